What follows belongs to an exercise in optimizing a design on an open flow for small area; a production flow would make more cautious choices. In this exercise RTL edits were held to simulation tests only and were not proved equivalent to the original. The runs stand in the order in which they began. Some may have run side by side, so a run need not build on the results above it, and the first need not be the original design. Not every run is shown, and edits may drop behaviour that the tests do not exercise. No activity file was given, so power comes from the tool's default toggle rates.

## flow/design.v

```verilog
module decode_stage #(
    parameter int REG_ADDR_W  = 5,
    parameter int STALL_CNT_W = 16
) (
    input  logic                   clk,
    input  logic                   rst,
    input  logic [31:0]            instr_in,
    input  logic                   wb_en,
    input  logic [REG_ADDR_W-1:0]  wb_addr,
    input  logic [31:0]            wb_data,
    output logic                   is_hazard,
    output logic                   id_valid,
    output logic [5:0]             id_opcode,
    output logic [5:0]             id_funct,
    output logic [REG_ADDR_W-1:0]  id_rs,
    output logic [REG_ADDR_W-1:0]  id_rt,
    output logic [REG_ADDR_W-1:0]  id_dest,
    output logic [31:0]            id_imm,
    output logic [31:0]            id_rs_data,
    output logic [31:0]            id_rt_data,
    output logic                   id_reg_write,
    output logic                   id_mem_read,
    output logic                   id_mem_write,
    output logic [STALL_CNT_W-1:0] stall_count
);
    localparam int NUM_REGS = 2 ** REG_ADDR_W;
    localparam logic [5:0] OP_RTYPE = 6'h00;
    localparam logic [5:0] OP_LW    = 6'h23;
    localparam logic [5:0] OP_SW    = 6'h2B;
    localparam logic [5:0] OP_ADDI  = 6'h08;
    localparam logic [5:0] OP_BEQ   = 6'h04;
    typedef struct packed {
        logic                  valid;
        logic [5:0]            opcode;
        logic [5:0]            funct;
        logic [REG_ADDR_W-1:0] rs;
        logic [REG_ADDR_W-1:0] rt;
        logic [REG_ADDR_W-1:0] dest;
        logic [31:0]           imm;
        logic [31:0]           rs_data;
        logic [31:0]           rt_data;
        logic                  reg_write;
        logic                  mem_read;
        logic                  mem_write;
    } id_t;
    id_t                    id_q, id_d, dec;
    logic [31:0]            rf_q [NUM_REGS];
    logic [STALL_CNT_W-1:0] stall_count_q, stall_count_d;
    logic [REG_ADDR_W-1:0]  dec_rd;
    logic                   uses_rs, uses_rt;
    always_comb begin
        dec           = '0;
        uses_rs       = 1'b0;
        uses_rt       = 1'b0;
        dec.valid     = (instr_in != 32'h0);
        dec.opcode    = instr_in[31:26];
        dec.funct     = instr_in[5:0];
        dec.rs        = instr_in[25:21];
        dec.rt        = instr_in[20:16];
        dec_rd        = instr_in[15:11];
        dec.imm       = {{16{instr_in[15]}}, instr_in[15:0]};
        if (dec.valid) begin
            uses_rs = 1'b1;
            case (dec.opcode)
                OP_RTYPE: begin
                    dec.reg_write = 1'b1;
                    dec.dest      = dec_rd;
                    uses_rt       = 1'b1;
                end
                OP_LW: begin
                    dec.mem_read  = 1'b1;
                    dec.reg_write = 1'b1;
                    dec.dest      = dec.rt;
                end
                OP_SW: begin
                    dec.mem_write = 1'b1;
                    uses_rt       = 1'b1;
                end
                OP_ADDI: begin
                    dec.reg_write = 1'b1;
                    dec.dest      = dec.rt;
                end
                OP_BEQ:  uses_rt = 1'b1;
                default: ;
            endcase
            if (dec.dest == '0) dec.reg_write = 1'b0;
        end
        if (dec.rs == '0)                       dec.rs_data = 32'h0;
        else if (wb_en && (wb_addr == dec.rs))  dec.rs_data = wb_data;
        else                                    dec.rs_data = rf_q[dec.rs];
        if (dec.rt == '0)                       dec.rt_data = 32'h0;
        else if (wb_en && (wb_addr == dec.rt))  dec.rt_data = wb_data;
        else                                    dec.rt_data = rf_q[dec.rt];
    end
    assign is_hazard = id_q.valid & id_q.mem_read & (id_q.dest != '0) &
                       ((uses_rs & (dec.rs == id_q.dest)) |
                        (uses_rt & (dec.rt == id_q.dest)));
    always_comb begin
        id_d          = is_hazard ? '0 : dec;
        stall_count_d = stall_count_q;
        if (is_hazard && (stall_count_q != '1)) stall_count_d = stall_count_q + 1'b1;
    end
    always_ff @(posedge clk) begin
        if (!rst) begin
            id_q          <= '0;
            stall_count_q <= '0;
            for (int i = 0; i < NUM_REGS; i++) rf_q[i] <= '0;
        end else begin
            id_q          <= id_d;
            stall_count_q <= stall_count_d;
            if (wb_en && (wb_addr != '0)) rf_q[wb_addr] <= wb_data;
        end
    end
    assign id_valid     = id_q.valid;
    assign id_opcode    = id_q.opcode;
    assign id_funct     = id_q.funct;
    assign id_rs        = id_q.rs;
    assign id_rt        = id_q.rt;
    assign id_dest      = id_q.dest;
    assign id_imm       = id_q.imm;
    assign id_rs_data   = id_q.rs_data;
    assign id_rt_data   = id_q.rt_data;
    assign id_reg_write = id_q.reg_write;
    assign id_mem_read  = id_q.mem_read;
    assign id_mem_write = id_q.mem_write;
    assign stall_count  = stall_count_q;
endmodule
```

## flow/run.sh

```bash
#!/bin/bash
# synth_recipe.tcl (not shown) runs the flow's synth.tcl, then flattens the netlist and writes it again
# the make line also repeats each setting of config.mk as NAME=value (left out here)
make -C /OpenROAD-flow-scripts/flow DESIGN_CONFIG=/design/flow/config.mk WORK_HOME=/design/flow/orfs CLKGATE_MAP_FILE= SYNTH_SCRIPT=/design/flow/synth_recipe.tcl finish
```

## flow/config.mk

```make
export PLATFORM = sky130hd
export DESIGN_NAME = decode_stage
export DESIGN_NICKNAME = decode_stage
export VERILOG_FILES = /design/flow/design.v
export SDC_FILE = /design/flow/constraint.sdc
export NUM_CORES = 4
export LEC_CHECK = 0
export CAP_MARGIN = 20
export CORE_MARGIN = 2
export CORE_UTILIZATION = 40
export SLEW_MARGIN = 20
```

## flow/constraint.sdc

```tcl
create_clock -name core_clock -period 5.0 [get_ports {clk}]
set_input_delay 1.0000 -clock core_clock [delete_from_list [all_inputs] [get_ports {clk}]]
set_output_delay 1.0000 -clock core_clock [all_outputs]
set_load 0.01 [all_outputs]
```

==> impl_results.md, run 1 <==
- Gate Count Post-Synth: 4138
- Number of CTS-inserted buffers: around 120
- Worst Setup SP: instr_in[27]
- Maxcap violations: 0
- Buffers on Ports: 215
- Die width: 387 um
- Asr flop ratio synth: 0%
- Fill cell count: approximately 12000
- Area growth, synth to finish: 15.9%
- Hold_buf cts: 0
- Top cells by count, synth: and2_1 (1027), edfxtp_1 (1024), mux4_2 (434)
- Io pins: approximately 220
- Final setup fails: 0
- Die area: 0.150 mm^2
- GR Overflow Total: 0
- Power Dens Cells: 347 mW/mm^2
- Flops & latches, synth: 1145
- DR pass1 iterations: 6
- Setup TNS: 0 ps
- Peak VDD IR: about 0.3 mV
- Outcome: finished clean
- Layout Nets: 4290
- CTS H-Tree Depth: 3
- Worst Skew: 21.3 ps
- Layout cell share with drive strength beyond 1: 20.7%
- Ant. Diodes: 0
- Postcts setup bufs: 0
- Area leader, netlist: edfxtp_1
- Dpl cells: 6013
- Synth area leaders: edfxtp_1 (52%), mux4_2 (17%), and2_1 (11%), mux2i_1 (4.5%), dfxtp_1 (4.1%)
- P_leak: 23.4 nW
- Starting Density: 40.3%
- Non-Filler Instances: around 6200
- DR vias: slightly below 40000
- GRT Total Usage: between 20 and 30%
- Synth cell types: 64
- Synth top area share: a little over half
- Die H: 387 um
- Multi-input combinational cell area: 0.0243 mm^2
- Worst Setup Start Kind: input pin
- CTS tree: done
- Worst-skew pair later-pin latency: 760 ps
- Fmax: about 240 MHz
- Worst EP arrival: 3240 ps
- Post-synth EDFFs: 1024
- Number of cells on the worst reg-to-reg path: 8
- Resized Gates After CTS: 0
- Slew headroom: between 20% and 30%
- Period utilisation layout: 84.8%
- Worst Setup Path Type: input pin to primary output
- Number of buffers on the longest clock path: 3
- Worst Max-Slew Pin Slew: around 1200 ps
- CTS Root Buffer Type: clkbuf_16
- Routed len/inst: 34.4 um
- Max-slew violations: 0
- Syn avg cell area: 14.2 um^2
- Tmin final: 4240 ps
- Floorplan row count: 140
- Vias per cell: 6.19
- R2R Path End: id_q[34]
- Top-count cell post-synth: and2_1
- Setup crit end kind: primary output
- CORE AREA: 0.146 mm^2
- Worst hold start: stall_count_q[7]
- Hold worst-path end: stall_count_q[7]
- Hold Path Depth: 2
- DRC viols: 0
- R2r startpoint: id_q[101]
- Final HPWL DP: 128000 um
- RSZ-0062 raised after global routing: no
- Initial antenna violation count: 14
- Critical Path Fanout Max: 4
- Req. time, crit path: around 4000 ps
- Seq/Total Area, Yosys: ~57%
- Hold Fails Final Rpt: 0
- Global-route wire length before repair: 300000 um
- Post-Syn Area: 0.0586 mm^2
- GPL Wtd Cong: 0.848
- Storage element area: 0.0332 mm^2
- Total Routed Length: 214000 um
- Final Total Pwr: approximately 24 mW
- Hold Path Class: flip-flop to flip-flop
- Final core occ: 46.7%
- FF-to-FF setup slack: 1950 ps
- ANT nets after route: 0
- CTS clock-pin slew for the worst setup and hold paths: 60 ps
- Number of global-route vias before repair: 38100
- Clk sinks: around 1100
- Ys flop type: edfxtp_1
- Largest net degree at the start of global routing: 120
- 1st-iter DRT viols: 4935
- Synth warnings: 1
==> stage by stage <==
| step | setup slack, ps | hold WS (ps) | cell area [um^2] |
|---|---|---|---|
| floorplan | 431 | 498 | 58700 |
| global placement | 766 | 502 | 63700 |
| detailed placement | 779 | 511 | 63800 |
| CTS | 797 | 519 | 68000 |
| global route | 535 | 544 | 67900 |
| finish | 760 | 532 | 67900 |
==> where the power goes <==
| part | total (mW) | internal, mW | switching [mW] |
|---|---|---|---|
| clock | 9.59 | 5.63 | 3.96 |
| combinational | 2.73 | 1.16 | 1.57 |
| sequential | 11.3 | 11.0 | 0.302 |
| total | 23.6 | 17.7 | 5.84 |
==> cells by family after synthesis <==
family                   after synthesis  share of synthesized area [%]
other                                  1                        0.00640
XOR/XNOR                              20                          0.299
adder cells (fa/ha/maj)                1                         0.0213
flip-flops                          1145                           56.6
AND/OR/NAND/NOR                     1424                           14.3
multiplexers                         704                           21.3
AO/OA/AOI/OAI                        394                           4.27
buffers and inverters                449                           3.24
==> layout by cell type (no fill, tap or decap), types with 17 or more instances in the layout <==
cell type and n:
buf_4 105, buf_12 46, nor3_1 57, nand3_1 21
conb_1 32, and2_1 1027, o21ai_4 30, a211oi_1 42
edfxtp_1 1024, clkdlybuf4s50_1 191, clkbuf_1 28, clkinv_2 25
o22ai_1 117, mux4_2 434, nor2b_1 37, nor2_4 31
clkbuf_16 129, nor2_1 97, a22oi_1 17, buf_2 17
mux2i_1 265, o21ai_0 48, dfxtp_1 121, a21oi_1 56
nand2_1 75, o211ai_1 50
==> state kept, by name, summed over array words and instances (netlist names) <==
register	cells
rf_q	1024
id_q	105
stall_count_q	16
==> worst max-delay path, stage by stage <==
cell             delay [ps]
clkdlybuf4s50_1         460
nor4_1                  470
a31oi_1                 160
nor3_1                  260
o21ai_0                 180
inv_1                   160
clkdlybuf4s50_1         550
==> layer usage <==
| layer | track usage (%) | share of wire, % | wire length [um] | vias up |
|---|---|---|---|---|
| met5 | 0 | 0.012 | 25 | - |
| met3 | 5.96 | 11 | 22700 | 490 |
| met2 | 46.1 | 48 | 102000 | 2486 |
| met4 | 12.2 | 4.5 | 9620 | 4 |
| met1 | 36.7 | 37 | 80300 | 19900 |
| li1 | - | - | - | 15700 |
==> worst max path at each step <==
stage                             end  slack, ps  cells past startpoint
final                       is_hazard        760                      7
after global routing        is_hazard        540                      7
after CTS                   is_hazard        800                      7
after detailed placement    is_hazard        780                      7
after global placement      is_hazard        770                      7
after floorplan           rf_q[27][0]        430                      5
==> area by class of cell <==
| class | instances | area share [%] |
|---|---|---|
| Clock buffer | 169 | 5.15 |
| Multi-Input combinational cell | 2575 | 35.8 |
| Clock inverter | 59 | 1.02 |
| Inverter | 10 | 0.0553 |
| Timing Repair Buffer | 366 | 5.62 |
| Tap cell | 1917 | 3.53 |
| Sequential cell | 1145 | 48.8 |
==> run 2, diff against run 1 <==
==> flow/design.v (replaced) <==
module decode_stage #(
    parameter int REG_ADDR_W  = 5,
    parameter int STALL_CNT_W = 16
) (
    input  logic                   clk,
    input  logic                   rst,
    input  logic [31:0]            instr_in,
    input  logic                   wb_en,
    input  logic [REG_ADDR_W-1:0]  wb_addr,
    input  logic [31:0]            wb_data,
    output logic                   is_hazard,
    output logic                   id_valid,
    output logic [5:0]             id_opcode,
    output logic [5:0]             id_funct,
    output logic [REG_ADDR_W-1:0]  id_rs,
    output logic [REG_ADDR_W-1:0]  id_rt,
    output logic [REG_ADDR_W-1:0]  id_dest,
    output logic [31:0]            id_imm,
    output logic [31:0]            id_rs_data,
    output logic [31:0]            id_rt_data,
    output logic                   id_reg_write,
    output logic                   id_mem_read,
    output logic                   id_mem_write,
    output logic [STALL_CNT_W-1:0] stall_count
);
    localparam int NUM_REGS = 2 ** REG_ADDR_W;
    localparam logic [5:0] OP_RTYPE = 6'h00;
    localparam logic [5:0] OP_LW    = 6'h23;
    localparam logic [5:0] OP_SW    = 6'h2B;
    localparam logic [5:0] OP_ADDI  = 6'h08;
    localparam logic [5:0] OP_BEQ   = 6'h04;
    logic [31:0]                    ir_q;
    logic [NUM_REGS-1:1][31:0]      rf_q;
    logic [STALL_CNT_W-1:0]         stall_count_q;
    logic [5:0]            in_op;
    logic [REG_ADDR_W-1:0] in_rs, in_rt;
    logic                  in_uses_rt, id_load;
    assign in_op      = instr_in[31:26];
    assign in_rs      = instr_in[25:21];
    assign in_rt      = instr_in[20:16];
    assign in_uses_rt = (in_op == OP_RTYPE) | (in_op == OP_SW) | (in_op == OP_BEQ);
    assign id_load    = (ir_q[31:26] == OP_LW) & (ir_q[20:16] != '0);
    assign is_hazard  = id_load & ((in_rs == ir_q[20:16]) |
                                   (in_uses_rt & (in_rt == ir_q[20:16])));
    logic                   rf_wr_any;
    logic [31:0]            rf_wdata;
    assign rf_wr_any = ~rst | wb_en;
    assign rf_wdata  = wb_data & {32{rst}};
    always_ff @(posedge clk) begin
        if (!rst || is_hazard) ir_q <= '0;
        else                   ir_q <= instr_in;
        if (!rst)                                stall_count_q <= '0;
        else if (is_hazard && (stall_count_q != '1)) stall_count_q <= stall_count_q + 1'b1;
    end
    for (genvar r = 1; r < NUM_REGS; r++) begin : g_rf
        always_ff @(posedge clk) begin
            if (!rst || (wb_en && (wb_addr == r))) rf_q[r] <= rf_wdata;
        end
    end
    logic [5:0]            op;
    logic [REG_ADDR_W-1:0] rs, rt;
    assign op = ir_q[31:26];
    assign rs = ir_q[25:21];
    assign rt = ir_q[20:16];
    logic [NUM_REGS-1:0] sel_rs, sel_rt;
    logic [NUM_REGS-1:0][31:0] rf_all;
    assign rf_all = {rf_q, 32'h0};
    always_comb begin
        for (int r = 0; r < NUM_REGS; r++) begin
            sel_rs[r] = (rs == r);
            sel_rt[r] = (rt == r);
        end
    end
    for (genvar b = 0; b < 32; b++) begin : g_rd
        logic [10:0] ts, tt;
        for (genvar g = 0; g < 10; g++) begin : g_grp
            localparam int R0 = 3*g + 1;
            decode_stage_aoi222 u_s (
                .a1(sel_rs[R0]), .a2(rf_all[R0][b]), .b1(sel_rs[R0+1]), .b2(rf_all[R0+1][b]),
                .c1(sel_rs[R0+2]), .c2(rf_all[R0+2][b]), .y(ts[g]));
            decode_stage_aoi222 u_t (
                .a1(sel_rt[R0]), .a2(rf_all[R0][b]), .b1(sel_rt[R0+1]), .b2(rf_all[R0+1][b]),
                .c1(sel_rt[R0+2]), .c2(rf_all[R0+2][b]), .y(tt[g]));
        end
        assign ts[10] = ~(sel_rs[31] & rf_all[31][b]);
        assign tt[10] = ~(sel_rt[31] & rf_all[31][b]);
        decode_stage_or11n u_os (.t(ts), .y(id_rs_data[b]));
        decode_stage_or11n u_ot (.t(tt), .y(id_rt_data[b]));
    end
    always_comb begin
        case (op)
            OP_RTYPE:        id_dest = ir_q[15:11];
            OP_LW, OP_ADDI:  id_dest = rt;
            default:         id_dest = '0;
        endcase
    end
    assign id_valid     = (ir_q != '0);
    assign id_opcode    = op;
    assign id_funct     = ir_q[5:0];
    assign id_rs        = rs;
    assign id_rt        = rt;
    assign id_imm       = {{16{ir_q[15]}}, ir_q[15:0]};
    assign id_reg_write = (id_dest != '0);
    assign id_mem_read  = (op == OP_LW);
    assign id_mem_write = (op == OP_SW);
    assign stall_count  = stall_count_q;
endmodule
module decode_stage_aoi222 (
    input  logic a1, a2, b1, b2, c1, c2,
    output logic y
);
    assign y = ~((a1 & a2) | (b1 & b2) | (c1 & c2));
endmodule
module decode_stage_or11n (
    input  logic [10:0] t,
    output logic        y
);
    assign y = ~(&t);
endmodule
--- a/flow/config.mk
+++ b/flow/config.mk
@@ -9,3 +9,4 @@
 export CORE_MARGIN = 2
 export CORE_UTILIZATION = 40
 export SLEW_MARGIN = 20
+export SYNTH_HIERARCHICAL = 1
==> run 2 against run 1 <==
  * Global-route usage shrank 0.058 points
  * Register-to-register slack better by 620 ps
  * First-iteration DRC count increased by 57%
  * Worst setup slack got worse by 690 ps
  * Clock skew is 13 ps lower
  * Clock power is 19% lower
  * Synthesized cell count is 42% lower
  * Critical endpoint is now id_rt_data[10]
  * Largest cell class unchanged
  * Highest routed layer unchanged
==> impl_results.md, run 2 <==
- Asr flop ratio synth: 0%
- Post-Syn Area: between 0.04 and 0.05 mm^2
- Initial antenna violation count: 6
- Number of CTS-inserted buffers: 103
- 1st-iter DRT viols: 7748
- Maxcap violations: 0
- Post-synth EDFFs: 992
- Syn avg cell area: 17.2 um^2
- Final HPWL DP: 92900 um
- CORE AREA: 0.102 mm^2
- Flops & latches, synth: 1040
- Floorplan row count: ~120
- Area growth, synth to finish: 22.1%
- Worst Setup Start Kind: flip-flop
- Top-count cell post-synth: edfxtp_1
- Worst Setup Path Type: flip-flop to primary output
- Number of buffers on the longest clock path: 3
- DRC viols: 0
- R2r startpoint: ir_q[20]
- Largest net degree at the start of global routing: 62
- Sequential share of power: 53.3%
- Req. time, crit path: 4000 ps
- GR Overflow Total: 0
- Setup crit end kind: primary output
- Power Dens Cells: 402 mW/mm^2
- Number of global-route vias before repair: 30500
- Net Sw Frac: 23.8%
- Vias per cell: between 7 and 8
- Layout cell share with drive strength beyond 1: 14.9%
- CTS tree: done
- Period utilisation layout: 98.5%
- Worst EP arrival: 3930 ps
- Worst-skew pair later-pin latency: 690 ps
- DR pass1 iterations: 14
- Layout Nets: ~2900
- Synth top area share: 72.5%
- Synth warnings: 7
- Worst hold start: stall_count_q[8]
- FF-to-FF setup slack: 2570 ps
- Synth area leaders: edfxtp_1 (73%), a222oi_1 (16%), dfxtp_1 (2.3%), nand4_1 (2.1%), or3_1 (1.1%)
- Area leader, netlist: edfxtp_1
- Clk sinks: 1040
- Hold Path Class: flip-flop to flip-flop
- Final core occ: between 40% and 50%
- Buffers on Ports: between 200 and 250
- Hold Path Depth: 2
- Setup TNS: 0 ps
- CTS clock-pin slew for the worst setup and hold paths: roughly 60 ps
- Routed len/inst: between 30 and 40 um
- Storage element area: 0.0308 mm^2
- P_leak: approximately 16 nW
- CTS Root Buffer Type: clkbuf_16
- Global-route wire length before repair: 217000 um
- Gate Count Post-Synth: 2383
- Final setup fails: 0
- CTS H-Tree Depth: 3
- Hold_buf cts: 0
- GPL Wtd Cong: approximately 0.89
- Max reg flops: 992
- Largest Register: rf_q
- Fmax: 203 MHz
- Max-slew violations: 0
- Tmin final: about 5000 ps
- Multi-input combinational cell area: 0.0107 mm^2
- Slew headroom: a little over 20%
- Io pins: ~220
- Hold_ws: ~520 ps
- P_sw: 4.79 mW
- GRT Total Usage: 28.3%
- R2R Path End: stall_count_q[13]
- Ys flop type: edfxtp_1
- Fill cell count: approximately 8500
- DR vias: 31000
- Top cells by count, synth: edfxtp_1 (992), a222oi_1 (640), nand4_1 (135)
- Commonest non-fill, non-tap cell in the layout: edfxtp_1
- Regs by FF count: rf_q: 992 flops, ir_q: 32 flops, stall_count_q: 16 flops
- ANT nets after route: 0
- Die width: 324 um
- Hold worst-path end: stall_count_q[8]
- Gate power share: approximately 8%
- Critical Path Fanout Max: 32
- Internal power: roughly 15 mW
- Die H: 324 um
- Number of cells on the worst reg-to-reg path: 6
- Final Total Pwr: 20.2 mW
- Seq/Total Area, Yosys: around three quarters
- Most frequent cells in the layout: edfxtp_1 (992), a222oi_1 (640), clkdlybuf4s50_1 (214), nand4_1 (135), buf_4 (130)
- Worst Max-Slew Pin Slew: 1190 ps
- Die area: 0.105 mm^2
- Outcome: finished clean
- Total Routed Length: 155000 um
- Worst Skew: 8.37 ps
- Peak VDD IR: 0.335 mV
- Starting Density: 40.3%
- Power share of the clock group: 38.5%
- Hold Fails Final Rpt: 0
- Synth cell types: 49
[run 2: worst max-delay path, cell delays in order (launching register included)]
cell             delay [ps]
dfxtp_2                 470
nand2b_2                280
buf_4                   240
nor2_4                   30
buf_4                   320
a222oi_1                450
nand4_1                 280
or3_1                   600
clkdlybuf4s50_1         540
[run 2: power by group through the flow]
| stage | Clock (mW) | Sequential [mW] | Combinational, mW |
|---|---|---|---|
| detailed placement | 0 | 10.9 | 1.60 |
| CTS | 7.81 | 10.7 | 1.61 |
| floorplan | 0 | 10.8 | 0.634 |
| global placement | 0 | 10.8 | 1.58 |
| global route | 8.17 | 10.8 | 1.69 |
| finish | 7.76 | 10.7 | 1.64 |
[run 2: Yosys stat by module (local to each module, per instance)]
module | copies in the design | cells | flip-flops and latches | area [um^2]
decode_stage | 1 | 1487 | 1040 | 33200
decode_stage_aoi222 | 640 | 1 | 0 | 10.0
decode_stage_or11n | 64 | 4 | 0 | 23.8
[run 2: area by class of cell]
cell class              instances  area share (%)
flip-flops and latches       1040            61.3
clock inverters                58            1.19
clock buffers                 135            5.48
repair buffers                368            7.15
multi-input cells            1280            21.4
well taps                    1368            3.41
inverters                       7          0.0524
diodes                          2         0.00997
[run 2: timing repair]
action / in CTS / in global routing
setup buffers: 8 / 6
pin swaps: 4 / 4
cloned: 1 / 0
setup endpoints to repair: 44 / 36
gates resized for setup: 9 / 10
[run 2: cell families (layout without fill, tap and decap cells)]
| group | after synthesis | in the layout | synth area share (%) |
|---|---|---|---|
| flops | 1040 | 1040 | 74.8 |
| compound gates | 709 | 709 | 16.6 |
| fa+ha+maj | 1 | 1 | 0.0305 |
| buf+inv | 64 | 568 | 0.807 |
| simple gates | 556 | 557 | 7.41 |
| other cells | 0 | 2 | 0 |
| mux | 2 | 2 | 0.0518 |
| xor+xnor | 11 | 11 | 0.235 |
[run 2: stage by stage]
stage / setup WS (ps) / area [um^2] / std cells
detailed placement: 583 / 46600 / 4047
floorplan: 865 / 41100 / 2383
global route: -16.8 / 50200 / 4256
global placement: 622 / 46600 / 4046
CTS: 12.3 / 50100 / 4249
finish: 73.0 / 50200 / 4258
[run 2: worst max-delay path by stage]
stage          startpoint        endpoint  slack, ps  cells after the start
6_report         ir_q[17]  id_rt_data[10]         70                      8
5_1_grt          ir_q[25]   id_rs_data[9]        -20                      7
4_1_cts          ir_q[18]  id_rt_data[19]         10                      7
3_5_place_dp     ir_q[16]  id_rt_data[10]        580                      8
3_3_place_gp     ir_q[18]   id_rt_data[9]        620                      7
2_1_floorplan       wb_en       rf_q[160]        870                      3
[run 2: layer usage]
metal  GRT usage [%]  wire length [um]
met5               0                66
met2            42.3             67900
met1            37.8             53800
met3            8.67             24700
met4            13.2              8060
==> run 3, diff against run 2 <==
--- a/flow/config.mk
+++ b/flow/config.mk
@@ -7,6 +7,7 @@
 export LEC_CHECK = 0
 export CAP_MARGIN = 20
 export CORE_MARGIN = 2
-export CORE_UTILIZATION = 40
+export CORE_UTILIZATION = 70
+export CTS_BUF_LIST = sky130_fd_sc_hd__clkbuf_4 sky130_fd_sc_hd__clkbuf_8
 export SLEW_MARGIN = 20
 export SYNTH_HIERARCHICAL = 1
==> run 3 against run 2 <==
  * The layout now fails its checks (setup timing)
  * Non-clock buffer count down 27
  * Critical endpoint is now id_rs_data[0]
  * Final cell count down 13%
  * Routed wire length down 6.1%
  * Largest power group unchanged
==> impl_results.md, run 3 <==
- GRT met1 Usage: 60.9%
- CTS Root Buffer Type: clkbuf_8
- Worst Max-Slew Pin Slew: around 1200 ps
- Io pins: 216
- Layout Nets: 2903
- Synth warnings: 7
- Regs by FF count: rf_q: 992 flops, ir_q: 32 flops, stall_count_q: 16 flops
- GPL Wtd Cong: 1.00
- Fmax: 197 MHz
- GR Overflow Total: 0
- DR vias: 32300
- Floorplan row count: between 80 and 90
- Fin worst setup slack: -73.2 ps
- Die H: 246 um
- Peak VDD IR: 0.346 mV
- P_sw: 4.78 mW
- Number of buffers on the longest clock path: 3
- Violated Checks: setup timing
- Die area: just over 0.06 mm^2
- Hold Path Class: flip-flop to flip-flop
- Gate power share: 8.3%
- Ys flop type: edfxtp_1
- Hold_buf cts: 0
- Fill cell count: approximately 2800
- Area growth, synth to finish: 18.6%
- DR pass1 iterations: 17
- GRT Total Usage: 47.6%
- Total Routed Length: 145000 um
- Starting Density: 70.9%
- Maxcap violations: 0
- Synth area leaders: edfxtp_1 (73%), a222oi_1 (16%), dfxtp_1 (2.3%), nand4_1 (2.1%), or3_1 (1.1%)
- Global-route wire length before repair: 205000 um
- Sequential share of power: 56.2%
- Largest net degree at the start of global routing: 64
- CTS tree: done
- Critical Path Fanout Max: 32
- Flops & latches, synth: 1040
- 1st-iter DRT viols: 9096
- Placement Cell Area: about 0.045 mm^2
- Synth cell types: just under 50
- Number of cells on the worst reg-to-reg path: 8
- Dpl cells: 3427
- Syn avg cell area: 17.2 um^2
- Period utilisation layout: 101%
- Power Dens Cells: 394 mW/mm^2
- Setup crit end kind: primary output
- Worst Setup Path Type: flip-flop to primary output
- Most frequent cells in the layout: edfxtp_1 (992), a222oi_1 (640), clkdlybuf4s50_1 (214), clkbuf_8 (160), nand4_1 (135)
- Top-count cell post-synth: edfxtp_1
- P_leak: 16.0 nW
- Clk sinks: 1040
- Max reg flops: 992
- Largest Register: rf_q
- Initial antenna violation count: 2
- Seq/Total Area, Yosys: about three quarters
- Hold Path Depth: 2
- CORE AREA: between 0.05 and 0.06 mm^2
- Hold_ws: 520 ps
- DRC viols: 0
- Layout cell share with drive strength beyond 1: between 10% and 20%
- Buffers on Ports: around 220
- Final setup fails: 8
- Worst EP arrival: between 4000 and 5000 ps
- Number of global-route vias before repair: 31400
- Synth top area share: 72.5%
- Final Cell Area: 0.0487 mm^2
- Gate Count Post-Synth: ~2400
- Commonest non-fill, non-tap cell in the layout: edfxtp_1
- Slew headroom: 21.5%
- Worst Setup Start Kind: flip-flop
- Asr flop ratio synth: 0%
- Net Sw Frac: 24.9%
- Outcome: finished with violations
- Hold Fails Final Rpt: 0
- Non-Filler Instances: 3717
- Top Usage Layer GRT: met2
- CTS clock-pin slew for the worst setup and hold paths: ~60 ps
- Final HPWL DP: 83500 um
- CTS H-Tree Depth: 4
- Routed len/inst: 39.1 um
- Power share of the clock group: a little over a third
- Number of CTS-inserted buffers: 159
- Met3 Use GR: 15.5%
- Area leader, netlist: edfxtp_1
- Met2 usage: 70.3%
- Worst-skew pair later-pin latency: 830 ps
- Top cells by count, synth: edfxtp_1 (992), a222oi_1 (640), nand4_1 (135)
- Vias per cell: between 8 and 9
- ANT nets after route: 0
- Req. time, crit path: 4000 ps
- Post-Syn Area: 0.0411 mm^2
- Internal power: 14.4 mW
- Tmin final: between 5000 and 6000 ps
- Die width: 246 um
- Worst Skew: 12.0 ps
- Max-slew violations: 0
- Post-synth EDFFs: between 900 and 1000
==> run 3: cell counts after synthesis <==
Identical to the previous run, type by type.
==> run 3: cells by family (layout without fill, tap and decap cells) <==
logic type / count (synthesis) / in the layout / synth area share (%)
buffers and inverters: 64 / 629 / 0.807
xor gates and xnor gates: 11 / 11 / 0.235
adders and majority gates: 1 / 1 / 0.0305
and+or+nand+nor: 556 / 558 / 7.41
muxes: 2 / 2 / 0.0518
other: 0 / 2 / 0
AOI/OAI and AO/OA: 709 / 709 / 16.6
DFF: 1040 / 1040 / 74.8
==> run 3: final cells by class <==
cell class / instances / area [um^2] / share of cell area, %
timing repair buffer: 341 / 3210 / 6.59
clock buffer: 216 / 2620 / 5.38
sequential: 1040 / 30800 / 63.2
antenna: 2 / 5.00 / 0.0103
tap: 765 / 957 / 1.97
inverter: 7 / 26.3 / 0.0539
clock inverter: 65 / 375 / 0.771
multi-input combinational: 1281 / 10700 / 22.1
==> run 3: repair_timing <==
action,4_1_cts,5_1_grt
setup endpoints to repair,61,26
endpoints found under the hold margin,0,0
gates resized for setup,24,11
pin swaps,2,9
cloned,2,0
setup buffers,2,2
==> run 3: power by group through the flow <==
stage	clock network (mW)	logic [mW]	registers (mW)
global route	7.14	1.60	10.8
detailed placement	0	1.49	10.9
global placement	0	1.47	10.8
finish	6.81	1.59	10.8
floorplan	0	0.634	10.8
CTS	6.76	1.51	10.7
==> run 3: worst paths after layout <==
path	slack, ps	endpoint	from
worst max-delay path	-70	id_rs_data[0]	ir_q[22]
worst min register to register	520	stall_count_q[8]	stall_count_q[8]
worst max register to register	2080	stall_count_q[13]	ir_q[19]
worst min-delay path	520	stall_count_q[8]	stall_count_q[8]
==> run 3: per-stage QoR <==
stage / utilization (%) / TNS, ps / setup WS, ps / power [mW]
2_1_floorplan: - / 0 / 865 / 11.4
3_3_place_gp: 78.5 / 0 / 472 / 12.3
3_5_place_dp: 78.5 / 0 / 439 / 12.4
4_1_cts: 83.9 / -46.4 / -31.4 / 19.0
5_1_grt: 84.1 / -6.79 / -6.79 / 19.6
6_report: 84.1 / -269 / -73.2 / 19.2
==> run 3: per-module statistics from Yosys (local to each module, per instance) <==
module / flops+latches / cells inside
decode_stage: 1040 / 1487
decode_stage_or11n: 0 / 4
decode_stage_aoi222: 0 / 1
==> run 3: layer usage <==
metal | part of all wire, % | vias to the layer above
met3 | 19 | 841
met1 | 29 | 15000
met4 | 8.6 | 2
li1 | - | 12300
met5 | 0.0048 | -
met2 | 43 | 4135
==> run 3: critical path: stages, from the launching register on <==
cell	delay (ps)
dfxtp_2	450
nand2b_2	240
buf_4	240
nor2_2	50
buf_4	280
a222oi_1	370
nand4_1	460
or3_4	580
clkdlybuf4s50_1	510
==> run 4, diff against run 3 <==
==> flow/flow/run.sh (new file) <==
#!/bin/bash
# The standard layout, with the port buffers made from the smallest plain
# buffer (buf_1) instead of the delay buffer buffer_ports picks by default.
set -euo pipefail
export BUFFER_PORTS_ARGS="-buffer_cell sky130_fd_sc_hd__buf_1"
bash standard.sh > standard.log 2>&1
==> flow/standard.sh (new file) <==
#!/bin/bash
# synth_recipe.tcl (not shown) runs the flow's synth.tcl, then flattens the netlist and writes it again
# the make line also repeats each setting of config.mk as NAME=value (left out here)
make -C /OpenROAD-flow-scripts/flow DESIGN_CONFIG=/design/flow/config.mk WORK_HOME=/design/flow/orfs CLKGATE_MAP_FILE= SYNTH_SCRIPT=/design/flow/synth_recipe.tcl "${@:-finish}"
--- a/flow/config.mk
+++ b/flow/config.mk
@@ -7,7 +7,7 @@
 export LEC_CHECK = 0
 export CAP_MARGIN = 20
 export CORE_MARGIN = 2
-export CORE_UTILIZATION = 70
+export CORE_UTILIZATION = 50
 export CTS_BUF_LIST = sky130_fd_sc_hd__clkbuf_4 sky130_fd_sc_hd__clkbuf_8
 export SLEW_MARGIN = 20
 export SYNTH_HIERARCHICAL = 1
removed: flow/run.sh
==> run 4 against run 3 <==
  * Still fails the layout checks on setup timing
  * Count of clock-buffer cells in the layout is 8 higher
  * Synthesized cell count did not move
  * Cell area down 1.0%
  * Routed wire length is 4.1% higher
  * Global-route usage down 13 points
  * Synthesized area unchanged
  * Largest cell class unchanged
==> impl_results.md, run 4 <==
- R2R Path End: stall_count_q[15]
- Post-Syn Area: 0.0411 mm^2
- Fin worst setup slack: -36.0 ps
- Worst hold start: instr_in[0]
- CORE AREA: 0.0817 mm^2
- Top cells by count, synth: edfxtp_1 (992), a222oi_1 (640), nand4_1 (135)
- Flops & latches, synth: ~1000
- Dpl cells: 3732
- FF-to-FF setup slack: 2190 ps
- Hold Path Depth: 2
- Seq/Total Area, Yosys: between 70 and 80%
- Number of cells on the worst reg-to-reg path: 6
- Gate Count Post-Synth: between 2000 and 2500
- Final setup fails: 1
- Tmin final: 5040 ps
- Setup crit end kind: primary output
- GRT met1 Usage: around 46%
- Peak VDD IR: 0.223 mV
- Hold Path Class: input pin to flip-flop
- GR Overflow Total: 0
- Setup TNS: -36.0 ps
- Die width: 291 um
- P_sw: about 4.9 mW
- Final Cell Area: 0.0482 mm^2
- Largest net degree at the start of global routing: 58
- Worst Skew: 9.51 ps
- Number of buffers on the longest clock path: 3
- Final core occ: 59.0%
- Worst Setup Start Kind: flip-flop
- Number of CTS-inserted buffers: between 150 and 200
- Floorplan row count: approximately 110
- Global-route wire length before repair: ~210000 um
- Crit path cell chain: or3b_2 > nor2_4 > buf_12 > a222oi_1 > nand4_1 > or3_1 > buf_1
- Power share of the clock group: 37.5%
- Fmax: 199 MHz
- DR pass1 iterations: 11
- Max reg flops: about 990
- R2r startpoint: ir_q[19]
- Slew headroom: a little under a quarter
- Sequential share of power: 55.1%
- CTS H-Tree Depth: 4
- 1st-iter DRT viols: 7769
- Asr flop ratio synth: 0%
- Commonest non-fill, non-tap cell in the layout: edfxtp_1
- Max-slew violations: 0
- Hold_ws: 383 ps
- Buffers on Ports: 215
- Clk sinks: ~1000
- Top-count cell post-synth: edfxtp_1
- RSZ-0062 raised after global routing: yes
- Synth top area share: 72.5%
- Hold Fails Final Rpt: 0
- Largest Register: rf_q
- Hold worst-path end: ir_q[0]
- CTS clock-pin slew for the worst setup and hold paths: 60 ps
- Synth cell types: 49
- CTS tree: done
- DR vias: approximately 31000
- Syn avg cell area: ~17 um^2
- CTS Root Buffer Type: clkbuf_8
- Layout Nets: 2916
- Synth area leaders: edfxtp_1 (73%), a222oi_1 (16%), dfxtp_1 (2.3%), nand4_1 (2.1%), or3_1 (1.1%)
- Starting Density: 50.3%
- Vias per cell: 7.70
- Met2 usage: 52.5%
- Die area: 0.0845 mm^2
- Routed len/inst: 37.3 um
- P_leak: 15.7 nW
- Critical Path Fanout Max: 20
- Area growth, synth to finish: 17.3%
- Pre-CTS setup slack: 957 ps
- Layout cell share with drive strength beyond 1: 17.6%
- Ys flop type: edfxtp_1
- Final HPWL DP: 88800 um
- Worst Max-Slew Pin Slew: 1140 ps
- Placement Cell Area: 0.0447 mm^2
- Internal power: 14.6 mW
- GPL Wtd Cong: 0.926
- Worst Setup Path Type: flip-flop to primary output
- Net Sw Frac: 25.2%
- Synth warnings: 7
- Area leader, netlist: edfxtp_1
- Most frequent cells in the layout: edfxtp_1 (992), a222oi_1 (640), buf_1 (214), clkbuf_8 (175), nand4_1 (135)
- Violated Checks: setup timing
- Period utilisation layout: 101%
- Worst-skew pair later-pin latency: 840 ps
- Regs by FF count: rf_q: 992 flops, ir_q: 32 flops, stall_count_q: 16 flops
- Outcome: finished with violations
- Io pins: 216
- Req. time, crit path: 4000 ps
- Final Total Pwr: between 15 and 20 mW
- Worst Setup SP: ir_q[19]
- Max incr delay on CP: about 670 ps
- Power Dens Cells: slightly above 400 mW/mm^2
- Met3 Use GR: 9.38%
- Gate power share: 7.4%
- Top Usage Layer GRT: met2
- Number of global-route vias before repair: 30500
- Maxcap violations: 0
- Non-Filler Instances: 4050
- Total Routed Length: 151000 um
- Post-synth EDFFs: roughly 990
- Initial antenna violation count: 2
- CP max-delay cell: dfxtp_1
- DRC viols: 0
- Die H: roughly 290 um
- ANT nets after route: 0
- Worst EP arrival: 4040 ps
- GRT Total Usage: 34.7%
==> run 4: cell counts after synthesis <==
Identical to the previous run, type by type.
==> run 4: what timing repair did <==
item,in CTS,in global routing
hold buffers,0,0
setup buffers,0,3
resized for setup,0,7
endpoints found under the setup margin,0,24
==> run 4: how the worst max path moves through the flow <==
stage	end	slack (ps)	cells past startpoint
after global routing	id_rt_data[21]	-10	7
final	id_rt_data[21]	-40	7
after CTS	id_rt_data[7]	60	6
after detailed placement	id_rt_data[7]	960	6
after global placement	id_rt_data[22]	1010	7
after floorplan	rf_q[160]	870	3
==> run 4: per-module statistics from Yosys, one instance, submodules excluded <==
module | flops+latches | times used
decode_stage_aoi222 | 0 | 640
decode_stage_or11n | 0 | 64
decode_stage | 1040 | 1
==> run 4: cell families after synthesis <==
| family | synth area share, % |
|---|---|
| fa+ha+maj | 0.0305 |
| compound gates | 16.6 |
| flops | 74.8 |
| simple gates | 7.41 |
| buf+inv | 0.807 |
| mux | 0.0518 |
| xor+xnor | 0.235 |
==> run 4: final cells by class <==
class | instances | area, um^2
Fill cell | 6262 | 33500
Sequential cell | 1040 | 30700
Multi-Input combinational cell | 1282 | 10800
Clock buffer | 224 | 2780
Timing Repair Buffer | 342 | 1940
Tap cell | 1070 | 1340
Clock inverter | 82 | 552
Inverter | 7 | 26.3
Antenna cell | 3 | 7.51
==> run 4: routing by layer <==
| layer | wire, um | up-vias |
|---|---|---|
| li1 | - | 12400 |
| met1 | 51500 | 15300 |
| met2 | 66700 | 3043 |
| met3 | 24100 | 457 |
| met4 | 8950 | 0 |
| met5 | 0 | - |
==> run 4: worst max-delay path, delay by kind of cell, from the launching register on <==
kind,cells,cell delay (ps)
compound gates,1,470
buf+inv,2,370
flops,1,670
simple gates,4,1670
==> run 4: power by group through the flow <==
stage / registers [mW] / logic [mW] / clock network [mW]
3_5_place_dp: 10.9 / 1.37 / 0
5_1_grt: 10.8 / 1.46 / 7.76
2_1_floorplan: 10.8 / 0.634 / 0
4_1_cts: 10.7 / 1.37 / 7.35
3_3_place_gp: 10.8 / 1.35 / 0
6_report: 10.7 / 1.43 / 7.31
==> run 5, diff against run 4 <==
==> flow/flow/run.sh (replaced) <==
#!/bin/bash
# The standard layout, with two changes:
#  - the port buffers are the smallest plain buffer (buf_1) instead of the
#    delay buffer buffer_ports picks by default;
#  - clock tree synthesis uses small clock buffers and larger sink clusters,
#    without dummy loads.
set -euo pipefail
export BUFFER_PORTS_ARGS="-buffer_cell sky130_fd_sc_hd__buf_1"
export CTS_ARGS="-sink_clustering_enable -repair_clock_nets -dont_use_dummy_load -buf_list {sky130_fd_sc_hd__clkbuf_4 sky130_fd_sc_hd__clkbuf_8} -sink_clustering_size 16 -sink_clustering_max_diameter 60"
bash standard.sh > standard.log 2>&1
--- a/flow/config.mk
+++ b/flow/config.mk
@@ -7,7 +7,7 @@
 export LEC_CHECK = 0
 export CAP_MARGIN = 20
 export CORE_MARGIN = 2
-export CORE_UTILIZATION = 50
-export CTS_BUF_LIST = sky130_fd_sc_hd__clkbuf_4 sky130_fd_sc_hd__clkbuf_8
+export CORE_UTILIZATION = 45
+export SETUP_SLACK_MARGIN = 0.2
 export SLEW_MARGIN = 20
 export SYNTH_HIERARCHICAL = 1
==> run 5 against run 4 <==
  * The run now finishes clean
  * Clock skew is 21 ps higher
  * Non-clock buffer count is 17 higher
  * Die area is 11% higher
  * Sequential power hardly changed
  * Clock power is 44% lower
  * Global-route usage is 3.7 points lower
  * Critical path type unchanged
  * Critical endpoint is now id_rs_data[16]
  * Largest cell class unchanged
==> impl_results.md, run 5 <==
- Crit path cell chain: nand2b_1 > nor2_4 > buf_4 > a222oi_1 > nand4_1 > or3_1 > buf_1
- Routed len/inst: 38.0 um
- DR pass1 iterations: 15
- RSZ-0062 raised after global routing: yes
- Final Total Pwr: about 16 mW
- Maxcap violations: 0
- Gate Count Post-Synth: 2383
- Hold Path Class: input pin to flip-flop
- Fill cell count: 7410
- Max-slew violations: 0
- Largest net degree at the start of global routing: slightly below 60
- Slew headroom: 19.8%
- Final HPWL DP: around 91000 um
- Die area: between 0.09 and 0.1 mm^2
- Vias per cell: 7.76
- CTS tree: done
- Layout Nets: 2841
- Io pins: approximately 220
- Tmin final: 4770 ps
- Outcome: finished clean
- Peak VDD IR: 0.192 mV
- Power Dens Cells: 352 mW/mm^2
- Setup crit end kind: primary output
- CTS Root Buffer Type: clkbuf_8
- Regs by FF count: rf_q: 992 flops, ir_q: 32 flops, stall_count_q: 16 flops
- Post-synth EDFFs: 992
- Buffers on Ports: 215
- Worst EP arrival: 3770 ps
- Synth cell types: 49
- CP max-delay cell: nand2b_1
- Worst Skew: 30.7 ps
- Area leader, netlist: edfxtp_1
- Worst Setup Path Type: flip-flop to primary output
- Total Routed Length: 150000 um
- Worst Path Buf+Inv: 2
- Worst Setup Start Kind: flip-flop
- Req. time, crit path: 4000 ps
- Die width: 306 um
- Synth area leaders: edfxtp_1 (73%), a222oi_1 (16%), dfxtp_1 (2.3%), nand4_1 (2.1%), or3_1 (1.1%)
- DRC viols: 0
- Worst Max-Slew Pin Slew: ~1200 ps
- Top cells by count, synth: edfxtp_1 (992), a222oi_1 (640), nand4_1 (135)
- Top-count cell post-synth: edfxtp_1
- Die H: between 300 and 400 um
- Synth warnings: 7
- Number of CTS-inserted buffers: 81
- GPL Wtd Cong: 0.948
- Starting Density: between 40 and 50%
- Hold_buf cts: 0
- Floorplan row count: 110
- Initial antenna violation count: 6
- Hold Fails Final Rpt: 0
- Clk sinks: 1040
- CP delay by family, top: simple AND/OR/NAND/NOR gates
- Most frequent cells in the layout: edfxtp_1 (992), a222oi_1 (640), buf_1 (214), buf_4 (137), nand4_1 (135)
- 1st-iter DRT viols: just under 8000
- Syn avg cell area: 17.2 um^2
- DR vias: 30700
- CTS clock-pin slew for the worst setup and hold paths: around 90 ps
- Number of buffers on the longest clock path: 3
- GRT Total Usage: 31.0%
- Layout cell share with drive strength beyond 1: 12.8%
- Largest Register: rf_q
- Setup TNS: 0 ps
- CTS H-Tree Depth: 3
- Worst-skew pair later-pin latency: 720 ps
- Final setup fails: 0
- Flops & latches, synth: about 1000
- GR Overflow Total: 0
- Number of global-route vias before repair: 29500
- Seq/Total Area, Yosys: 74.8%
- Ys flop type: edfxtp_1
- Commonest non-fill, non-tap cell in the layout: edfxtp_1
- P_leak: approximately 15 nW
- Fmax: 210 MHz
- Asr flop ratio synth: 0%
- Area growth, synth to finish: 12.4%
- Synth top area share: 72.5%
- Post-Syn Area: 0.0411 mm^2
- Max incr delay on CP: 690 ps
- Period utilisation layout: 95.4%
- CORE AREA: 0.0903 mm^2
- Max reg flops: 992
- ANT nets after route: 0
- Critical Path Fanout Max: 18
- Global-route wire length before repair: between 200000 and 250000 um
-- run 5: changes by cell type in the layout (fill, tap and decap cells not counted), moves of 6 or more --
cell,change
buf_12,-6
buf_4,+25
clkbuf_4,-49
clkbuf_8,-94
clkinv_1,-44
clkinv_2,-20
inv_8,-7
nor2_2,-12
nor2_4,+9
-- run 5: per-module statistics from Yosys, one instance, submodules excluded --
| module | flip-flops and latches | times used |
|---|---|---|
| decode_stage_aoi222 | 0 | 640 |
| decode_stage | 1040 | 1 |
| decode_stage_or11n | 0 | 64 |
-- run 5: repair_timing --
| action | CTS | global route |
|---|---|---|
| setup buffers | 6 | 2 |
| endpoints found under the hold margin | 0 | 0 |
| endpoints found under the setup margin | 20 | 30 |
| resized for setup | 1 | 6 |
| pin swaps | 1 | 2 |
| cloned | 0 | 0 |
-- run 5: final timing paths --
check | endpoint | from | slack [ps] | depth (start not counted)
max | id_rs_data[16] | ir_q[25] | 230 | 7
max reg2reg | stall_count_q[7] | ir_q[29] | 2510 | 6
min reg2reg | stall_count_q[8] | stall_count_q[8] | 540 | 2
min | ir_q[14] | instr_in[14] | 500 | 2
-- run 5: layout make-up --
cell class,instances,area (um^2),area share (%)
well taps,1176,1470,3.19
repair buffers,359,1980,4.29
flip-flops and latches,1040,30800,66.6
inverters,7,26.3,0.0569
diodes,8,20.0,0.0433
multi-input cells,1279,10800,23.4
clock buffers,81,1110,2.41
-- run 5: report_power, final --
part           total [mW]  switching [mW]  internal, mW  leakage [nW]
Sequential           10.7           0.381          10.3          9.99
Combinational        1.45            1.09         0.359          3.99
Clock                4.11            2.66          1.45         0.582
Total                16.3            4.12          12.2          14.6
-- run 5: routing by layer --
layer	track usage, %	vias to the layer above	wire length [um]
li1	-	12100	-
met1	41.0	15300	51900
met2	48.2	2887	67400
met3	7.71	431	22500
met4	15.2	4	8410
met5	0	-	27
-- run 5: cell families after synthesis --
kind of cell / synth area share [%]
AO/OA/AOI/OAI: 16.6
XOR/XNOR: 0.235
AND/OR/NAND/NOR: 7.41
flip-flops: 74.8
buffers and inverters: 0.807
adder cells (fa/ha/maj): 0.0305
multiplexers: 0.0518
-- run 5: metrics by stage --
step           util, %  hold slack (ps)  cells  worst slack, ps  area (um^2)
3_5_place_dp      49.7              517   3851              853        44900
6_report          51.2              497   3950              230        46200
4_1_cts           51.0              457   3938              200        46100
5_1_grt           51.2              480   3947              155        46200
3_3_place_gp      49.7              485   3851              853        44900
2_1_floorplan        -              507   2383              865        41100
==> run 6, diff against run 5 <==
--- a/flow/design.v
+++ b/flow/design.v
@@ -53,9 +53,15 @@
         else if (is_hazard && (stall_count_q != '1)) stall_count_q <= stall_count_q + 1'b1;
     end
     for (genvar r = 1; r < NUM_REGS; r++) begin : g_rf
-        always_ff @(posedge clk) begin
-            if (!rst || (wb_en && (wb_addr == r))) rf_q[r] <= rf_wdata;
+        logic        we, keep;
+        logic [31:0] rf_d;
+        assign we   = ~rst | (wb_en & (wb_addr == r));
+        assign keep = ~we;
+        for (genvar b = 0; b < 32; b++) begin : g_bit
+            decode_stage_ao22 u_hold (
+                .a1(rf_q[r][b]), .a2(keep), .b1(rf_wdata[b]), .b2(we), .y(rf_d[b]));
         end
+        always_ff @(posedge clk) rf_q[r] <= rf_d;
     end
     logic [5:0]            op;
     logic [REG_ADDR_W-1:0] rs, rt;
@@ -117,3 +123,9 @@
 );
     assign y = ~(&t);
 endmodule
+module decode_stage_ao22 (
+    input  logic a1, a2, b1, b2,
+    output logic y
+);
+    assign y = (a1 & a2) | (b1 & b2);
+endmodule
==> run 6 against run 5 <==
  * Still clean on timing, DRC and antenna
  * Global-route usage is 12 points higher
  * Synthesized cell count up 43%
  * Cell area down 0.86%
  * Combinational power up 51%
  * Count of clock-buffer cells in the layout increased by 3
  * Sequential power down 11%
  * Hold slack got worse by 41 ps
  * Routed wire length grew 37%
==> impl_results.md, run 6 <==
- Buffers on Ports: about 220
- CTS tree: done
- Regs by FF count: rf_q: 992 flops, ir_q: 32 flops, stall_count_q: 16 flops
- CTS Root Buffer Type: clkbuf_8
- Routed len/inst: approximately 41 um
- Req. time, crit path: 4000 ps
- Clk sinks: roughly 1000
- Top cells by count, synth: dfxtp_1 (1040), a22o_1 (997), a222oi_1 (640)
- Most frequent cells in the layout: dfxtp_1 (1033), a22o_1 (997), a222oi_1 (640), buf_1 (214), buf_4 (168)
- Outcome: finished clean
- Critical Path Fanout Max: 12
- Setup crit end kind: primary output
- Seq/Total Area, Yosys: 51.9%
- Io pins: 216
- Number of CTS-inserted buffers: 84
- Post-Syn Area: 0.0401 mm^2
- Area leader, netlist: dfxtp_1
- Worst-skew pair later-pin latency: around 760 ps
- Vias per cell: 8.30
- Largest Register: rf_q
- Slew headroom: between 10% and 20%
- Simple-Gate Fraction of Synth Area: under 10%
- Final Total Pwr: 16.0 mW
- Max-slew violations: 0
- Final core occ: 51.8%
- Xor and xnor fraction of the mapped netlist area: 0.237%
- Layout Nets: around 3900
- Synth cell types: 44
- GRT Total Usage: between 40% and 50%
- Starting Density: a little under half
- Floorplan row count: 109
- Die width: 303 um
- Power Dens Cells: ~350 mW/mm^2
- Period utilisation layout: around 98%
- Largest family of logic cells by synthesized area: compound AO/OA/AOI/OAI gates
- Tmin final: 4890 ps
- Final Cell Area: approximately 0.046 mm^2
- Synth warnings: 7
- DR pass1 iterations: 12
- Flops & latches, synth: around 1000
- Peak VDD IR: roughly 0.24 mV
- DRC viols: 0
- 1st-iter DRT viols: 9377
- Post-synthesis mux area share: 0.200%
- Synth top area share: between 50 and 60%
- Hold Fails Final Rpt: 0
- Area growth, synth to finish: 14.2%
- Worst Max-Slew Pin Slew: ~1200 ps
- Commonest non-fill, non-tap cell in the layout: dfxtp_1
- Fmax: 204 MHz
- CORE AREA: around 0.09 mm^2
- Ys flop type: dfxtp_1
- Final HPWL DP: between 100000 and 150000 um
- Placement Cell Area: 0.0444 mm^2
- Max reg flops: between 900 and 1000
- Worst Setup Path Type: flip-flop to primary output
- Gate Count Post-Synth: 3418
- RSZ-0062 raised after global routing: yes
- Layout cell share with drive strength beyond 1: 10.6%
- Dpl cells: 4915
- Top-count cell post-synth: dfxtp_1
- Setup TNS: 0 ps
- Syn avg cell area: 11.7 um^2
- Maxcap violations: 0
- Number of buffers on the longest clock path: 3
- Asr flop ratio synth: 0%
- ANT nets after route: 0
- Total Routed Length: 205000 um
- CTS H-Tree Depth: 3
- Largest net degree at the start of global routing: 76
- Initial antenna violation count: 12
- Worst Setup Start Kind: flip-flop
- Synth area leaders: dfxtp_1 (52%), a22o_1 (22%), a222oi_1 (16%), nand4_1 (2.1%), or3_1 (1.0%)
- GPL Wtd Cong: 1.00
- Final setup fails: 0
- Die area: 0.0916 mm^2
- DR vias: roughly 42000
- Adder-cell share of the synthesized area: 0.0312%
- P_leak: 17.3 nW
- Non-Filler Instances: roughly 5000
- GR Overflow Total: 0
- Number of global-route vias before repair: 39500
- Hold Path Class: input pin to flip-flop
- Die H: between 300 and 400 um
- Worst EP arrival: 3890 ps
- Global-route wire length before repair: 286000 um
- CTS clock-pin slew for the worst setup and hold paths: ~90 ps
- Compound-Gate Fraction of Synth Area: roughly two fifths
- Worst Skew: 58.8 ps
- Post-synth EDFFs: 0
- Fill cell count: 7849
[run 6: report_power, final]
group | internal, mW | switching, mW | leakage (nW)
combinational | 0.803 | 1.38 | 8.07
sequential | 8.97 | 0.582 | 8.64
clock | 1.50 | 2.79 | 0.604
total | 11.3 | 4.76 | 17.3
[run 6: routing by layer]
| layer | track usage, % | wire length (um) | part of all wire, % |
|---|---|---|---|
| met5 | 0.362 | 280 | 0.14 |
| met4 | 29.2 | 17200 | 8.4 |
| met3 | 16.7 | 32900 | 16 |
| met2 | 61.4 | 83600 | 41 |
| met1 | 52.7 | 71300 | 35 |
[run 6: worst max-delay path, cell delays in order, from the launching register on]
cell,delay (ps)
dfxtp_1,620
nand3b_1,220
buf_12,160
nor2_4,150
buf_4,260
a222oi_1,370
nand4_1,610
or3_1,610
buf_1,150
[run 6: modules after synthesis (local to each module, per instance)]
module               cells  flip-flops and latches  area (um^2)
decode_stage          1530                    1040        23500
decode_stage_or11n       4                       0         23.8
decode_stage_aoi222      1                       0         10.0
decode_stage_ao22        1                       0         8.76
[run 6: layout make-up]
| class | instances | area, um^2 | area share, % |
|---|---|---|---|
| clock buffers | 84 | 1160 | 2.52 |
| diodes | 12 | 30.0 | 0.0656 |
| inverters | 32 | 120 | 0.262 |
| multi-input cells | 2286 | 19700 | 42.9 |
| repair buffers | 407 | 2550 | 5.56 |
| well taps | 1165 | 1460 | 3.18 |
| flip-flops and latches | 1040 | 20800 | 45.5 |
[run 6: what timing repair did]
| action | 4_1_cts | 5_1_grt |
|---|---|---|
| resized for setup | 14 | 11 |
| setup buffers | 5 | 2 |
| endpoints found under the setup margin | 45 | 25 |
| endpoints found under the hold margin | 0 | 0 |
| hold buffers | 0 | 0 |
| gates cloned | 4 | 2 |
| pin swaps | 5 | 10 |
[run 6: cell families after synthesis]
kind of cell	Yosys count
buf+inv	98
fa+ha+maj	1
xor+xnor	10
simple gates	571
mux	8
flops	1040
compound gates	1690
[run 6: through the flow]
stage	hold WS, ps	setup slack, ps
after floorplan	475	368
after global placement	470	792
after detailed placement	488	728
after CTS	427	202
after global routing	459	176
final	455	105
[run 6: path summary, 6_finish.rpt]
| check | from | endpoint | slack [ps] | cells past startpoint |
|---|---|---|---|---|
| hold reg to reg | stall_count_q[10] | stall_count_q[10] | 500 | 2 |
| hold / removal | instr_in[2] | ir_q[2] | 460 | 2 |
| setup / recovery | ir_q[20] | id_rt_data[22] | 110 | 8 |
| setup reg to reg | ir_q[20] | stall_count_q[3] | 2220 | 6 |
==> run 7, diff against run 6 <==
--- a/flow/design.v
+++ b/flow/design.v
@@ -42,10 +42,6 @@
     assign id_load    = (ir_q[31:26] == OP_LW) & (ir_q[20:16] != '0);
     assign is_hazard  = id_load & ((in_rs == ir_q[20:16]) |
                                    (in_uses_rt & (in_rt == ir_q[20:16])));
-    logic                   rf_wr_any;
-    logic [31:0]            rf_wdata;
-    assign rf_wr_any = ~rst | wb_en;
-    assign rf_wdata  = wb_data & {32{rst}};
     always_ff @(posedge clk) begin
         if (!rst || is_hazard) ir_q <= '0;
         else                   ir_q <= instr_in;
@@ -53,13 +49,14 @@
         else if (is_hazard && (stall_count_q != '1)) stall_count_q <= stall_count_q + 1'b1;
     end
     for (genvar r = 1; r < NUM_REGS; r++) begin : g_rf
-        logic        we, keep;
+        logic        hit, we, keep;
         logic [31:0] rf_d;
-        assign we   = ~rst | (wb_en & (wb_addr == r));
-        assign keep = ~we;
+        assign hit  = wb_en & (wb_addr == r);
+        assign we   = rst & hit;
+        assign keep = rst & ~hit;
         for (genvar b = 0; b < 32; b++) begin : g_bit
             decode_stage_ao22 u_hold (
-                .a1(rf_q[r][b]), .a2(keep), .b1(rf_wdata[b]), .b2(we), .y(rf_d[b]));
+                .a1(rf_q[r][b]), .a2(keep), .b1(wb_data[b]), .b2(we), .y(rf_d[b]));
         end
         always_ff @(posedge clk) rf_q[r] <= rf_d;
     end
==> run 7 against run 6 <==
  * Via count down 0.88%
  * Clock power is 0.9% lower
  * Final cell count is 0.48% higher
  * Flip-flop and latch count did not move
  * Utilization up 0.91 points
  * Critical endpoint is now id_rs_data[24]
  * Cell area grew 1.6%
  * Count of clock-buffer cells in the layout decreased by 1
  * Still clean
  * Global-route usage shrank 1.8 points
  * Largest power group unchanged
  * Largest cell class unchanged
==> impl_results.md, run 7 <==
- FF-to-FF setup slack: 2380 ps
- Setup TNS: 0 ps
- Fin worst setup slack: around 140 ps
- Number of buffers on the longest clock path: 3
- Fill cell count: 7587
- Area leader, netlist: dfxtp_1
- Synth warnings: 7
- Floorplan row count: 109
- Routed len/inst: 39.0 um
- RSZ-0062 raised after global routing: yes
- CORE AREA: 0.0882 mm^2
- Synth top area share: 52.1%
- Worst Max-Slew Pin Slew: roughly 1300 ps
- Total Routed Length: 197000 um
- Post-Syn Area: approximately 0.040 mm^2
- Slew headroom: between 15 and 20%
- Worst-skew pair later-pin latency: around 770 ps
- Layout cell share with drive strength beyond 1: 12.1%
- Critical Path Fanout Max: 32
- Io pins: 216
- Fmax: 206 MHz
- Final setup fails: 0
- Worst Skew: 35.4 ps
- GR Overflow Total: 0
- Setup crit end kind: primary output
- Max-slew violations: 0
- P_leak: 16.5 nW
- Peak VDD IR: roughly 0.22 mV
- Starting Density: 45.3%
- Global-route wire length before repair: between 200000 and 300000 um
- Worst Setup Start Kind: flip-flop
- Synth cell types: 46
- Req. time, crit path: 4000 ps
- Die width: 302 um
- GPL Wtd Cong: 0.993
- DR vias: 41300
- Number of CTS-inserted buffers: 83
- Ys flop type: dfxtp_1
- Gate Count Post-Synth: 3416
- CTS Root Buffer Type: clkbuf_8
- Worst Setup Path Type: flip-flop to primary output
- Number of global-route vias before repair: 39300
- Post-synth EDFFs: 0
- DR pass1 iterations: 14
- Storage element area: between 0.02 and 0.025 mm^2
- Non-Filler Instances: 5050
- Outcome: finished clean
- Met3 Use GR: between 10% and 20%
- GRT met1 Usage: 53.3%
- 1st-iter DRT viols: 9918
- Largest net degree at the start of global routing: 55
- Hold Fails Final Rpt: 0
- Hold Path Depth: 2
- ANT nets after route: 0
- Area growth, synth to finish: 16.3%
- Seq/Total Area, Yosys: 52.1%
- Largest Register: rf_q
- Final HPWL DP: between 100000 and 150000 um
- Top-count cell post-synth: dfxtp_1
- Commonest non-fill, non-tap cell in the layout: dfxtp_1
- Final core occ: 52.7%
- Syn avg cell area: between 10 and 15 um^2
- Layout Nets: 3949
- CTS H-Tree Depth: 3
- Flops & latches, synth: 1040
- CTS clock-pin slew for the worst setup and hold paths: 100 ps
- Vias per cell: approximately 8.2
- DRC viols: 0
- Hold_ws: 438 ps
- Top Usage Layer GRT: met2
- Hold_buf cts: 0
- Tmin final: 4860 ps
- Top cells by count, synth: dfxtp_1 (1040), a22o_1 (997), a222oi_1 (640)
- Dpl cells: 4900
- Maxcap violations: 0
- Multi-input combinational cell area: about 0.02 mm^2
- GRT Total Usage: 41.0%
- Synth area leaders: dfxtp_1 (52%), a22o_1 (22%), a222oi_1 (16%), nand4_1 (2.1%), nor2_1 (1.1%)
- Asr flop ratio synth: 0%
- Max reg flops: 992
- Worst EP arrival: a little under 4000 ps
- Pre-CTS setup slack: 788 ps
- CTS tree: done
- Most frequent cells in the layout: dfxtp_1 (1030), a22o_1 (997), a222oi_1 (640), buf_1 (212), buf_4 (168)
- Initial antenna violation count: 16
- Power Dens Cells: 294 mW/mm^2
- Die H: 302 um
- Clk sinks: 1040
- Hold Path Class: input pin to flip-flop
- Number of cells on the worst reg-to-reg path: 6
- Die area: 0.0913 mm^2
- Regs by FF count: rf_q: 992 flops, ir_q: 32 flops, stall_count_q: 16 flops
- Buffers on Ports: 215
- Met2 usage: 58.1%
- Period utilisation layout: 97.2%
## run 7: per-stage QoR
step | total power, mW | instance area [um^2]
after global routing | 14.0 | 46500
after floorplan | 8.91 | 40000
after CTS | 13.6 | 45900
after detailed placement | 9.51 | 44500
after global placement | 9.45 | 44000
final | 13.7 | 46500
## run 7: cells by family (layout without fill, tap and decap cells)
group / count (synthesis) / after routing / synth area share, %
AOI/OAI and AO/OA: 1677 / 1677 / 38.5
other: 0 / 11 / 0
xor gates and xnor gates: 10 / 10 / 0.219
buffers and inverters: 69 / 518 / 0.970
and+or+nand+nor: 613 / 622 / 8.07
adders and majority gates: 1 / 1 / 0.0313
muxes: 6 / 6 / 0.150
DFF: 1040 / 1040 / 52.1
## run 7: per-module statistics from Yosys (local to each module, per instance)
module	flops+latches	cells
decode_stage_aoi222	0	1
decode_stage_ao22	0	1
decode_stage	1040	1528
decode_stage_or11n	0	4
## run 7: final timing paths
check	start	endpoint
max	ir_q[21]	id_rs_data[24]
max reg2reg	ir_q[20]	ir_q[22]
min	instr_in[11]	ir_q[11]
min reg2reg	rf_q[249]	rf_q[249]
## run 7: layer usage
layer,wire length [um],up-vias
met1,71300,20300
li1,-,16400
met3,31100,852
met4,13800,12
met5,135,-
met2,80500,3809
## run 7: what timing repair did
action                     CTS  global route
gates resized for setup     12            38
setup endpoints to repair   47            42
pin swaps                    8            13
setup buffers                7            28
gates cloned                 7             2
## run 7: worst max-delay path, stage by stage, from the launching register on
cell,delay (ps)
dfxtp_4,410
buf_4,180
nand3_2,160
nor2_4,60
buf_8,220
a222oi_1,390
nand4_1,820
or3_4,690
buf_1,140
## run 7: final cells by class
type / instances / area share (%)
multi-input combinational: 2316 / 42.8
sequential: 1040 / 44.8
tap: 1165 / 3.13
timing repair buffer: 433 / 6.75
inverter: 2 / 0.0188
antenna: 11 / 0.0592
clock buffer: 83 / 2.46
## run 7: power by group
part           total [mW]  internal (mW)  switching (mW)
clock                4.26           1.49            2.77
combinational        1.01          0.237           0.776
sequential           8.43           8.35          0.0769
==> run 8, diff against run 7 <==
--- a/flow/design.v
+++ b/flow/design.v
@@ -42,6 +42,10 @@
     assign id_load    = (ir_q[31:26] == OP_LW) & (ir_q[20:16] != '0);
     assign is_hazard  = id_load & ((in_rs == ir_q[20:16]) |
                                    (in_uses_rt & (in_rt == ir_q[20:16])));
+    logic                   rf_wr_any;
+    logic [31:0]            rf_wdata;
+    assign rf_wr_any = ~rst | wb_en;
+    assign rf_wdata  = wb_data & {32{rst}};
     always_ff @(posedge clk) begin
         if (!rst || is_hazard) ir_q <= '0;
         else                   ir_q <= instr_in;
@@ -49,14 +53,13 @@
         else if (is_hazard && (stall_count_q != '1)) stall_count_q <= stall_count_q + 1'b1;
     end
     for (genvar r = 1; r < NUM_REGS; r++) begin : g_rf
-        logic        hit, we, keep;
+        logic        we, keep;
         logic [31:0] rf_d;
-        assign hit  = wb_en & (wb_addr == r);
-        assign we   = rst & hit;
-        assign keep = rst & ~hit;
+        assign we   = ~rst | (wb_en & (wb_addr == r));
+        assign keep = ~we;
         for (genvar b = 0; b < 32; b++) begin : g_bit
             decode_stage_ao22 u_hold (
-                .a1(rf_q[r][b]), .a2(keep), .b1(wb_data[b]), .b2(we), .y(rf_d[b]));
+                .a1(rf_q[r][b]), .a2(keep), .b1(rf_wdata[b]), .b2(we), .y(rf_d[b]));
         end
         always_ff @(posedge clk) rf_q[r] <= rf_d;
     end
--- a/flow/config.mk
+++ b/flow/config.mk
@@ -5,9 +5,9 @@
 export SDC_FILE = /design/flow/constraint.sdc
 export NUM_CORES = 4
 export LEC_CHECK = 0
-export CAP_MARGIN = 20
+export CAP_MARGIN = 5
 export CORE_MARGIN = 2
 export CORE_UTILIZATION = 45
 export SETUP_SLACK_MARGIN = 0.2
-export SLEW_MARGIN = 20
+export SLEW_MARGIN = 5
 export SYNTH_HIERARCHICAL = 1
==> run 8 against run 7 <==
  * Critical path depth up 1
  * Sequential share of layout area up 0.56 points
  * Via count up 0.59%
  * Utilization down 0.77 points
  * Non-clock buffer count down 15
  * Cell area down 1.3%
  * First-iteration DRC count down 1.4%
  * Power up 17%
  * Sequential power up 13%
  * Clock skew down 12 ps
  * Largest cell class unchanged
  * Routed wire length up 4.5%
==> impl_results.md, run 8 <==
- Outcome: finished clean
- Synth top area share: between 50 and 60%
- Commonest non-fill, non-tap cell in the layout: dfxtp_1
- Max-slew violations: 0
- Worst-skew pair later-pin latency: between 700 and 800 ps
- Gate Count Post-Synth: approximately 3400
- Largest Register: rf_q
- Fill cell count: 7954
- Area leader, netlist: dfxtp_1
- Simple-Gate Fraction of Synth Area: 7.87%
- Clk sinks: 1040
- Period utilisation layout: 97.3%
- Peak VDD IR: 0.300 mV
- Initial antenna violation count: 14
- CTS Root Buffer Type: clkbuf_8
- Asr flop ratio synth: 0%
- Io pins: 216
- Max reg flops: 992
- Wire length on met1: between 70000 and 80000 um
- Top layer in use: met5
- Seq/Total Area, Yosys: about 52%
- Largest net degree at the start of global routing: 76
- Number of CTS-inserted buffers: 85
- Top cells by count, synth: dfxtp_1 (1040), a22o_1 (997), a222oi_1 (640)
- Synth area leaders: dfxtp_1 (52%), a22o_1 (22%), a222oi_1 (16%), nand4_1 (2.1%), or3_1 (1.0%)
- Critical Path Fanout Max: 18
- Die H: roughly 300 um
- GRT Total Usage: 43.0%
- Post-synth EDFFs: 0
- Ys flop type: dfxtp_1
- Placement Cell Area: 0.0443 mm^2
- Met3 WL: ~32000 um
- Internal power: 11.3 mW
- Tmin final: 4860 ps
- Syn avg cell area: around 12 um^2
- Worst EP arrival: 3860 ps
- Final Cell Area: about 0.046 mm^2
- CTS clock-pin slew for the worst setup and hold paths: 100 ps
- Worst Skew: 23.5 ps
- Slew headroom: 11.2%
- Gate power share: 13.7%
- Layout cell share with drive strength beyond 1: 11.1%
- ANT nets after route: 0
- Dpl cells: 4914
- Number of buffers on the longest clock path: 3
- Total Routed Length: 206000 um
- Die width: between 300 and 400 um
- Req. time, crit path: 4000 ps
- Vias per cell: 8.26
- Compound-Gate Fraction of Synth Area: 38.5%
- P_leak: around 17 nW
- CTS tree: done
- RSZ-0062 raised after global routing: yes
- Flops & latches, synth: about 1000
- Hold Path Class: input pin to flip-flop
- CORE AREA: 0.0884 mm^2
- Adder-cell share of the synthesized area: 0.0312%
- Area growth, synth to finish: 14.5%
- Synth warnings: 7
- Met2 wire len: 83800 um
- Die area: 0.0916 mm^2
- DRC viols: 0
- Regs by FF count: rf_q: 992 flops, ir_q: 32 flops, stall_count_q: 16 flops
- Power Dens Cells: between 300 and 400 mW/mm^2
- 1st-iter DRT viols: 9775
- Final Total Pwr: 16.1 mW
- Sequential share of power: 59.5%
- Final setup fails: 0
- Routed len/inst: 40.9 um
- Setup crit end kind: primary output
- Starting Density: 45.4%
- Layout Nets: 3936
- GR Overflow Total: 0
- Net Sw Frac: 29.6%
- Top-count cell post-synth: dfxtp_1
- Setup TNS: 0 ps
- Most frequent cells in the layout: dfxtp_1 (1031), a22o_1 (997), a222oi_1 (640), buf_1 (214), buf_4 (178)
- DR pass1 iterations: 12
- Post-synthesis mux area share: 0.200%
- CTS H-Tree Depth: 3
- Number of global-route vias before repair: 39700
- Final HPWL DP: 124000 um
- Worst Setup Path Type: flip-flop to primary output
- Largest family of logic cells by synthesized area: compound AO/OA/AOI/OAI gates
- Synth cell types: 44
- Maxcap violations: 0
- Worst Max-Slew Pin Slew: 1330 ps
- Hold Fails Final Rpt: 0
- Global-route wire length before repair: 288000 um
- Worst Setup Start Kind: flip-flop
- Power share of the clock group: 26.8%
- Fmax: roughly 210 MHz
- GPL Wtd Cong: 1.00
- DR vias: 41600
- Floorplan row count: 109
- Non-Filler Instances: a little over 5000
- Xor and xnor fraction of the mapped netlist area: 0.237%
- Post-Syn Area: 0.0401 mm^2
- P_sw: ~4.8 mW
- Buffers on Ports: 215
==> run 8: Yosys stat by module, one instance, submodules excluded <==
| module | cells | flops+latches |
|---|---|---|
| decode_stage_or11n | 4 | 0 |
| decode_stage_aoi222 | 1 | 0 |
| decode_stage | 1530 | 1040 |
| decode_stage_ao22 | 1 | 0 |
==> run 8: critical path, cell delays in order, from the launching register on <==
cell      delay [ps]
dfxtp_2          390
nand2_4          290
buf_4            230
nor2_4            50
buf_12           160
buf_12           190
a222oi_1         330
nand4_1          680
or3_4            640
buf_1            140
==> run 8: path summary, 6_finish.rpt <==
check	from	end	slack (ps)	depth (start not counted)
max	ir_q[16]	id_rt_data[22]	140	9
min	instr_in[2]	ir_q[2]	480	2
max reg2reg	ir_q[18]	stall_count_q[3]	2240	7
min reg2reg	stall_count_q[10]	stall_count_q[10]	500	2
==> run 8: through the flow <==
stage                     util (%)  hold WS (ps)  setup slack [ps]
after floorplan                  -           475               368
after global placement        50.2           470               792
after detailed placement      50.2           488               750
after CTS                     51.8           440               198
after global routing          51.9           461              89.7
final                         52.0           481               137
==> run 8: cell type report <==
type	instances	area (um^2)	share of cell area, %
diodes	9	22.5	0.0490
clock buffers	85	1170	2.55
inverters	32	120	0.262
multi-input cells	2286	19700	42.9
flip-flops and latches	1040	20800	45.4
well taps	1165	1460	3.17
repair buffers	418	2630	5.73
==> run 8: metal layers <==
metal | up-vias | global-route usage [%]
met4 | 14 | 30.7
met3 | 960 | 16.9
met2 | 4092 | 61.5
met5 | - | 0.983
li1 | 16300 | -
met1 | 20200 | 52.5
==> run 8: power groups by stage <==
stage	logic (mW)	registers, mW	clock network [mW]
6_report	2.20	9.56	4.31
5_1_grt	2.23	9.62	4.57
4_1_cts	2.08	9.51	4.27
3_5_place_dp	2.06	9.70	0
3_3_place_gp	2.01	9.64	0
2_1_floorplan	1.20	9.54	0
==> run 8: kinds of logic after synthesis <==
group,Yosys count
compound gates,1690
xor+xnor,10
fa+ha+maj,1
buf+inv,98
flops,1040
mux,8
simple gates,571
==> run 8: what timing repair did <==
| action | CTS | global route |
|---|---|---|
| cloned | 6 | 0 |
| hold endpoints to repair | 0 | 0 |
| resized for setup | 16 | 22 |
| setup buffers | 10 | 11 |
| endpoints found under the setup margin | 51 | 35 |
| hold buffers | 0 | 0 |
| pin swaps | 8 | 9 |
==> run 9, diff against run 8 <==
--- a/flow/design.v
+++ b/flow/design.v
@@ -42,10 +42,6 @@
     assign id_load    = (ir_q[31:26] == OP_LW) & (ir_q[20:16] != '0);
     assign is_hazard  = id_load & ((in_rs == ir_q[20:16]) |
                                    (in_uses_rt & (in_rt == ir_q[20:16])));
-    logic                   rf_wr_any;
-    logic [31:0]            rf_wdata;
-    assign rf_wr_any = ~rst | wb_en;
-    assign rf_wdata  = wb_data & {32{rst}};
     always_ff @(posedge clk) begin
         if (!rst || is_hazard) ir_q <= '0;
         else                   ir_q <= instr_in;
@@ -53,13 +49,14 @@
         else if (is_hazard && (stall_count_q != '1)) stall_count_q <= stall_count_q + 1'b1;
     end
     for (genvar r = 1; r < NUM_REGS; r++) begin : g_rf
-        logic        we, keep;
+        logic        hit, we, keep;
         logic [31:0] rf_d;
-        assign we   = ~rst | (wb_en & (wb_addr == r));
-        assign keep = ~we;
+        assign hit  = wb_en & (wb_addr == r);
+        assign we   = rst & hit;
+        assign keep = rst & ~hit;
         for (genvar b = 0; b < 32; b++) begin : g_bit
             decode_stage_ao22 u_hold (
-                .a1(rf_q[r][b]), .a2(keep), .b1(rf_wdata[b]), .b2(we), .y(rf_d[b]));
+                .a1(rf_q[r][b]), .a2(keep), .b1(wb_data[b]), .b2(we), .y(rf_d[b]));
         end
         always_ff @(posedge clk) rf_q[r] <= rf_d;
     end
@@ -121,7 +118,23 @@
     input  logic [10:0] t,
     output logic        y
 );
-    assign y = ~(&t);
+    logic [2:0] p;
+    decode_stage_and4 u_p0 (.a(t[0]), .b(t[1]), .c(t[2]), .d(t[3]), .y(p[0]));
+    decode_stage_and4 u_p1 (.a(t[4]), .b(t[5]), .c(t[6]), .d(t[7]), .y(p[1]));
+    decode_stage_and3 u_p2 (.a(t[8]), .b(t[9]), .c(t[10]), .y(p[2]));
+    assign y = ~(&p);
+endmodule
+module decode_stage_and4 (
+    input  logic a, b, c, d,
+    output logic y
+);
+    assign y = a & b & c & d;
+endmodule
+module decode_stage_and3 (
+    input  logic a, b, c,
+    output logic y
+);
+    assign y = a & b & c;
 endmodule
 module decode_stage_ao22 (
     input  logic a1, a2, b1, b2,
==> run 9 against run 8 <==
  * Combinational power fell by 57%
  * Fmax fell by 0.97%
  * Final cell count fell by 0.48%
  * Sequential power fell by 12%
  * Hold slack got worse by 1.5 ps
  * Power fell by 14%
  * Flip-flop and latch count did not move
  * Cell area barely moved
  * Clock skew rose by 1.8 ps
  * Via count barely moved
  * Critical endpoint is now id_rt_data[23]
  * Worst setup slack got worse by 48 ps
==> impl_results.md, run 9 <==
- CP delay by family, top: simple AND/OR/NAND/NOR gates
- Crit path cell chain: buf_4 > nand3b_1 > nor2_4 > buf_4 > a222oi_1 > and4_1 > nand3_1 > buf_1
- DR pass1 iterations: 13
- Asr flop ratio synth: 0%
- Storage element area: 0.0208 mm^2
- Area growth, synth to finish: 14.0%
- R2r startpoint: ir_q[18]
- Worst EP arrival: between 3000 and 4000 ps
- CTS clock-pin slew for the worst setup and hold paths: 110 ps
- Xor and xnor fraction of the mapped netlist area: 0.217%
- Global-route wire length before repair: approximately 280000 um
- Worst Setup Path Type: flip-flop to primary output
- Critical Path Fanout Max: 14
- Setup crit end kind: primary output
- Hold_ws: 479 ps
- Synth top area share: between 50% and 60%
- Layout cell share with drive strength beyond 1: 11.2%
- Top-count cell post-synth: dfxtp_1
- CTS H-Tree Depth: 3
- Max incr delay on CP: 560 ps
- Synth cell types: 46
- Most frequent cells in the layout: dfxtp_1 (1040), a22o_1 (997), a222oi_1 (640), buf_1 (196), buf_4 (166)
- Io pins: ~220
- Simple-Gate Fraction of Synth Area: 8.80%
- Die width: between 300 and 400 um
- Placement Cell Area: 0.0444 mm^2
- Worst-skew pair later-pin latency: between 700 and 800 ps
- Floorplan row count: 109
- ANT nets after route: 0
- Final setup fails: 0
- DR vias: 41500
- Layout Nets: ~3900
- Number of buffers on the longest clock path: 3
- Pre-CTS setup slack: 831 ps
- Worst Setup Start Kind: flip-flop
- Worst Skew: between 20 and 30 ps
- Clk sinks: 1040
- Hold Fails Final Rpt: 0
- Worst Max-Slew Pin Slew: 1390 ps
- Post-Syn Area: between 0.04 and 0.05 mm^2
- Area leader, netlist: dfxtp_1
- Tmin final: a little under 5000 ps
- Setup TNS: 0 ps
- Fmax: 204 MHz
- CORE AREA: 0.0886 mm^2
- CTS tree: done
- Seq/Total Area, Yosys: 51.6%
- Syn avg cell area: between 10 and 15 um^2
- Starting Density: 45.5%
- Period utilisation layout: 98.2%
- Fin worst setup slack: about 90 ps
- Commonest non-fill, non-tap cell in the layout: dfxtp_1
- Gate Count Post-Synth: between 3000 and 4000
- Req. time, crit path: 4000 ps
- CTS Root Buffer Type: clkbuf_8
- Buffers on Ports: 215
- Multi-input combinational cell area: 0.0201 mm^2
- Worst Setup SP: ir_q[18]
- Post-synth EDFFs: 0
- Max reg flops: 992
- Hold_buf cts: 0
- Top cells by count, synth: dfxtp_1 (1040), a22o_1 (997), a222oi_1 (640)
- Die H: 303 um
- Die area: between 0.09 and 0.1 mm^2
- Worst Path Buf+Inv: 3
- Compound-Gate Fraction of Synth Area: 38.2%
- DRC viols: 0
- Peak VDD IR: 0.208 mV
- Worst hold start: instr_in[4]
- Power Dens Cells: 301 mW/mm^2
- RSZ-0062 raised after global routing: yes
- Synth area leaders: dfxtp_1 (52%), a22o_1 (22%), a222oi_1 (16%), and4_1 (2.8%), and3_1 (1.6%)
- Initial antenna violation count: 14
- Fill cell count: 7867
- Ys flop type: dfxtp_1
- Total Routed Length: 204000 um
- P_leak: ~15 nW
- Routed len/inst: approximately 41 um
- Number of global-route vias before repair: just under 40000
- Cell mode on critical path: buf_4
- GRT Total Usage: 41.9%
- Final Cell Area: ~0.046 mm^2
- Number of CTS-inserted buffers: 89
- Final core occ: 51.8%
- Synth warnings: 7
- Vias per cell: 8.29
- Max-slew violations: 0
- GR Overflow Total: 0
- Final HPWL DP: 121000 um
- Largest net degree at the start of global routing: 49
- GPL Wtd Cong: 0.974
- Largest family of logic cells by synthesized area: compound AO/OA/AOI/OAI gates
- Adder-cell share of the synthesized area: less than 1%
- Regs by FF count: rf_q: 992 flops, ir_q: 32 flops, stall_count_q: 16 flops
- Outcome: finished clean
- Hold Path Class: input pin to flip-flop
- Maxcap violations: 0
- Slew headroom: 6.94%
- 1st-iter DRT viols: 9216
- Post-synthesis mux area share: 0.149%
- Largest Register: rf_q
- CP max-delay cell: nor2_4
- Flops & latches, synth: 1040
-- run 9: worst paths after layout --
kind	slack, ps	endpoint	depth (start not counted)
max	90	id_rt_data[23]	8
min	480	ir_q[4]	2
max reg2reg	2130	stall_count_q[4]	8
min reg2reg	520	rf_q[508]	1
-- run 9: final cells by class --
| class | instances | area share (%) |
|---|---|---|
| tap | 1165 | 3.17 |
| multi-input combinational | 2313 | 43.7 |
| timing repair buffer | 393 | 5.04 |
| sequential | 1040 | 45.3 |
| inverter | 2 | 0.0191 |
| antenna | 9 | 0.0490 |
| clock buffer | 89 | 2.67 |
-- run 9: timing repair --
item                       CTS  global route
gates cloned                 0             6
setup buffers                0            22
setup endpoints to repair   25            49
pin swaps                    1            10
resized for setup            2             5
-- run 9: logic make-up after synthesis --
logic type	count (synthesis)
AOI/OAI and AO/OA	1677
DFF	1040
and+or+nand+nor	613
buffers and inverters	69
xor gates and xnor gates	10
muxes	6
adders and majority gates	1
-- run 9: layer usage --
metal  routed length (um)  part of all wire, %  up-vias  global-route usage (%)
met3                31800                   16      900                    14.2
met2                83700                   41     3901                    60.5
li1                     -                    -    16300                       -
met4                16000                  7.8       14                    28.7
met1                72600                   36    20400                    52.9
met5                  121                0.059        -                       0
-- run 9: power breakdown --
group          switching [mW]  internal [mW]
sequential             0.0709           8.35
combinational           0.772          0.181
clock                    2.85           1.59
total                    3.70           10.1
-- run 9: worst reg2reg max path: stages, from the launching register on --
cell and delay [ps]:
dfxtp_1 390, buf_4 200, or3_1 520, o211ai_4 260, and4bb_1 220, a22oi_2 350
buf_4 470, o311ai_0 260, o41ai_1 90
-- run 9: per-module statistics from Yosys (local to each module, per instance) --
module	flip-flops and latches	cells	cell area [um^2]	times used
decode_stage_and4	0	1	8.76	128
decode_stage_and3	0	1	6.26	64
decode_stage_aoi222	0	1	10.0	640
decode_stage_ao22	0	1	8.76	992
decode_stage_or11n	0	1	5.00	64
decode_stage	1040	1528	23400	1
-- run 9: stage by stage --
step	total power, mW	std cells
finish	13.8	5011
global route	14.1	5003
detailed placement	9.49	4885
CTS	13.7	4974
floorplan	8.91	3416
global placement	9.47	4885

==> afterwards: timing with drivers on the ports <==
How much do the figures lean on ideal ports? The routed layouts below were timed once more, with nothing changed but the port constraints. Step 1 sets driving cells, clkbuf_16 on the clock port and buf_2 on the other inputs (assumed; they add their load-dependent delay and slew). Step 2 also shifts input and output timing later by t, the mid clock arrival at the registers, as if the neighbouring blocks saw the same clock. Three values: ideal ports, drivers, drivers and shift; two values: the first two.
| run | shift t [ns] | slack for setup (ns) | slew at the worst register clock pin (ns) |
|---|---|---|---|
| run 1 | 0.830 | 0.760 / 0.731 / 0.731 | 0.07 / 0.07 |
| run 2 | 0.750 | 0.073 / 0.000 / 0.708 | 0.07 / 0.07 |
| run 3 | 0.885 | -0.073 / -0.133 / 0.371 | 0.07 / 0.07 |
| run 4 | 0.886 | -0.036 / -0.100 / 0.786 | 0.07 / 0.07 |
| run 5 | 0.800 | 0.230 / 0.152 / 0.953 | 0.11 / 0.11 |
| run 6 | 0.819 | 0.105 / 0.034 / 0.853 | 0.11 / 0.11 |
| run 7 | 0.817 | 0.138 / 0.067 / 0.857 | 0.11 / 0.11 |
| run 8 | 0.800 | 0.137 / 0.069 / 0.870 | 0.11 / 0.11 |
| run 9 | 0.817 | 0.090 / 0.028 / 0.841 | 0.12 / 0.12 |
The setup slack of run 1, which loses most, moves by -0.029 ns with the drivers and by -0.029 ns with both steps.
